This design comes from an exercise in tuning for small area on the open sky130 flow, not from production work.
Only simulation tests tie the RTL to the original design; equivalence was not proved.
Order is by start time. A run may have started before the one above it ended, and the first run may already hold edits.
Not every run is shown, and edits may drop behaviour that the tests do not exercise.
Power figures rest on the tool's default switching activity, not on a simulated workload.

[run.sh]
#!/bin/bash
# synth_recipe.tcl (not shown) runs the flow's synth.tcl, then flattens the netlist and writes it again
# the make line also repeats each setting of config.mk as NAME=value (left out here)
make -C /OpenROAD-flow-scripts/flow DESIGN_CONFIG=/design/flow/config.mk WORK_HOME=/design/flow/orfs CLKGATE_MAP_FILE= SYNTH_SCRIPT=/design/flow/synth_recipe.tcl finish
[config.mk]
export PLATFORM = sky130hd
export DESIGN_NAME = id_stage
export DESIGN_NICKNAME = id_stage
export VERILOG_FILES = /design/flow/design.v
export SDC_FILE = /design/flow/constraint.sdc
export NUM_CORES = 4
export LEC_CHECK = 0
export CAP_MARGIN = 20
export CORE_MARGIN = 2
export CORE_UTILIZATION = 40
export SLEW_MARGIN = 20
export SYNTH_HIERARCHICAL = 1
[constraint.sdc]
create_clock -name core_clock -period 5.0 [get_ports {clock}]
set_input_delay 1.0000 -clock core_clock [delete_from_list [all_inputs] [get_ports {clock}]]
set_output_delay 1.0000 -clock core_clock [all_outputs]
set_load 0.01 [all_outputs]
[design.v]
package rv32_pkg;
	localparam int XLEN      = 32;
	localparam int REG_IDX_W = 5;
	localparam logic [REG_IDX_W-1:0] ZERO_REG = '0;  
	localparam logic [6:0] OPC_LUI    = 7'b0110111;
	localparam logic [6:0] OPC_AUIPC  = 7'b0010111;
	localparam logic [6:0] OPC_JAL    = 7'b1101111;
	localparam logic [6:0] OPC_JALR   = 7'b1100111;
	localparam logic [6:0] OPC_BRANCH = 7'b1100011;
	localparam logic [6:0] OPC_LOAD   = 7'b0000011;
	localparam logic [6:0] OPC_STORE  = 7'b0100011;
	localparam logic [6:0] OPC_OP_IMM = 7'b0010011;
	localparam logic [6:0] OPC_OP     = 7'b0110011;
	localparam logic [6:0] OPC_SYSTEM = 7'b1110011;  
	localparam logic [XLEN-1:0] WFI_WORD = 32'h1050_0073;
	typedef enum logic [1:0] {
		OPA_IS_RS1  = 2'h0,
		OPA_IS_PC   = 2'h1,
		OPA_IS_ZERO = 2'h2
	} alu_opa_sel_t;
	typedef enum logic [2:0] {
		OPB_IS_RS2   = 3'h0,
		OPB_IS_I_IMM = 3'h1,
		OPB_IS_S_IMM = 3'h2,
		OPB_IS_B_IMM = 3'h3,
		OPB_IS_U_IMM = 3'h4,
		OPB_IS_J_IMM = 3'h5
	} alu_opb_sel_t;
	typedef enum logic [3:0] {
		ALU_ADD  = 4'h0,
		ALU_SUB  = 4'h1,
		ALU_SLT  = 4'h2,
		ALU_SLTU = 4'h3,
		ALU_AND  = 4'h4,
		ALU_OR   = 4'h5,
		ALU_XOR  = 4'h6,
		ALU_SLL  = 4'h7,
		ALU_SRL  = 4'h8,
		ALU_SRA  = 4'h9
	} alu_func_t;
	typedef enum logic [3:0] {
		N_FORWARD    = 4'h0,
		MEM_EX_A     = 4'h1,
		MEM_EX_B     = 4'h2,
		WB_EX_A      = 4'h3,
		WB_EX_B      = 4'h4,
		MEM_A_MEM_B  = 4'h5,
		MEM_A_WB_B   = 4'h6,
		MEM_B_WB_A   = 4'h7,
		WB_A_WB_B    = 4'h8,
		WB_EX_A_HALT = 4'h9,
		WB_EX_B_HALT = 4'ha
	} forward_t;
	typedef struct packed {
		logic [6:0] funct7;
		logic [4:0] rs2;
		logic [4:0] rs1;
		logic [2:0] funct3;
		logic [4:0] rd;
		logic [6:0] opcode;
	} r_fmt_t;
	typedef struct packed {
		logic [11:0] imm;
		logic [4:0]  rs1;
		logic [2:0]  funct3;
		logic [4:0]  rd;
		logic [6:0]  opcode;
	} i_fmt_t;
	typedef struct packed {
		logic [6:0] imm_hi;  
		logic [4:0] rs2;
		logic [4:0] rs1;
		logic [2:0] funct3;
		logic [4:0] imm_lo;  
		logic [6:0] opcode;
	} s_fmt_t;
	typedef struct packed {
		logic       imm12;
		logic [5:0] imm10_5;
		logic [4:0] rs2;
		logic [4:0] rs1;
		logic [2:0] funct3;
		logic [3:0] imm4_1;
		logic       imm11;
		logic [6:0] opcode;
	} b_fmt_t;
	typedef struct packed {
		logic [19:0] imm;  
		logic [4:0]  rd;
		logic [6:0]  opcode;
	} u_fmt_t;
	typedef struct packed {
		logic       imm20;
		logic [9:0] imm10_1;
		logic       imm11;
		logic [7:0] imm19_12;
		logic [4:0] rd;
		logic [6:0] opcode;
	} j_fmt_t;
	typedef union packed {
		r_fmt_t r;  
		i_fmt_t i;
		s_fmt_t s;
		b_fmt_t b;
		u_fmt_t u;
		j_fmt_t j;
	} rv32_inst_t;
endpackage
module id_ctrl (
	input  logic clock,
	input  logic rst_n,
	input  logic req,
	output logic ack,
	output logic ld,    
	output logic hold   
);
	always_ff @(posedge clock) begin
		ack <= rst_n & req;
	end
	assign ld   = !ack;
	assign hold = ack;
endmodule
module hold_bit (
	input  logic clock,
	input  logic ld,
	input  logic hold,
	input  logic d,
	output logic q
);
	always_ff @(posedge clock) begin
		q <= (ld & d) | (hold & q);
	end
endmodule
module hold_word #(
	parameter int W = 32
) (
	input  logic         clock,
	input  logic         ld,
	input  logic         hold,
	input  logic [W-1:0] d,
	output logic [W-1:0] q
);
	for (genvar b = 0; b < W; b++) begin : g_bit
		hold_bit bit_0 (.clock, .ld, .hold, .d(d[b]), .q(q[b]));
	end
endmodule
module inst_decoder (
	input  rv32_pkg::rv32_inst_t           cur_inst,
	input  logic                           stall,
	output rv32_pkg::alu_opa_sel_t         opa_sel,
	output rv32_pkg::alu_opb_sel_t         opb_sel,
	output rv32_pkg::alu_func_t            alu_func,
	output logic [rv32_pkg::REG_IDX_W-1:0] dest_idx,
	output logic                           rd_mem,
	output logic                           wr_mem,
	output logic                           cond_branch,
	output logic                           uncond_branch,
	output logic                           halt,
	output logic                           illegal,
	output logic                           valid
);
	logic       wr_rd;   
	logic [2:0] funct3;
	logic [6:0] funct7;
	assign funct3 = cur_inst.r.funct3;
	assign funct7 = cur_inst.r.funct7;
	assign valid  = !illegal;  
	always_comb begin
		opa_sel       = rv32_pkg::OPA_IS_RS1;
		opb_sel       = rv32_pkg::OPB_IS_RS2;
		alu_func      = rv32_pkg::ALU_ADD;
		wr_rd         = 1'b0;
		rd_mem        = 1'b0;
		wr_mem        = 1'b0;
		cond_branch   = 1'b0;
		uncond_branch = 1'b0;
		halt          = 1'b0;
		illegal       = 1'b0;
		if (!stall) begin
			case (cur_inst.r.opcode)
				rv32_pkg::OPC_LUI: begin
					wr_rd   = 1'b1;
					opa_sel = rv32_pkg::OPA_IS_ZERO;  
					opb_sel = rv32_pkg::OPB_IS_U_IMM;
				end
				rv32_pkg::OPC_AUIPC: begin
					wr_rd   = 1'b1;
					opa_sel = rv32_pkg::OPA_IS_PC;
					opb_sel = rv32_pkg::OPB_IS_U_IMM;
				end
				rv32_pkg::OPC_JAL: begin
					wr_rd         = 1'b1;
					opa_sel       = rv32_pkg::OPA_IS_PC;
					opb_sel       = rv32_pkg::OPB_IS_J_IMM;
					uncond_branch = 1'b1;
				end
				rv32_pkg::OPC_JALR: begin
					wr_rd         = 1'b1;
					opb_sel       = rv32_pkg::OPB_IS_I_IMM;  
					uncond_branch = 1'b1;
					illegal       = (funct3 != 3'b000);
				end
				rv32_pkg::OPC_BRANCH: begin
					opa_sel     = rv32_pkg::OPA_IS_PC;  
					opb_sel     = rv32_pkg::OPB_IS_B_IMM;
					cond_branch = 1'b1;
					illegal     = (funct3 == 3'b010) || (funct3 == 3'b011);
				end
				rv32_pkg::OPC_LOAD: begin
					wr_rd   = 1'b1;
					opb_sel = rv32_pkg::OPB_IS_I_IMM;
					rd_mem  = 1'b1;
					illegal = (funct3 == 3'b011) || (funct3 > 3'b101);  
				end
				rv32_pkg::OPC_STORE: begin
					opb_sel = rv32_pkg::OPB_IS_S_IMM;
					wr_mem  = 1'b1;
					illegal = (funct3 > 3'b010);  
				end
				rv32_pkg::OPC_OP_IMM: begin
					wr_rd   = 1'b1;
					opb_sel = rv32_pkg::OPB_IS_I_IMM;
					case (funct3)
						3'b000: alu_func = rv32_pkg::ALU_ADD;
						3'b010: alu_func = rv32_pkg::ALU_SLT;
						3'b011: alu_func = rv32_pkg::ALU_SLTU;
						3'b100: alu_func = rv32_pkg::ALU_XOR;
						3'b110: alu_func = rv32_pkg::ALU_OR;
						3'b111: alu_func = rv32_pkg::ALU_AND;
						3'b001: begin
							alu_func = rv32_pkg::ALU_SLL;
							illegal  = (funct7 != 7'b0000000);  
						end
						default: begin  
							alu_func = funct7[5] ? rv32_pkg::ALU_SRA : rv32_pkg::ALU_SRL;
							illegal  = (funct7 != 7'b0000000) && (funct7 != 7'b0100000);
						end
					endcase
				end
				rv32_pkg::OPC_OP: begin
					wr_rd = 1'b1;
					case ({funct7, funct3})
						10'b0000000_000: alu_func = rv32_pkg::ALU_ADD;
						10'b0100000_000: alu_func = rv32_pkg::ALU_SUB;
						10'b0000000_001: alu_func = rv32_pkg::ALU_SLL;
						10'b0000000_010: alu_func = rv32_pkg::ALU_SLT;
						10'b0000000_011: alu_func = rv32_pkg::ALU_SLTU;
						10'b0000000_100: alu_func = rv32_pkg::ALU_XOR;
						10'b0000000_101: alu_func = rv32_pkg::ALU_SRL;
						10'b0100000_101: alu_func = rv32_pkg::ALU_SRA;
						10'b0000000_110: alu_func = rv32_pkg::ALU_OR;
						10'b0000000_111: alu_func = rv32_pkg::ALU_AND;
						default:         illegal  = 1'b1;  
					endcase
				end
				rv32_pkg::OPC_SYSTEM: begin
					halt    = (cur_inst == rv32_pkg::WFI_WORD);
					illegal = (cur_inst != rv32_pkg::WFI_WORD);  
				end
				7'b0000000: illegal = (cur_inst != '0);  
				default:    illegal = 1'b1;
			endcase
		end
		if (illegal) begin
			opa_sel       = rv32_pkg::OPA_IS_RS1;
			opb_sel       = rv32_pkg::OPB_IS_RS2;
			alu_func      = rv32_pkg::ALU_ADD;
			wr_rd         = 1'b0;
			rd_mem        = 1'b0;
			wr_mem        = 1'b0;
			cond_branch   = 1'b0;
			uncond_branch = 1'b0;
		end
		dest_idx = wr_rd ? cur_inst.r.rd : rv32_pkg::ZERO_REG;
	end
endmodule
module imm_gen (
	input  rv32_pkg::rv32_inst_t      cur_inst,
	input  rv32_pkg::alu_opb_sel_t    opb_sel,
	output logic [rv32_pkg::XLEN-1:0] imm
);
	always_comb begin
		case (opb_sel)
			rv32_pkg::OPB_IS_I_IMM:  
				imm = {{(rv32_pkg::XLEN-12){cur_inst.i.imm[11]}}, cur_inst.i.imm};
			rv32_pkg::OPB_IS_S_IMM:
				imm = {{(rv32_pkg::XLEN-12){cur_inst.s.imm_hi[6]}},
					cur_inst.s.imm_hi, cur_inst.s.imm_lo};
			rv32_pkg::OPB_IS_B_IMM:  
				imm = {{(rv32_pkg::XLEN-12){cur_inst.b.imm12}},
					cur_inst.b.imm11, cur_inst.b.imm10_5, cur_inst.b.imm4_1, 1'b0};
			rv32_pkg::OPB_IS_U_IMM:  
				imm = {cur_inst.u.imm, 12'b0};
			rv32_pkg::OPB_IS_J_IMM:
				imm = {{(rv32_pkg::XLEN-20){cur_inst.j.imm20}},
					cur_inst.j.imm19_12, cur_inst.j.imm11, cur_inst.j.imm10_1, 1'b0};
			default:
				imm = '0;  
		endcase
	end
endmodule
module regfile (
	input  logic                           clock,
	input  logic [rv32_pkg::REG_IDX_W-1:0] rs1_idx,
	input  logic [rv32_pkg::REG_IDX_W-1:0] rs2_idx,
	output logic [rv32_pkg::XLEN-1:0]      rs1_value,
	output logic [rv32_pkg::XLEN-1:0]      rs2_value,
	input  logic                           wb_en,
	input  logic [rv32_pkg::REG_IDX_W-1:0] wb_idx,
	input  logic [rv32_pkg::XLEN-1:0]      wb_data
);
	localparam int DEPTH = 2 ** rv32_pkg::REG_IDX_W;
	localparam int XLEN  = rv32_pkg::XLEN;
	logic [DEPTH-1:1] we, nwe;     
	logic [DEPTH-1:1] sel1, sel2;  
	logic [XLEN-1:0]  regs [DEPTH-1:1];
	logic [DEPTH-1:1] col [XLEN];   
	for (genvar r = 1; r < DEPTH; r++) begin : g_row
		assign we[r]   = wb_en && (wb_idx == r);
		assign nwe[r]  = !we[r];
		assign sel1[r] = (rs1_idx == r);
		assign sel2[r] = (rs2_idx == r);
		hold_word #(.W(XLEN)) row_0 (.clock, .ld(we[r]), .hold(nwe[r]), .d(wb_data), .q(regs[r]));
		for (genvar b = 0; b < XLEN; b++) begin : g_col
			assign col[b][r] = regs[r][b];
		end
	end
	for (genvar b = 0; b < XLEN; b++) begin : g_rd
		rd_bit rd1_0 (.sel(sel1), .d(col[b]), .y(rs1_value[b]));
		rd_bit rd2_0 (.sel(sel2), .d(col[b]), .y(rs2_value[b]));
	end
endmodule
module rd_bit (
	input  logic [31:1] sel,
	input  logic [31:1] d,
	output logic        y
);
	assign y = |(sel & d);
endmodule
module hazard_unit (
	input  rv32_pkg::rv32_inst_t           cur_inst,
	input  rv32_pkg::rv32_inst_t           cur_ex_inst,
	input  rv32_pkg::rv32_inst_t           cur_mem_inst,
	input  logic [rv32_pkg::REG_IDX_W-1:0] cur_ex_dest,
	input  logic [rv32_pkg::REG_IDX_W-1:0] cur_mem_dest,
	output rv32_pkg::forward_t             forward,
	output logic                           stall
);
	function automatic logic is_read_only(input logic [6:0] opcode);
		is_read_only = ((opcode == rv32_pkg::OPC_BRANCH) || (opcode == rv32_pkg::OPC_JAL) ||
			(opcode == rv32_pkg::OPC_JALR) || (opcode == rv32_pkg::OPC_STORE));
	endfunction
	logic ex_live, mem_live;   
	logic ex_load;
	logic ex_rs1, ex_rs2;      
	logic mem_rs1, mem_rs2;    
	assign ex_live  = !is_read_only(cur_ex_inst.r.opcode) && (cur_ex_dest != rv32_pkg::ZERO_REG);
	assign mem_live = !is_read_only(cur_mem_inst.r.opcode) &&
		(cur_mem_dest != rv32_pkg::ZERO_REG);
	assign ex_load  = (cur_ex_inst.r.opcode == rv32_pkg::OPC_LOAD);
	assign ex_rs1  = ex_live && (cur_ex_dest == cur_inst.r.rs1);
	assign ex_rs2  = ex_live && (cur_ex_dest == cur_inst.r.rs2);
	assign mem_rs1 = mem_live && (cur_mem_dest == cur_inst.r.rs1);
	assign mem_rs2 = mem_live && (cur_mem_dest == cur_inst.r.rs2);
	always_comb begin
		stall = 1'b0;
		if (ex_load) begin
			if (ex_rs1) begin
				stall   = 1'b1;
				forward = rv32_pkg::WB_EX_A_HALT;
			end else if (ex_rs2) begin
				stall   = 1'b1;
				forward = rv32_pkg::WB_EX_B_HALT;
			end else if (mem_rs1 && mem_rs2) forward = rv32_pkg::WB_A_WB_B;
			else if (mem_rs1)                forward = rv32_pkg::WB_EX_A;
			else if (mem_rs2)                forward = rv32_pkg::WB_EX_B;
			else                             forward = rv32_pkg::N_FORWARD;
		end else begin
			if (ex_rs1 && ex_rs2)        forward = rv32_pkg::MEM_A_MEM_B;
			else if (ex_rs1 && mem_rs2)  forward = rv32_pkg::MEM_A_WB_B;
			else if (ex_rs2 && mem_rs1)  forward = rv32_pkg::MEM_B_WB_A;
			else if (mem_rs1 && mem_rs2) forward = rv32_pkg::WB_A_WB_B;
			else if (ex_rs1)             forward = rv32_pkg::MEM_EX_A;
			else if (ex_rs2)             forward = rv32_pkg::MEM_EX_B;
			else if (mem_rs1)            forward = rv32_pkg::WB_EX_A;
			else if (mem_rs2)            forward = rv32_pkg::WB_EX_B;
			else                         forward = rv32_pkg::N_FORWARD;
		end
	end
endmodule
module id_stage (
	input  logic                          clock,
	input  logic                          rst_n,
	input  logic                          req,
	output logic                          ack,
	input  logic [31:0]                   inst,
	input  logic [31:0]                   ex_inst,
	input  logic [4:0]                    ex_dest,
	input  logic [31:0]                   mem_inst,
	input  logic [4:0]                    mem_dest,
	input  logic                          wb_en,
	input  logic [4:0]                    wb_idx,
	input  logic [31:0]                   wb_data,
	output logic [1:0]                    opa_sel,
	output logic [2:0]                    opb_sel,
	output logic [3:0]                    alu_func,
	output logic [4:0]                    dest_idx,
	output logic                          rd_mem,
	output logic                          wr_mem,
	output logic                          cond_branch,
	output logic                          uncond_branch,
	output logic                          halt,
	output logic                          illegal,
	output logic                          valid,
	output logic [31:0]                   rs1_value,
	output logic [31:0]                   rs2_value,
	output logic [31:0]                   imm,
	output logic [3:0]                    forward,
	output logic                          stall
);
	rv32_pkg::rv32_inst_t cur_inst;   
	logic [3:0]           fwd_in;     
	logic                 stall_in;
	logic                 ld, hold;   
	id_ctrl ctrl_0 (.clock, .rst_n, .req, .ack, .ld, .hold);
	hazard_unit hazard_0 (
		.cur_inst(inst), .cur_ex_inst(ex_inst), .cur_mem_inst(mem_inst),
		.cur_ex_dest(ex_dest), .cur_mem_dest(mem_dest),
		.forward(fwd_in), .stall(stall_in)
	);
	hold_word #(.W(32)) inst_q (.clock, .ld, .hold, .d(inst), .q(cur_inst));
	hold_word #(.W(4))  fwd_q  (.clock, .ld, .hold, .d(fwd_in), .q(forward));
	assign stall = forward[3] & (forward[1] | forward[0]);
	inst_decoder decoder_0 (
		.cur_inst, .stall,
		.opa_sel(opa_sel), .opb_sel(opb_sel), .alu_func(alu_func), .dest_idx,
		.rd_mem, .wr_mem, .cond_branch, .uncond_branch,
		.halt, .illegal, .valid
	);
	imm_gen imm_0 (.cur_inst, .opb_sel(rv32_pkg::alu_opb_sel_t'(opb_sel)), .imm);
	regfile regf_0 (
		.clock,
		.rs1_idx   (cur_inst.r.rs1),
		.rs2_idx   (cur_inst.r.rs2),
		.rs1_value,
		.rs2_value,
		.wb_en, .wb_idx, .wb_data
	);
endmodule
==> results of run 1 <==
[layout by cell type, fill, tap and decap left out, types with 8 or more instances in the layout]
| master | count |
|---|---|
| nand2_1 | 33 |
| a22oi_1 | 768 |
| nand3b_1 | 8 |
| buf_12 | 30 |
| clkbuf_1 | 23 |
| dfxtp_1 | 1023 |
| nor2_1 | 17 |
| clkinv_2 | 19 |
| a21o_1 | 18 |
| nand2b_1 | 10 |
| bufinv_16 | 11 |
| nand2_2 | 11 |
| nand4_1 | 130 |
| clkdlybuf4s50_1 | 214 |
| diode_2 | 11 |
| clkbuf_8 | 27 |
| nor2_2 | 20 |
| and2_1 | 11 |
| a222oi_1 | 64 |
| or4_1 | 68 |
| nor2b_1 | 8 |
| nand3_1 | 141 |
| xnor2_1 | 12 |
| xor2_1 | 11 |
| a22o_1 | 1096 |
| buf_4 | 187 |
| clkbuf_16 | 111 |
| a221oi_2 | 64 |
| nor2_4 | 74 |
[final timing paths]
path                            end  depth (start not counted)  slack (ps)                      from
min reg2reg  fwd_q.g_bit[2].bit_0.q                          1         470    fwd_q.g_bit[2].bit_0.q
max reg2reg  fwd_q.g_bit[0].bit_0.q                          4        3500                ctrl_0.ack
min          fwd_q.g_bit[2].bit_0.q                          1         470    fwd_q.g_bit[2].bit_0.q
max                    rs2_value[9]                          7          50  inst_q.g_bit[22].bit_0.q
[area by class of cell]
type / count / area [µm²] / area share, %
antenna: 11 / 27.5 / 0.0527
clock buffer: 161 / 3240 / 6.19
sequential: 1029 / 20600 / 39.4
tap: 1380 / 1730 / 3.31
inverter: 7 / 26.3 / 0.0503
clock inverter: 36 / 497 / 0.951
timing repair buffer: 436 / 4200 / 8.04
multi-input combinational: 2689 / 21900 / 42.0
[state kept, by name, summed over array words and instances (netlist names)]
signal,cells
ctrl_0.ack,1
inst_q.g_bit.bit_0.q,32
fwd_q.g_bit.bit_0.q,4
regf_0.g_row.row_0.g_bit.bit_0.q,992
[power groups by stage]
stage / Combinational (mW) / Sequential (mW) / Clock, mW
finish: 3.25 / 11.2 / 8.54
global route: 3.42 / 11.3 / 8.93
CTS: 3.18 / 11.1 / 8.58
detailed placement: 3.17 / 11.2 / 0
global placement: 3.10 / 11.2 / 0
floorplan: 1.88 / 10.9 / 0
[layer usage]
metal,up-vias,part of all wire [%],GRT usage [%]
li1,17400,-,-
met1,20500,39,46.1
met2,3288,42,50.2
met3,658,13,11.5
met4,12,5.9,19.2
met5,-,0.11,0.976
[per-stage QoR]
step	utilization [%]	worst slack, ps	instances	TNS, ps	hold slack [ps]
after floorplan	-	621	3755	0	449
after global placement	46.5	393	5530	0	459
after detailed placement	46.5	405	5531	0	461
after CTS	50.2	9.51	5730	0	478
after global routing	50.3	-73.7	5746	-908	491
final	50.3	49.1	5749	0	474
[timing repair]
action / in CTS / in global routing
gates resized for setup: 14 / 8
pin swaps: 2 / 5
endpoints found under the hold margin: 0 / 0
setup buffers: 2 / 8
setup endpoints to repair: 49 / 41
[worst max-delay path, cell delays in order (launching register included)]
cell and delay, ps:
dfxtp_1 500, or3b_4 490, nor2_4 620, buf_4 370, a221oi_2 110, nand3_1 340, or4_1 230, clkdlybuf4s50_1 550
==> results.cfg, run 1 <==
[timing]
worst_pin_slew_ps = 1310
finClkSkew_ps = 10.0
rsz0062_at_grt = yes
relSlewSlack_pct = 12.6
finalMaxSlewViolations = 0
fin_crit_ps = 4950
fmax_ghz = 0.202
period_share_pct = 99.0
setup_viol_count_final = 0
final_hold_viol_count = 0

[placed_design]
place_area_um2 = 48300
gp_congestion = 0.932
io_buffers = 219
dp_hpwl_um = 119000

[global_routing]
gr-usage-all-layers_pct = 35.0
gr-total-overflow = 0
grt_pass1_vias = 38600
grt_max_degree = 39
antenna_found_initial = 16
grt_pass1_wl_um = 278000

[setup_path]
startpoint_type = flop
cp_max_fo = 17
crit_type = flop to output port
arrival_ps = 3950
cp-end-kind = output port
crit_required_ps = 4000

[detailed_routing]
drt_iter0_drc = 6652
vias_per_cell = 7.29
dr.pass1.iters = 10
num_vias = 41900
routed_wl_um = 198000
route.detailed.drc = 0
routedWlPerCell_um = 34.4
final_antenna_net_count = 0

[die]
die_h_um = 328
die_w_um = 328
rows = 118
start_util_pct = 40.5
dieArea_um2 = 108000
core_region_area_um2 = 104000
num_io_pins = 270

[power_and_ir_drop]
p_sw_share_pct = 27.8
power.switching_mw = 6.38
vdd.ir_drop.worst_v = 0.000317
pwr-share-seq_pct = 48.6
p_comb_share_pct = 14.2
finalPower_mw = 22.9
powerDensity_nw_per_um2 = 439
p_leak_nw = 20.7
clkPwrFrac_pct = 37.2
p_int_mw = 16.6

[clock_network]
numCtsBuffers = 111
tritoncts = built
ctsHtreeMaxLevel = 3
cts_sinks = 1029
hold_buffers = 0
clock_path_buffers = 3
clk-insertion-delay-late_ps = 700
root_buffer = clkbuf_16
path_clk_slew_ps = 60

[yosys]
syn_area_per_cell_um2 = 11.2
synthCells = 3755
syn_area_um2 = 42000
yosys_warnings = 15
syn-num-nets = 3902

[finish]
area_growth_pct = 24.3
fillers = 9293
fin_area_um2 = 52200
final_nets = 4421
drive_gt1_share_pct = 14.0

[run]
cap_violations = 0

[min_path]
min_path_type = flop to flop

[status]
status = timing/DRC/antenna clean
==> run 2, diff against run 1 <==
--- a/design.v
+++ b/design.v
@@ -335,7 +335,23 @@
 	input  logic [31:1] d,
 	output logic        y
 );
-	assign y = |(sel & d);
+	logic [10:0] grp_n;  
+	for (genvar g = 0; g < 10; g++) begin : g_grp
+		aoi222 aoi_0 (
+			.a0(sel[3*g+1]), .b0(d[3*g+1]),
+			.a1(sel[3*g+2]), .b1(d[3*g+2]),
+			.a2(sel[3*g+3]), .b2(d[3*g+3]),
+			.y(grp_n[g])
+		);
+	end
+	assign grp_n[10] = !(sel[31] & d[31]);
+	assign y = !(&grp_n);
+endmodule
+module aoi222 (
+	input  logic a0, b0, a1, b1, a2, b2,
+	output logic y
+);
+	assign y = !((a0 & b0) | (a1 & b1) | (a2 & b2));
 endmodule
 module hazard_unit (
 	input  rv32_pkg::rv32_inst_t           cur_inst,
--- a/config.mk
+++ b/config.mk
@@ -8,5 +8,6 @@
 export CAP_MARGIN = 20
 export CORE_MARGIN = 2
 export CORE_UTILIZATION = 40
+export CTS_BUF_LIST = sky130_fd_sc_hd__clkbuf_8
 export SLEW_MARGIN = 20
 export SYNTH_HIERARCHICAL = 1
==> results.cfg, run 2 <==
[timing]
fin_crit_ps = 5020
final.setup.tns_ps = -32.8
worst_pin_slew_ps = 1330
finClkSkew_ps = 14.5
setup_viol_count_final = 2
hold_ws_ps = 483
period_share_pct = 100
final_hold_viol_count = 0
relSlewSlack_pct = 11.0
rsz0062_at_grt = yes
finalMaxSlewViolations = 0
fin_ws_ps = -22.3
fmax_ghz = 0.199

[clock_network]
tritoncts = built
root_buffer = clkbuf_8
clock_path_buffers = 3
numCtsBuffers = 171
clk-insertion-delay-late_ps = 880
ctsHtreeMaxLevel = 4
hold_buffers = 0
path_clk_slew_ps = 60
cts_sinks = 1029

[die]
num_io_pins = 270
dieArea_um2 = 103000
die_h_um = 322
rows = 116
start_util_pct = 40.3
core_region_area_um2 = 100000
die_w_um = 322

[placed_design]
dp_slack_ps = 376
gp_congestion = 0.955
dp_hpwl_um = 114000
io_buffers = 219
dp_cells = 5043

[detailed_routing]
num_vias = 41400
route.detailed.drc = 0
routedWlPerCell_um = 36.7
dr.pass1.iters = 13
vias_per_cell = 7.68
routed_wl_um = 198000
drt_iter0_drc = 10100
final_antenna_net_count = 0

[setup_path]
endpoint = rs2_value[2]
path_cells = buf_4 > or3_4 > nor2_4 > buf_6 > a222oi_1 > nand4_1 > a2111o_1 > clkdlybuf4s50_1
crit_type = flop to output port
startpoint = inst_q.g_bit[23].bit_0.q
cp-end-kind = output port
arrival_ps = 4020
crit_path_max_incr_delay_ps = 560
startpoint_type = flop
cpMaxStageDelayCell = clkdlybuf4s50_1
crit_required_ps = 4000
reg2reg_depth = 4
cp_max_fo = 32
reg2reg_slack_ps = 3550
rr_startpoint = ctrl_0.ack
r2r-end = inst_q.g_bit[26].bit_0.q

[finish]
layout_common_cells = a22o_1 (1032), dfxtp_1 (1015), a222oi_1 (640)
largest_reg_flops = 992
mostFrequentLayoutCell = a22o_1
top_regs = regf_0.g_row.row_0.g_bit.bit_0.q (992), inst_q.g_bit.bit_0.q (32), fwd_q.g_bit.bit_0.q (4)
top_register = regf_0.g_row.row_0.g_bit.bit_0.q
area_growth_pct = 26.0
drive_gt1_share_pct = 16.2
fin_cells = 5393
final_nets = 4107

[status]
status = failed layout checks
violations = negative setup slack

[run]
cap_violations = 0

[yosys]
synthCells = 3371
syn-num-nets = 3518
syn_area_um2 = 40300
yosys_warnings = 15
syn_area_per_cell_um2 = 12.0

[global_routing]
grt_pass1_vias = 39000
gr-total-overflow = 0
grt_pass1_wl_um = 278000
antenna_found_initial = 18
grt_max_degree = 39
gr-usage-all-layers_pct = 36.6

[power_and_ir_drop]
vdd.ir_drop.worst_v = 0.000259
p_leak_nw = 20.7
finalPower_mw = 22.2
powerDensity_nw_per_um2 = 437

[min_path]
min_path_type = flop to flop
[run 2: area by class of cell]
class,instances,area (µm²)
Antenna cell,6,15.0
Clock buffer,218,3000
Clock inverter,84,473
Fill cell,8883,49200
Inverter,7,26.3
Multi-Input combinational cell,2309,20500
Sequential cell,1029,20600
Tap cell,1298,1620
Timing Repair Buffer,442,4550
[run 2: routing by layer]
layer | routed length, µm | GRT usage (%)
met5 | 201 | 0.520
met4 | 10500 | 19.0
met3 | 31400 | 14.9
met2 | 81600 | 52.0
met1 | 74400 | 47.3
[run 2: metrics by stage]
| stage | util [%] | cell area [µm²] |
|---|---|---|
| finish | 50.8 | 50800 |
| global route | 50.8 | 50800 |
| CTS | 50.6 | 50600 |
| detailed placement | 46.7 | 46700 |
| global placement | 46.7 | 46700 |
| floorplan | - | 40300 |
[run 2: repair_timing]
action,in CTS,in global routing
endpoints found under the setup margin,93,59
resized for setup,82,33
pin swaps,24,38
cloned,4,0
setup buffers,22,17
[run 2: worst max-delay path: cells and delay by family (launching register included)]
family                 cells  cell delay (ps)
buffers and inverters      3              980
flip-flops                 1              400
AND/OR/NAND/NOR            3              740
AO/OA/AOI/OAI              2             1010
[run 2: worst min-delay path by stage]
stage               cells after the start                       to               startpoint
finish                                  1   fwd_q.g_bit[2].bit_0.q   fwd_q.g_bit[2].bit_0.q
global route                            1   fwd_q.g_bit[2].bit_0.q   fwd_q.g_bit[2].bit_0.q
CTS                                     1   fwd_q.g_bit[2].bit_0.q   fwd_q.g_bit[2].bit_0.q
detailed placement                      1   fwd_q.g_bit[2].bit_0.q   fwd_q.g_bit[2].bit_0.q
global placement                        1   fwd_q.g_bit[2].bit_0.q   fwd_q.g_bit[2].bit_0.q
floorplan                               1  inst_q.g_bit[3].bit_0.q  inst_q.g_bit[3].bit_0.q
[run 2: power by group]
| part | internal [mW] | switching (mW) | total (mW) |
|---|---|---|---|
| logic | 1.77 | 1.67 | 3.44 |
| clock network | 4.07 | 3.59 | 7.66 |
| registers | 9.82 | 1.29 | 11.1 |
==> run 3, diff against run 2 <==
==> flow/run.sh (new file) <==
#!/bin/bash
# The standard layout (standard synthesis, floorplan, power grid,
# placement, CTS, routing) with two knobs changed:
#  - ports are buffered with the smallest buffer instead of a delay cell
#  - CTS does not add dummy loads
# make's full output goes to flow_make.log; each ORFS step keeps its own
# log under orfs/logs/.
set -euo pipefail
cd "$(dirname "${BASH_SOURCE[0]}")/.."
bash standard.sh \
	"BUFFER_PORTS_ARGS=-buffer_cell sky130_fd_sc_hd__buf_1" \
	"CTS_ARGS=-sink_clustering_enable -repair_clock_nets -dont_use_dummy_load" \
	finish > flow_make.log 2>&1
==> standard.sh (new file) <==
#!/bin/bash
# synth_recipe.tcl (not shown) runs the flow's synth.tcl, then flattens the netlist and writes it again
# the make line also repeats each setting of config.mk as NAME=value (left out here)
make -C /OpenROAD-flow-scripts/flow DESIGN_CONFIG=/design/flow/config.mk WORK_HOME=/design/flow/orfs CLKGATE_MAP_FILE= SYNTH_SCRIPT=/design/flow/synth_recipe.tcl "${@:-finish}"
--- a/config.mk
+++ b/config.mk
@@ -8,6 +8,5 @@
 export CAP_MARGIN = 20
 export CORE_MARGIN = 2
 export CORE_UTILIZATION = 40
-export CTS_BUF_LIST = sky130_fd_sc_hd__clkbuf_8
 export SLEW_MARGIN = 20
 export SYNTH_HIERARCHICAL = 1
removed: run.sh
==> results.cfg, run 3 <==
[finish]
drive_gt1_share_pct = 11.5
fin_area_um2 = 47800
top_regs = regf_0.g_row.row_0.g_bit.bit_0.q (992), inst_q.g_bit.bit_0.q (32), fwd_q.g_bit.bit_0.q (4)
final_nets = 3980
post-route-util_pct = 47.8
mostFrequentLayoutCell = a22o_1
area_growth_pct = 18.5
top_register = regf_0.g_row.row_0.g_bit.bit_0.q
fillers = 8985
layout_common_cells = a22o_1 (1032), dfxtp_1 (1027), a222oi_1 (640)
largest_reg_flops = 992

[yosys]
yosys_warnings = 15
syn-num-nets = 3518
synthCells = 3371
syn_area_um2 = 40300
syn_area_per_cell_um2 = 12.0

[clock_network]
path_clk_slew_ps = 60
ctsHtreeMaxLevel = 3
clock_path_buffers = 3
numCtsBuffers = 110
cts_sinks = 1029
root_buffer = clkbuf_16
hold_buffers = 0
tritoncts = built
clk-insertion-delay-late_ps = 700

[status]
status = timing/DRC/antenna clean

[die]
die_h_um = 322
core_region_area_um2 = 100000
start_util_pct = 40.3
dieArea_um2 = 103000
die_w_um = 322
rows = 116
num_io_pins = 270

[setup_path]
crit_path_max_incr_delay_ps = 840
cpMaxStageDelayCell = nor2_4
cp_max_fo = 23
crit_type = flop to output port
path_cells = or3b_1 > nor2_4 > a222oi_1 > nand4_1 > a2111o_1 > buf_1
startpoint_type = flop
arrival_ps = 3990
cp-end-kind = output port
crit_required_ps = 4000

[detailed_routing]
drt_iter0_drc = 9447
final_antenna_net_count = 0
vias_per_cell = 7.94
dr.pass1.iters = 13
route.detailed.drc = 0
routed_wl_um = 195000
routedWlPerCell_um = 38.0
num_vias = 40800

[timing]
setup_viol_count_final = 0
final.setup.tns_ps = 0
final_hold_viol_count = 0
finClkSkew_ps = 22.6
hold_ws_ps = 478
worst_pin_slew_ps = 1320
relSlewSlack_pct = 11.9
fmax_ghz = 0.200
finalMaxSlewViolations = 0
fin_ws_ps = 12.1
fin_crit_ps = 4990
period_share_pct = 99.8
rsz0062_at_grt = no

[global_routing]
grt_pass1_wl_um = 273000
gr-total-overflow = 0
gr-usage-all-layers_pct = 35.9
grt_pass1_vias = 37700
antenna_found_initial = 19
grt_max_degree = 39

[power_and_ir_drop]
powerDensity_nw_per_um2 = 444
pwr-share-seq_pct = 52.4
clkPwrFrac_pct = 32.9
p_leak_nw = 19.0
p_int_mw = 15.1
p_sw_share_pct = 28.7
p_comb_share_pct = 14.7
power.switching_mw = 6.08
vdd.ir_drop.worst_v = 0.000253

[run]
cap_violations = 0

[placed_design]
dp_hpwl_um = 116000
dp_slack_ps = 687
gp_congestion = 0.979
place_area_um2 = 44800
io_buffers = 219

[min_path]
min_path_type = flop to flop
==> run 3: cell types whose count changed in the layout (fill, tap and decap cells not counted), moves of 29 or more <==
cell,change
clkbuf_16,+110
buf_12,-33
clkbuf_8,-218
buf_4,-29
clkdlybuf4s50_1,-180
inv_1,-57
buf_1,+209
==> run 3: area by class of cell <==
cell class / instances / area [µm²] / share of cell area [%]
multi-input combinational: 2305 / 20400 / 42.6
inverter: 7 / 26.3 / 0.0550
sequential: 1029 / 20600 / 43.1
clock buffer: 110 / 2750 / 5.76
antenna: 4 / 10.0 / 0.0209
timing repair buffer: 380 / 2400 / 5.02
tap: 1298 / 1620 / 3.40
==> run 3: worst paths after layout <==
path | slack, ps | cells past startpoint | from | to
min | 480 | 1 | fwd_q.g_bit[2].bit_0.q | fwd_q.g_bit[2].bit_0.q
max | 10 | 6 | inst_q.g_bit[22].bit_0.q | rs2_value[28]
max reg2reg | 3460 | 3 | ctrl_0.ack | inst_q.g_bit[17].bit_0.q
min reg2reg | 480 | 1 | fwd_q.g_bit[2].bit_0.q | fwd_q.g_bit[2].bit_0.q
==> run 3: metrics by stage <==
| stage | cells | power (mW) |
|---|---|---|
| after floorplan | 3371 | 12.8 |
| after global placement | 5009 | 14.1 |
| after detailed placement | 5013 | 14.1 |
| after CTS | 5123 | 21.0 |
| after global routing | 5133 | 21.8 |
| final | 5133 | 21.2 |
==> run 3: worst max-delay path: cells and delay by family (launching register included) <==
| family | cells | cell delay, ps |
|---|---|---|
| AOI/OAI and AO/OA | 2 | 600 |
| buffers and inverters | 1 | 190 |
| DFF | 1 | 660 |
| and+or+nand+nor | 3 | 1830 |
==> run 3: routing by layer <==
metal	vias to the layer above	global-route usage [%]	wire [µm]	part of all wire [%]
met5	-	1.89	393	0.20
met4	26	18.3	11200	5.7
met3	764	13.5	30700	16
met2	3582	50.9	79100	41
met1	19900	47.2	73600	38
li1	16400	-	-	-
==> run 3: power groups by stage <==
stage          logic [mW]  clock network, mW  registers [mW]
2_1_floorplan        1.90                  0            10.9
3_3_place_gp         2.91                  0            11.1
3_5_place_dp         3.00                  0            11.2
4_1_cts              3.00               7.00            11.0
5_1_grt              3.26               7.31            11.3
6_report             3.12               6.97            11.1
==> run 3: timing repair <==
action                     4_1_cts  5_1_grt
setup buffers                    0        1
resized for setup                2        5
pin swaps                        0        2
setup endpoints to repair       11       46
==> run 4, diff against run 3 <==
--- a/config.mk
+++ b/config.mk
@@ -7,6 +7,6 @@
 export LEC_CHECK = 0
 export CAP_MARGIN = 20
 export CORE_MARGIN = 2
-export CORE_UTILIZATION = 40
+export CORE_UTILIZATION = 55
 export SLEW_MARGIN = 20
 export SYNTH_HIERARCHICAL = 1
==> results.cfg, run 4 <==
[timing]
fin_ws_ps = -111
fin_crit_ps = 5110
hold_ws_ps = 479
rsz0062_at_grt = no
setup_viol_count_final = 11
period_share_pct = 102
relSlewSlack_pct = 10.2
fmax_ghz = 0.196
final_hold_viol_count = 0
worst_pin_slew_ps = 1340
finClkSkew_ps = 13.0
finalMaxSlewViolations = 0

[detailed_routing]
drt_iter0_drc = 11600
routedWlPerCell_um = 40.3
num_vias = 42200
route.detailed.drc = 0
vias_per_cell = 8.80
dr.pass1.iters = 17
routed_wl_um = 193000
final_antenna_net_count = 0

[power_and_ir_drop]
p_sw_share_pct = 29.2
vdd.ir_drop.worst_v = 0.000432
p_leak_nw = 18.8
power.switching_mw = 6.15
pwr-share-seq_pct = 53.1
p_int_mw = 14.9
clkPwrFrac_pct = 31.7
powerDensity_nw_per_um2 = 446
p_comb_share_pct = 15.2

[global_routing]
grt_max_degree = 39
antenna_found_initial = 13
gr-total-overflow = 0
grt_pass1_vias = 40300
grt_pass1_wl_um = 273000
gr-usage-all-layers_pct = 48.8

[placed_design]
place_area_um2 = 44300
io_buffers = 219
gp_congestion = 0.972
dp_hpwl_um = 114000
dp_slack_ps = 609

[clock_network]
root_buffer = clkbuf_16
numCtsBuffers = 103
tritoncts = built
clock_path_buffers = 3
hold_buffers = 0
clk-insertion-delay-late_ps = 640
ctsHtreeMaxLevel = 3
cts_sinks = 1029
path_clk_slew_ps = 60

[finish]
fin_area_um2 = 47200
layout_common_cells = a22o_1 (1032), dfxtp_1 (1029), a222oi_1 (640)
final_nets = 3977
largest_reg_flops = 992
area_growth_pct = 16.9
top_regs = regf_0.g_row.row_0.g_bit.bit_0.q (992), inst_q.g_bit.bit_0.q (32), fwd_q.g_bit.bit_0.q (4)
drive_gt1_share_pct = 10.7
mostFrequentLayoutCell = a22o_1
top_register = regf_0.g_row.row_0.g_bit.bit_0.q

[run]
cap_violations = 0

[setup_path]
crit_path_max_incr_delay_ps = 1130
crit_type = flop to output port
startpoint_type = flop
reg2reg_depth = 3
crit_required_ps = 4000
cpMaxStageDelayCell = nor2_4
startpoint = inst_q.g_bit[22].bit_0.q
path_cells = nand3_1 > nor2_4 > a222oi_1 > nand4_1 > a2111o_1 > buf_1
cp_max_fo = 32
r2r-end = inst_q.g_bit[2].bit_0.q
cp-end-kind = output port
rr_startpoint = ctrl_0.ack
arrival_ps = 4110
reg2reg_slack_ps = 3410

[min_path]
min-delay-start = fwd_q.g_bit[2].bit_0.q
min_path_type = flop to flop
holdPathStages = 1
min_to = fwd_q.g_bit[2].bit_0.q

[die]
die_h_um = 275
core_region_area_um2 = 72800
die_w_um = 275
start_util_pct = 55.4
num_io_pins = 270
dieArea_um2 = 75500
rows = 99

[status]
status = failed layout checks
violations = negative setup slack

[yosys]
synthCells = 3371
syn-num-nets = 3518
yosys_warnings = 15
syn_area_um2 = 40300
syn_area_per_cell_um2 = 12.0
run 4: worst max-delay path by stage:
stage / endpoint / slack [ps] / cells past startpoint
2_1_floorplan: imm[21] / 1080 / 10
4_1_cts: rs2_value[11] / 40 / 6
6_report: rs2_value[30] / -110 / 6
3_5_place_dp: imm[20] / 610 / 10
3_3_place_gp: imm[20] / 650 / 10
5_1_grt: rs2_value[30] / 30 / 6
run 4: timing repair:
item | in CTS | in global routing
resized for setup | 2 | 6
setup buffers | 0 | 0
gates cloned | 0 | 1
endpoints found under the setup margin | 11 | 32
pin swaps | 0 | 1
hold endpoints to repair | 0 | 0
run 4: metrics by stage:
stage / instances / TNS, ps / util, % / total power, mW
global placement: 4664 / 0 / 60.5 / 13.9
CTS: 4776 / 0 / 64.3 / 20.7
detailed placement: 4673 / 0 / 60.8 / 14.2
finish: 4793 / -553 / 64.7 / 21.0
floorplan: 3371 / 0 / - / 12.8
global route: 4789 / 0 / 64.7 / 21.5
run 4: power groups by stage:
stage	sequential [mW]	clock (mW)	combinational (mW)
final	11.2	6.67	3.20
after global routing	11.3	6.92	3.31
after CTS	11.1	6.62	3.02
after detailed placement	11.2	0	3.00
after global placement	11.1	0	2.89
after floorplan	10.9	0	1.90
run 4: area by class of cell:
class | instances | area (µm²)
inverter | 7 | 26.3
timing repair buffer | 383 | 2450
multi-input combinational | 2306 | 20300
antenna | 6 | 15.0
clock buffer | 103 | 2580
fill | 5717 | 25700
sequential | 1029 | 20600
tap | 959 | 1200
run 4: layer usage:
layer / up-vias / wire (µm) / track usage, %
met5: - / 81 / 0
met2: 4322 / 78700 / 69.5
met1: 20400 / 64800 / 58.9
met3: 1010 / 33200 / 20.7
met4: 12 / 16400 / 35.2
li1: 16400 / - / -
run 4: critical path, delay by kind of cell (launching register included):
family | cells | cell delay [ps]
AOI/OAI and AO/OA | 2 | 530
buffers and inverters | 1 | 200
and+or+nand+nor | 3 | 2050
DFF | 1 | 680
==> run 5, diff against run 4 <==
--- a/design.v
+++ b/design.v
@@ -147,9 +147,9 @@
 module inst_decoder (
 	input  rv32_pkg::rv32_inst_t           cur_inst,
 	input  logic                           stall,
-	output rv32_pkg::alu_opa_sel_t         opa_sel,
-	output rv32_pkg::alu_opb_sel_t         opb_sel,
-	output rv32_pkg::alu_func_t            alu_func,
+	output logic [1:0]                     opa_sel,
+	output logic [2:0]                     opb_sel,
+	output logic [3:0]                     alu_func,
 	output logic [rv32_pkg::REG_IDX_W-1:0] dest_idx,
 	output logic                           rd_mem,
 	output logic                           wr_mem,
@@ -157,147 +157,108 @@
 	output logic                           uncond_branch,
 	output logic                           halt,
 	output logic                           illegal,
-	output logic                           valid
+	output logic                           valid,
+	output logic [4:0]                     imm_fmt   
 );
-	logic       wr_rd;   
-	logic [2:0] funct3;
-	logic [6:0] funct7;
-	assign funct3 = cur_inst.r.funct3;
-	assign funct7 = cur_inst.r.funct7;
-	assign valid  = !illegal;  
+	logic [6:0] op;
+	logic [2:0] f3;
+	logic [6:0] f7;
+	logic       lo11;      
+	logic       mid_zero;  
+	logic       is_lui, is_auipc, is_jal, is_jalr, is_branch, is_load, is_store;
+	logic       is_opimm, is_op, is_system, is_zero_op;
+	logic       f7_zero, f7_sub;   
+	logic       ok_jalr, ok_branch, ok_load, ok_store, ok_opimm, ok_op;
+	logic       wfi, zero_word;
+	logic       legal;     
+	logic       act;       
+	logic       shift_r;   
+	logic [3:0] alu_raw;
+	assign op = cur_inst.r.opcode;
+	assign f3 = cur_inst.r.funct3;
+	assign f7 = cur_inst.r.funct7;
+	assign lo11       = op[1] & op[0];
+	assign is_lui     = lo11 & (op[6:2] == 5'b01101);
+	assign is_auipc   = lo11 & (op[6:2] == 5'b00101);
+	assign is_jal     = lo11 & (op[6:2] == 5'b11011);
+	assign is_jalr    = lo11 & (op[6:2] == 5'b11001);
+	assign is_branch  = lo11 & (op[6:2] == 5'b11000);
+	assign is_load    = lo11 & (op[6:2] == 5'b00000);
+	assign is_store   = lo11 & (op[6:2] == 5'b01000);
+	assign is_opimm   = lo11 & (op[6:2] == 5'b00100);
+	assign is_op      = lo11 & (op[6:2] == 5'b01100);
+	assign is_system  = lo11 & (op[6:2] == 5'b11100);
+	assign is_zero_op = (op == 7'b0000000);
+	assign f7_zero = (f7 == 7'b0000000);
+	assign f7_sub  = (f7 == 7'b0100000);
+	assign mid_zero  = (cur_inst[31:29] == 3'b000) && (cur_inst[27:23] == 5'b00000) &&
+		!cur_inst[21] && (cur_inst[19:7] == 13'b0) && (cur_inst[3:2] == 2'b00);
+	assign wfi       = mid_zero && cur_inst[28] && cur_inst[22] && cur_inst[20] &&
+		(op[6:4] == 3'b111) && lo11;
+	assign zero_word = mid_zero && !cur_inst[28] && !cur_inst[22] && !cur_inst[20] &&
+		(op[6:4] == 3'b000) && !op[1] && !op[0];
+	assign shift_r   = (f3 == 3'b101);
+	assign ok_jalr   = (f3 == 3'b000);
+	assign ok_branch = f3[2] | !f3[1];
+	assign ok_load   = (f3 != 3'b011) && !(f3[2] & f3[1]);
+	assign ok_store  = !f3[2] && !(f3[1] & f3[0]);
+	assign ok_opimm  = (f3 == 3'b001) ? f7_zero :
+		shift_r ? (f7_zero | f7_sub) : 1'b1;
+	assign ok_op     = f7_zero | (f7_sub & ((f3 == 3'b000) | shift_r));
+	assign legal = is_lui | is_auipc | is_jal | (is_jalr & ok_jalr) |
+		(is_branch & ok_branch) | (is_load & ok_load) | (is_store & ok_store) |
+		(is_opimm & ok_opimm) | (is_op & ok_op) | wfi | zero_word;
+	assign act     = legal & !stall;
+	assign illegal = !legal & !stall;
+	assign valid   = !illegal;
+	assign halt    = wfi & !stall;
+	assign rd_mem        = act & is_load;
+	assign wr_mem        = act & is_store;
+	assign cond_branch   = act & is_branch;
+	assign uncond_branch = act & (is_jal | is_jalr);
+	assign opa_sel[1] = act & is_lui;
+	assign opa_sel[0] = act & (is_auipc | is_jal | is_branch);
+	assign imm_fmt[0] = act & (is_jalr | is_load | is_opimm);
+	assign imm_fmt[1] = act & is_store;
+	assign imm_fmt[2] = act & is_branch;
+	assign imm_fmt[3] = act & (is_lui | is_auipc);
+	assign imm_fmt[4] = act & is_jal;
+	assign opb_sel[0] = imm_fmt[0] | imm_fmt[2] | imm_fmt[4];
+	assign opb_sel[1] = imm_fmt[1] | imm_fmt[2];
+	assign opb_sel[2] = imm_fmt[3] | imm_fmt[4];
 	always_comb begin
-		opa_sel       = rv32_pkg::OPA_IS_RS1;
-		opb_sel       = rv32_pkg::OPB_IS_RS2;
-		alu_func      = rv32_pkg::ALU_ADD;
-		wr_rd         = 1'b0;
-		rd_mem        = 1'b0;
-		wr_mem        = 1'b0;
-		cond_branch   = 1'b0;
-		uncond_branch = 1'b0;
-		halt          = 1'b0;
-		illegal       = 1'b0;
-		if (!stall) begin
-			case (cur_inst.r.opcode)
-				rv32_pkg::OPC_LUI: begin
-					wr_rd   = 1'b1;
-					opa_sel = rv32_pkg::OPA_IS_ZERO;  
-					opb_sel = rv32_pkg::OPB_IS_U_IMM;
-				end
-				rv32_pkg::OPC_AUIPC: begin
-					wr_rd   = 1'b1;
-					opa_sel = rv32_pkg::OPA_IS_PC;
-					opb_sel = rv32_pkg::OPB_IS_U_IMM;
-				end
-				rv32_pkg::OPC_JAL: begin
-					wr_rd         = 1'b1;
-					opa_sel       = rv32_pkg::OPA_IS_PC;
-					opb_sel       = rv32_pkg::OPB_IS_J_IMM;
-					uncond_branch = 1'b1;
-				end
-				rv32_pkg::OPC_JALR: begin
-					wr_rd         = 1'b1;
-					opb_sel       = rv32_pkg::OPB_IS_I_IMM;  
-					uncond_branch = 1'b1;
-					illegal       = (funct3 != 3'b000);
-				end
-				rv32_pkg::OPC_BRANCH: begin
-					opa_sel     = rv32_pkg::OPA_IS_PC;  
-					opb_sel     = rv32_pkg::OPB_IS_B_IMM;
-					cond_branch = 1'b1;
-					illegal     = (funct3 == 3'b010) || (funct3 == 3'b011);
-				end
-				rv32_pkg::OPC_LOAD: begin
-					wr_rd   = 1'b1;
-					opb_sel = rv32_pkg::OPB_IS_I_IMM;
-					rd_mem  = 1'b1;
-					illegal = (funct3 == 3'b011) || (funct3 > 3'b101);  
-				end
-				rv32_pkg::OPC_STORE: begin
-					opb_sel = rv32_pkg::OPB_IS_S_IMM;
-					wr_mem  = 1'b1;
-					illegal = (funct3 > 3'b010);  
-				end
-				rv32_pkg::OPC_OP_IMM: begin
-					wr_rd   = 1'b1;
-					opb_sel = rv32_pkg::OPB_IS_I_IMM;
-					case (funct3)
-						3'b000: alu_func = rv32_pkg::ALU_ADD;
-						3'b010: alu_func = rv32_pkg::ALU_SLT;
-						3'b011: alu_func = rv32_pkg::ALU_SLTU;
-						3'b100: alu_func = rv32_pkg::ALU_XOR;
-						3'b110: alu_func = rv32_pkg::ALU_OR;
-						3'b111: alu_func = rv32_pkg::ALU_AND;
-						3'b001: begin
-							alu_func = rv32_pkg::ALU_SLL;
-							illegal  = (funct7 != 7'b0000000);  
-						end
-						default: begin  
-							alu_func = funct7[5] ? rv32_pkg::ALU_SRA : rv32_pkg::ALU_SRL;
-							illegal  = (funct7 != 7'b0000000) && (funct7 != 7'b0100000);
-						end
-					endcase
-				end
-				rv32_pkg::OPC_OP: begin
-					wr_rd = 1'b1;
-					case ({funct7, funct3})
-						10'b0000000_000: alu_func = rv32_pkg::ALU_ADD;
-						10'b0100000_000: alu_func = rv32_pkg::ALU_SUB;
-						10'b0000000_001: alu_func = rv32_pkg::ALU_SLL;
-						10'b0000000_010: alu_func = rv32_pkg::ALU_SLT;
-						10'b0000000_011: alu_func = rv32_pkg::ALU_SLTU;
-						10'b0000000_100: alu_func = rv32_pkg::ALU_XOR;
-						10'b0000000_101: alu_func = rv32_pkg::ALU_SRL;
-						10'b0100000_101: alu_func = rv32_pkg::ALU_SRA;
-						10'b0000000_110: alu_func = rv32_pkg::ALU_OR;
-						10'b0000000_111: alu_func = rv32_pkg::ALU_AND;
-						default:         illegal  = 1'b1;  
-					endcase
-				end
-				rv32_pkg::OPC_SYSTEM: begin
-					halt    = (cur_inst == rv32_pkg::WFI_WORD);
-					illegal = (cur_inst != rv32_pkg::WFI_WORD);  
-				end
-				7'b0000000: illegal = (cur_inst != '0);  
-				default:    illegal = 1'b1;
-			endcase
-		end
-		if (illegal) begin
-			opa_sel       = rv32_pkg::OPA_IS_RS1;
-			opb_sel       = rv32_pkg::OPB_IS_RS2;
-			alu_func      = rv32_pkg::ALU_ADD;
-			wr_rd         = 1'b0;
-			rd_mem        = 1'b0;
-			wr_mem        = 1'b0;
-			cond_branch   = 1'b0;
-			uncond_branch = 1'b0;
-		end
-		dest_idx = wr_rd ? cur_inst.r.rd : rv32_pkg::ZERO_REG;
+		case (f3)
+			3'b000:  alu_raw = (is_op & f7[5]) ? rv32_pkg::ALU_SUB : rv32_pkg::ALU_ADD;
+			3'b001:  alu_raw = rv32_pkg::ALU_SLL;
+			3'b010:  alu_raw = rv32_pkg::ALU_SLT;
+			3'b011:  alu_raw = rv32_pkg::ALU_SLTU;
+			3'b100:  alu_raw = rv32_pkg::ALU_XOR;
+			3'b101:  alu_raw = f7[5] ? rv32_pkg::ALU_SRA : rv32_pkg::ALU_SRL;
+			3'b110:  alu_raw = rv32_pkg::ALU_OR;
+			default: alu_raw = rv32_pkg::ALU_AND;
+		endcase
 	end
+	assign alu_func = (act & (is_op | is_opimm)) ? alu_raw : rv32_pkg::ALU_ADD;
+	assign dest_idx = (act & (is_lui | is_auipc | is_jal | is_jalr | is_load | is_opimm | is_op)) ?
+		cur_inst.r.rd : rv32_pkg::ZERO_REG;
 endmodule
 module imm_gen (
 	input  rv32_pkg::rv32_inst_t      cur_inst,
-	input  rv32_pkg::alu_opb_sel_t    opb_sel,
+	input  logic [4:0]                imm_fmt,  
 	output logic [rv32_pkg::XLEN-1:0] imm
 );
-	always_comb begin
-		case (opb_sel)
-			rv32_pkg::OPB_IS_I_IMM:  
-				imm = {{(rv32_pkg::XLEN-12){cur_inst.i.imm[11]}}, cur_inst.i.imm};
-			rv32_pkg::OPB_IS_S_IMM:
-				imm = {{(rv32_pkg::XLEN-12){cur_inst.s.imm_hi[6]}},
-					cur_inst.s.imm_hi, cur_inst.s.imm_lo};
-			rv32_pkg::OPB_IS_B_IMM:  
-				imm = {{(rv32_pkg::XLEN-12){cur_inst.b.imm12}},
-					cur_inst.b.imm11, cur_inst.b.imm10_5, cur_inst.b.imm4_1, 1'b0};
-			rv32_pkg::OPB_IS_U_IMM:  
-				imm = {cur_inst.u.imm, 12'b0};
-			rv32_pkg::OPB_IS_J_IMM:
-				imm = {{(rv32_pkg::XLEN-20){cur_inst.j.imm20}},
-					cur_inst.j.imm19_12, cur_inst.j.imm11, cur_inst.j.imm10_1, 1'b0};
-			default:
-				imm = '0;  
-		endcase
-	end
+	localparam int XLEN = rv32_pkg::XLEN;
+	logic [XLEN-1:0] i_imm, s_imm, b_imm, u_imm, j_imm;
+	assign i_imm = {{(XLEN-12){cur_inst.i.imm[11]}}, cur_inst.i.imm};
+	assign s_imm = {{(XLEN-12){cur_inst.s.imm_hi[6]}}, cur_inst.s.imm_hi, cur_inst.s.imm_lo};
+	assign b_imm = {{(XLEN-12){cur_inst.b.imm12}},
+		cur_inst.b.imm11, cur_inst.b.imm10_5, cur_inst.b.imm4_1, 1'b0};
+	assign u_imm = {cur_inst.u.imm, 12'b0};
+	assign j_imm = {{(XLEN-20){cur_inst.j.imm20}},
+		cur_inst.j.imm19_12, cur_inst.j.imm11, cur_inst.j.imm10_1, 1'b0};
+	assign imm = ({XLEN{imm_fmt[0]}} & i_imm) | ({XLEN{imm_fmt[1]}} & s_imm) |
+		({XLEN{imm_fmt[2]}} & b_imm) | ({XLEN{imm_fmt[3]}} & u_imm) |
+		({XLEN{imm_fmt[4]}} & j_imm);
 endmodule
 module regfile (
 	input  logic                           clock,
@@ -363,13 +324,14 @@
 	output logic                           stall
 );
 	function automatic logic is_read_only(input logic [6:0] opcode);
-		is_read_only = ((opcode == rv32_pkg::OPC_BRANCH) || (opcode == rv32_pkg::OPC_JAL) ||
-			(opcode == rv32_pkg::OPC_JALR) || (opcode == rv32_pkg::OPC_STORE));
+		is_read_only = (opcode[1:0] == 2'b11) && !opcode[4] &&
+			((opcode[6:5] == 2'b11) ? ((opcode[3:2] != 2'b10)) : (opcode[6:2] == 5'b01000));
 	endfunction
 	logic ex_live, mem_live;   
 	logic ex_load;
 	logic ex_rs1, ex_rs2;      
 	logic mem_rs1, mem_rs2;    
+	logic ex_a, ex_b;          
 	assign ex_live  = !is_read_only(cur_ex_inst.r.opcode) && (cur_ex_dest != rv32_pkg::ZERO_REG);
 	assign mem_live = !is_read_only(cur_mem_inst.r.opcode) &&
 		(cur_mem_dest != rv32_pkg::ZERO_REG);
@@ -378,30 +340,20 @@
 	assign ex_rs2  = ex_live && (cur_ex_dest == cur_inst.r.rs2);
 	assign mem_rs1 = mem_live && (cur_mem_dest == cur_inst.r.rs1);
 	assign mem_rs2 = mem_live && (cur_mem_dest == cur_inst.r.rs2);
+	assign stall = ex_load && (ex_rs1 || ex_rs2);
+	assign ex_a  = ex_rs1 && !ex_load;
+	assign ex_b  = ex_rs2 && !ex_load;
 	always_comb begin
-		stall = 1'b0;
-		if (ex_load) begin
-			if (ex_rs1) begin
-				stall   = 1'b1;
-				forward = rv32_pkg::WB_EX_A_HALT;
-			end else if (ex_rs2) begin
-				stall   = 1'b1;
-				forward = rv32_pkg::WB_EX_B_HALT;
-			end else if (mem_rs1 && mem_rs2) forward = rv32_pkg::WB_A_WB_B;
-			else if (mem_rs1)                forward = rv32_pkg::WB_EX_A;
-			else if (mem_rs2)                forward = rv32_pkg::WB_EX_B;
-			else                             forward = rv32_pkg::N_FORWARD;
-		end else begin
-			if (ex_rs1 && ex_rs2)        forward = rv32_pkg::MEM_A_MEM_B;
-			else if (ex_rs1 && mem_rs2)  forward = rv32_pkg::MEM_A_WB_B;
-			else if (ex_rs2 && mem_rs1)  forward = rv32_pkg::MEM_B_WB_A;
-			else if (mem_rs1 && mem_rs2) forward = rv32_pkg::WB_A_WB_B;
-			else if (ex_rs1)             forward = rv32_pkg::MEM_EX_A;
-			else if (ex_rs2)             forward = rv32_pkg::MEM_EX_B;
-			else if (mem_rs1)            forward = rv32_pkg::WB_EX_A;
-			else if (mem_rs2)            forward = rv32_pkg::WB_EX_B;
-			else                         forward = rv32_pkg::N_FORWARD;
-		end
+		if (stall)                   forward = ex_rs1 ? rv32_pkg::WB_EX_A_HALT : rv32_pkg::WB_EX_B_HALT;
+		else if (ex_a && ex_b)       forward = rv32_pkg::MEM_A_MEM_B;
+		else if (ex_a && mem_rs2)    forward = rv32_pkg::MEM_A_WB_B;
+		else if (ex_b && mem_rs1)    forward = rv32_pkg::MEM_B_WB_A;
+		else if (mem_rs1 && mem_rs2) forward = rv32_pkg::WB_A_WB_B;
+		else if (ex_a)               forward = rv32_pkg::MEM_EX_A;
+		else if (ex_b)               forward = rv32_pkg::MEM_EX_B;
+		else if (mem_rs1)            forward = rv32_pkg::WB_EX_A;
+		else if (mem_rs2)            forward = rv32_pkg::WB_EX_B;
+		else                         forward = rv32_pkg::N_FORWARD;
 	end
 endmodule
 module id_stage (
@@ -438,6 +390,7 @@
 	logic [3:0]           fwd_in;     
 	logic                 stall_in;
 	logic                 ld, hold;   
+	logic [4:0]           imm_fmt;    
 	id_ctrl ctrl_0 (.clock, .rst_n, .req, .ack, .ld, .hold);
 	hazard_unit hazard_0 (
 		.cur_inst(inst), .cur_ex_inst(ex_inst), .cur_mem_inst(mem_inst),
@@ -451,9 +404,9 @@
 		.cur_inst, .stall,
 		.opa_sel(opa_sel), .opb_sel(opb_sel), .alu_func(alu_func), .dest_idx,
 		.rd_mem, .wr_mem, .cond_branch, .uncond_branch,
-		.halt, .illegal, .valid
+		.halt, .illegal, .valid, .imm_fmt
 	);
-	imm_gen imm_0 (.cur_inst, .opb_sel(rv32_pkg::alu_opb_sel_t'(opb_sel)), .imm);
+	imm_gen imm_0 (.cur_inst, .imm_fmt, .imm);
 	regfile regf_0 (
 		.clock,
 		.rs1_idx   (cur_inst.r.rs1),
==> flow/run.sh (replaced) <==
#!/bin/bash
# The standard layout (standard synthesis, floorplan, power grid,
# placement, CTS, routing) with these knobs changed:
#  - ports are buffered with the smallest buffer instead of a delay cell
#  - CTS does not add dummy loads and clusters up to 24 sinks within
#    80 um per leaf buffer
# make's full output goes to flow_make.log; each ORFS step keeps its own
# log under orfs/logs/.
set -euo pipefail
cd "$(dirname "${BASH_SOURCE[0]}")/.."
bash standard.sh \
	"BUFFER_PORTS_ARGS=-buffer_cell sky130_fd_sc_hd__buf_1" \
	"CTS_ARGS=-sink_clustering_enable -repair_clock_nets -dont_use_dummy_load -sink_clustering_size 24 -sink_clustering_max_diameter 80" \
	finish > flow_make.log 2>&1
==> results.cfg, run 5 <==
[status]
status = failed layout checks
violations = negative setup slack

[clock_network]
cts_setup_buffers = 0
clk-insertion-delay-late_ps = 620
root_buffer = clkbuf_16
clock_path_buffers = 3
numCtsBuffers = 50
hold_buffers = 0
tritoncts = built
cts_sinks = 1029
ctsHtreeMaxLevel = 2
path_clk_slew_ps = 80

[power_and_ir_drop]
clkPwrFrac_pct = 23.7
vdd.ir_drop.worst_v = 0.000395
p_int_mw = 13.1
pwr-share-seq_pct = 59.3
p_sw_share_pct = 30.4
power.switching_mw = 5.70
p_leak_nw = 18.1
finalPower_mw = 18.8
powerDensity_nw_per_um2 = 412
p_comb_share_pct = 16.9

[finish]
final_nets = 3917
layout_common_cells = a22o_1 (1033), dfxtp_1 (1027), a222oi_1 (640)
fin_area_um2 = 45600
multi_input_area_um2 = 20100
fillers = 5860
top_register = regf_0.g_row.row_0.g_bit.bit_0.q
post-route-util_pct = 62.8
fin_cells = 4730
mostFrequentLayoutCell = a22o_1
top_regs = regf_0.g_row.row_0.g_bit.bit_0.q (992), inst_q.g_bit.bit_0.q (32), fwd_q.g_bit.bit_0.q (4)
largest_reg_flops = 992
regArea_um2 = 20600
drive_gt1_share_pct = 9.42
area_growth_pct = 13.6

[yosys]
syn-num-nets = 3509
syn_area_um2 = 40100
synthCells = 3362
syn_area_per_cell_um2 = 11.9
yosys_warnings = 14

[global_routing]
gr-usage-all-layers_pct = 48.8
grt_pass1_vias = 39100
grt_pass1_wl_um = 272000
gr-total-overflow = 0
grt_max_degree = 39
antenna_found_initial = 13

[timing]
hold_ws_ps = 485
final_hold_viol_count = 0
period_share_pct = 101
setup_viol_count_final = 1
fin_crit_ps = 5040
finalMaxSlewViolations = 0
rsz0062_at_grt = no
worst_pin_slew_ps = 1340
fmax_ghz = 0.198
finClkSkew_ps = 21.5
relSlewSlack_pct = 10.4
final.setup.tns_ps = -40.1
fin_ws_ps = -40.1

[setup_path]
startpoint = inst_q.g_bit[23].bit_0.q
rr_startpoint = ctrl_0.ack
cp_max_fo = 32
arrival_ps = 4040
crit_type = flop to output port
cp-end-kind = output port
startpoint_type = flop
crit_required_ps = 4000

[detailed_routing]
wl_met3_um = 33500
drt_iter0_drc = 11100
drt-met1-wl_um = 66300
routed_wl_um = 193000
dr.pass1.iters = 15
vias_per_cell = 8.83
route.detailed.drc = 0
num_vias = 41800
final_antenna_net_count = 0
routedWlPerCell_um = 40.8
top_layer = met5
route.met2.wl_um = 78400

[min_path]
min_path_type = flop to flop
min-delay-start = fwd_q.g_bit[2].bit_0.q

[placed_design]
gp_congestion = 1.01
place_area_um2 = 44000
dp_hpwl_um = 113000
dp_slack_ps = 427
io_buffers = 219
dp_cells = 4667

[die]
start_util_pct = 55.3
num_io_pins = 270
die_w_um = 274
dieArea_um2 = 75100
rows = 99
core_region_area_um2 = 72600
die_h_um = 274

[run]
cap_violations = 0
[run 5: final timing paths]
kind	endpoint	slack (ps)	cells past startpoint
worst max-delay path	rs2_value[1]	-40	8
worst min-delay path	fwd_q.g_bit[2].bit_0.q	490	1
worst max register to register	inst_q.g_bit[30].bit_0.q	3130	4
worst min register to register	fwd_q.g_bit[2].bit_0.q	490	1
[run 5: layout make-up]
class | instances | share of cell area, %
Antenna cell | 3 | 0.0165
Clock buffer | 50 | 2.75
Inverter | 3 | 0.0247
Multi-Input combinational cell | 2300 | 44.1
Sequential cell | 1029 | 45.2
Tap cell | 959 | 2.63
Timing Repair Buffer | 386 | 5.25
[run 5: power by group through the flow]
stage                     Combinational, mW  Clock (mW)  Sequential [mW]
after CTS                              3.02        4.42             11.0
after global placement                 2.90           0             11.0
after global routing                   3.29        4.71             11.3
after floorplan                        1.89           0             10.9
final                                  3.17        4.45             11.1
after detailed placement               3.00           0             11.2
[run 5: what timing repair did]
| item | CTS | global route |
|---|---|---|
| pin swaps | 0 | 1 |
| hold endpoints to repair | 0 | 0 |
| endpoints found under the setup margin | 29 | 10 |
| gates resized for setup | 1 | 9 |
[run 5: worst max-delay path, stage by stage (launching register included)]
cell	delay (ps)
dfxtp_1	370
buf_4	230
nand3b_1	560
nor2_4	60
buf_4	340
a222oi_1	370
nand4_1	700
a2111o_1	610
buf_1	160
[run 5: per-layer routing]
layer / track usage (%) / vias up
met2: 69.0 / 4258
li1: - / 16300
met5: 0.578 / -
met1: 61.2 / 20300
met3: 19.8 / 891
met4: 31.8 / 22
==> run 6, diff against run 5 <==
--- a/design.v
+++ b/design.v
@@ -273,22 +273,49 @@
 	localparam int DEPTH = 2 ** rv32_pkg::REG_IDX_W;
 	localparam int XLEN  = rv32_pkg::XLEN;
 	logic [DEPTH-1:1] we, nwe;     
-	logic [DEPTH-1:1] sel1, sel2;  
+	logic [3:0]       lo1_n, lo2_n;  
+	logic [7:0]       hi1_n, hi2_n;  
 	logic [XLEN-1:0]  regs [DEPTH-1:1];
-	logic [DEPTH-1:1] col [XLEN];   
+	logic [XLEN*(DEPTH-1)-1:0] cols;  
+	for (genvar i = 0; i < 4; i++) begin : g_lo
+		assign lo1_n[i] = (rs1_idx[1:0] != i);
+		assign lo2_n[i] = (rs2_idx[1:0] != i);
+	end
+	for (genvar i = 0; i < 8; i++) begin : g_hi
+		assign hi1_n[i] = (rs1_idx[4:2] != i);
+		assign hi2_n[i] = (rs2_idx[4:2] != i);
+	end
 	for (genvar r = 1; r < DEPTH; r++) begin : g_row
 		assign we[r]   = wb_en && (wb_idx == r);
 		assign nwe[r]  = !we[r];
-		assign sel1[r] = (rs1_idx == r);
-		assign sel2[r] = (rs2_idx == r);
 		hold_word #(.W(XLEN)) row_0 (.clock, .ld(we[r]), .hold(nwe[r]), .d(wb_data), .q(regs[r]));
 		for (genvar b = 0; b < XLEN; b++) begin : g_col
-			assign col[b][r] = regs[r][b];
+			assign cols[b*(DEPTH-1)+r-1] = regs[r][b];
 		end
 	end
-	for (genvar b = 0; b < XLEN; b++) begin : g_rd
-		rd_bit rd1_0 (.sel(sel1), .d(col[b]), .y(rs1_value[b]));
-		rd_bit rd2_0 (.sel(sel2), .d(col[b]), .y(rs2_value[b]));
+	for (genvar h = 0; h < 2; h++) begin : g_half
+		rd_half half_0 (
+			.lo1_n, .hi1_n, .lo2_n, .hi2_n,
+			.d (cols[h*16*(DEPTH-1) +: 16*(DEPTH-1)]),
+			.y1(rs1_value[h*16 +: 16]),
+			.y2(rs2_value[h*16 +: 16])
+		);
+	end
+endmodule
+module rd_half (
+	input  logic [3:0]     lo1_n, lo2_n,  
+	input  logic [7:0]     hi1_n, hi2_n,  
+	input  logic [16*31-1:0] d,       
+	output logic [15:0]    y1, y2
+);
+	logic [31:1] sel1, sel2;  
+	for (genvar r = 1; r < 32; r++) begin : g_sel
+		assign sel1[r] = !(lo1_n[r%4] | hi1_n[r/4]);
+		assign sel2[r] = !(lo2_n[r%4] | hi2_n[r/4]);
+	end
+	for (genvar b = 0; b < 16; b++) begin : g_rd
+		rd_bit rd1_0 (.sel(sel1), .d(d[b*31 +: 31]), .y(y1[b]));
+		rd_bit rd2_0 (.sel(sel2), .d(d[b*31 +: 31]), .y(y2[b]));
 	end
 endmodule
 module rd_bit (
--- a/config.mk
+++ b/config.mk
@@ -7,6 +7,6 @@
 export LEC_CHECK = 0
 export CAP_MARGIN = 20
 export CORE_MARGIN = 2
-export CORE_UTILIZATION = 55
+export CORE_UTILIZATION = 40
 export SLEW_MARGIN = 20
 export SYNTH_HIERARCHICAL = 1
==> results.cfg, run 6 <==
[status]
status = failed layout checks
violations = negative setup slack

[power_and_ir_drop]
p_sw_share_pct = 29.7
finalPower_mw = 18.7
p_comb_share_pct = 16.1
p_leak_nw = 18.4
power.switching_mw = 5.57
vdd.ir_drop.worst_v = 0.000251
clkPwrFrac_pct = 24.6
p_int_mw = 13.2
powerDensity_nw_per_um2 = 407
pwr-share-seq_pct = 59.3

[clock_network]
tritoncts = built
path_clk_slew_ps = 90
numCtsBuffers = 53
root_buffer = clkbuf_16
clk-insertion-delay-late_ps = 670
clock_path_buffers = 3
cts_setup_buffers = 0
ctsHtreeMaxLevel = 2
cts_sinks = 1029

[die]
rows = 116
die_h_um = 322
die_w_um = 322
core_region_area_um2 = 100000
num_io_pins = 270
start_util_pct = 40.4
dieArea_um2 = 104000

[setup_path]
reg2reg_slack_ps = 3430
cp-end-kind = output port
rr_startpoint = ctrl_0.ack
crit_required_ps = 4000
startpoint_type = flop
cp_max_fo = 16
r2r-end = inst_q.g_bit[5].bit_0.q
arrival_ps = 4060
crit_type = flop to output port
reg2reg_depth = 3

[yosys]
syn_area_um2 = 40500
synthCells = 3432
syn_area_per_cell_um2 = 11.8
yosys_warnings = 12
syn-num-nets = 3579

[timing]
finClkSkew_ps = 28.7
period_share_pct = 101
finalMaxSlewViolations = 0
fin_crit_ps = 5060
rsz0062_at_grt = no
worst_pin_slew_ps = 1190
final.setup.tns_ps = -55.3
relSlewSlack_pct = 20.2
hold_ws_ps = 485
fin_ws_ps = -55.3
setup_viol_count_final = 1
final_hold_viol_count = 0
fmax_ghz = 0.198

[placed_design]
io_buffers = 219
gp_congestion = 0.897
dp_hpwl_um = 108000

[global_routing]
grt_max_degree = 38
gr-total-overflow = 0
grt_pass1_wl_um = 258000
gr-usage-all-layers_pct = 33.2
antenna_found_initial = 19
grt_pass1_vias = 37000

[detailed_routing]
drt_iter0_drc = 8960
routed_wl_um = 182000
final_antenna_net_count = 0
routedWlPerCell_um = 35.1
dr.pass1.iters = 11
route.detailed.drc = 0
vias_per_cell = 7.68
num_vias = 39800

[run]
cap_violations = 0

[finish]
post-route-util_pct = 45.9
mostFrequentLayoutCell = a22o_1
layout_common_cells = a22o_1 (1033), dfxtp_1 (1028), a222oi_1 (640)
top_register = regf_0.g_row.row_0.g_bit.bit_0.q
fillers = 9379
final_nets = 4028
top_regs = regf_0.g_row.row_0.g_bit.bit_0.q (992), inst_q.g_bit.bit_0.q (32), fwd_q.g_bit.bit_0.q (4)
area_growth_pct = 13.6
largest_reg_flops = 992
drive_gt1_share_pct = 8.87

[min_path]
min-delay-start = fwd_q.g_bit[2].bit_0.q
min_path_type = flop to flop
holdPathStages = 1
min_to = fwd_q.g_bit[2].bit_0.q
[run 6: worst max path at each step]
| stage | endpoint | cells after the start | slack [ps] | startpoint |
|---|---|---|---|---|
| 2_1_floorplan | imm[12] | 7 | 980 | inst_q.g_bit[26].bit_0.q |
| 3_3_place_gp | imm[12] | 10 | 780 | inst_q.g_bit[3].bit_0.q |
| 3_5_place_dp | imm[12] | 10 | 770 | inst_q.g_bit[3].bit_0.q |
| 4_1_cts | imm[12] | 10 | 90 | inst_q.g_bit[3].bit_0.q |
| 5_1_grt | rs2_value[12] | 7 | 3 | inst_q.g_bit[24].bit_0.q |
| 6_report | rs1_value[30] | 7 | -60 | inst_q.g_bit[15].bit_0.q |
[run 6: stage by stage]
stage | cells | area (µm²) | worst slack, ps
floorplan | 3432 | 40500 | 979
global placement | 5120 | 44500 | 782
detailed placement | 5122 | 44500 | 774
CTS | 5175 | 45900 | 85.8
global route | 5178 | 46000 | 2.53
finish | 5180 | 46000 | -55.3
[run 6: power groups by stage]
stage          Combinational (mW)  Sequential (mW)  Clock [mW]
5_1_grt                      3.19             11.3        4.94
6_report                     3.02             11.1        4.61
3_3_place_gp                 2.85             11.1           0
4_1_cts                      2.92             11.0        4.66
2_1_floorplan                1.92             10.9           0
3_5_place_dp                 2.93             11.2           0
[run 6: area by class of cell]
type / instances / area (µm²) / share of cell area (%)
Antenna cell: 3 / 7.51 / 0.0163
Clock buffer: 53 / 1330 / 2.89
Inverter: 3 / 11.3 / 0.0245
Multi-Input combinational cell: 2364 / 19900 / 43.3
Sequential cell: 1029 / 20600 / 44.8
Tap cell: 1298 / 1620 / 3.53
Timing Repair Buffer: 430 / 2500 / 5.44
[run 6: what timing repair did]
action | 4_1_cts | 5_1_grt
gates resized for setup | 0 | 11
setup endpoints to repair | 0 | 33
endpoints found under the hold margin | 0 | 0
hold buffers | 0 | 0
[run 6: worst max-delay path, cell delays in order, from the launching register on]
cell and delay [ps]:
dfxtp_1 580, nand2b_1 530, buf_4 350, nor2_2 790, a222oi_1 290, nand4_1 340, a2111o_1 310, buf_1 200
[run 6: routing by layer]
layer / GRT usage (%) / vias up / routed length (µm)
met3: 10.1 / 538 / 25800
met1: 44.3 / 19500 / 70200
met5: 0 / - / 122
li1: - / 16600 / -
met4: 13.0 / 18 / 7760
met2: 50.2 / 3210 / 77800
==> run 7, diff against run 6 <==
--- a/config.mk
+++ b/config.mk
@@ -8,5 +8,6 @@
 export CAP_MARGIN = 20
 export CORE_MARGIN = 2
 export CORE_UTILIZATION = 40
+export SETUP_SLACK_MARGIN = 0.15
 export SLEW_MARGIN = 20
 export SYNTH_HIERARCHICAL = 1
==> results.cfg, run 7 <==
[status]
status = timing/DRC/antenna clean

[die]
start_util_pct = 40.4
num_io_pins = 270
dieArea_um2 = 104000
rows = 116
die_h_um = 322
core_region_area_um2 = 100000
die_w_um = 322

[global_routing]
antenna_found_initial = 19
gr-total-overflow = 0
gr-usage-all-layers_pct = 33.2
grt_pass1_wl_um = 258000
grt_max_degree = 38
grt_pass1_vias = 37000

[placed_design]
place_area_um2 = 44500
dp_cells = 5122
dp_hpwl_um = 108000
gp_congestion = 0.897
dp_slack_ps = 774
io_buffers = 219

[setup_path]
cpMaxStageDelayCell = nand2_1
cp_max_fo = 12
reg2reg_slack_ps = 3420
arrival_ps = 3850
rr_startpoint = ctrl_0.ack
cp-end-kind = output port
crit_path_max_incr_delay_ps = 590
path_cells = nand2_1 > nor2_1 > buf_4 > a222oi_1 > nand4_1 > a2111o_1 > buf_1
crit_required_ps = 4000
cp.depth = 7
reg2reg_depth = 3
critPathBufInv = 2
crit_type = flop to output port
startpoint_type = flop
startpoint = inst_q.g_bit[21].bit_0.q
r2r-end = inst_q.g_bit[5].bit_0.q
cp_top_family = simple AND/OR/NAND/NOR gates
endpoint = rs2_value[24]

[clock_network]
numCtsBuffers = 53
cts_sinks = 1029
clock_path_buffers = 3
root_buffer = clkbuf_16
clk-insertion-delay-late_ps = 680
hold_buffers = 0
path_clk_slew_ps = 90
ctsHtreeMaxLevel = 2
tritoncts = built

[yosys]
synthCells = 3432
syn_area_um2 = 40500
syn_area_per_cell_um2 = 11.8
yosys_warnings = 12
syn-num-nets = 3579

[power_and_ir_drop]
power.switching_mw = 5.58
clkPwrFrac_pct = 24.7
p_sw_share_pct = 29.8
p_leak_nw = 18.4
p_comb_share_pct = 16.1
p_int_mw = 13.2
pwr-share-seq_pct = 59.2
powerDensity_nw_per_um2 = 407
vdd.ir_drop.worst_v = 0.000253

[detailed_routing]
route.detailed.drc = 0
routed_wl_um = 182000
vias_per_cell = 7.69
drt_iter0_drc = 8734
num_vias = 39800
routedWlPerCell_um = 35.1
final_antenna_net_count = 0
dr.pass1.iters = 12

[finish]
drive_gt1_share_pct = 9.12
mostFrequentLayoutCell = a22o_1
largest_reg_flops = 992
fin_cells = 5183
top_register = regf_0.g_row.row_0.g_bit.bit_0.q
top_regs = regf_0.g_row.row_0.g_bit.bit_0.q (992), inst_q.g_bit.bit_0.q (32), fwd_q.g_bit.bit_0.q (4)
layout_common_cells = a22o_1 (1033), dfxtp_1 (1027), a222oi_1 (640)
post-route-util_pct = 46.0
area_growth_pct = 13.8
fin_area_um2 = 46100
fillers = 9380
final_nets = 4032

[run]
cap_violations = 0

[timing]
fin_ws_ps = 150
fin_crit_ps = 4850
period_share_pct = 97.0
rsz0062_at_grt = no
relSlewSlack_pct = 18.0
worst_pin_slew_ps = 1230
fmax_ghz = 0.206
final_hold_viol_count = 0
setup_viol_count_final = 0
final.setup.tns_ps = 0
finalMaxSlewViolations = 0
finClkSkew_ps = 30.7

[min_path]
min_path_type = flop to flop
==> run 7: layout make-up <==
cell class	count	area [µm²]	share of cell area, %
sequential	1029	20600	44.7
multi-input combinational	2364	19900	43.3
timing repair buffer	434	2540	5.52
tap	1298	1620	3.53
clock buffer	53	1330	2.88
inverter	3	11.3	0.0245
antenna	2	5.00	0.0109
==> run 7: metal layers <==
metal	vias to the layer above	global-route usage, %	wire [µm]
met2	3187	50.2	77700
met1	19500	44.2	70400
li1	16600	-	-
met3	538	10.1	25800
met4	20	13.1	7740
met5	-	0	130
==> run 7: what timing repair did <==
item                                    4_1_cts  5_1_grt
endpoints found under the setup margin       10       68
setup buffers                                 0        4
gates resized for setup                       3       18
==> run 7: worst min path at each step <==
stage | from | end | slack (ps) | cells past startpoint
after floorplan | inst_q.g_bit[3].bit_0.q | inst_q.g_bit[3].bit_0.q | 430 | 1
after global placement | fwd_q.g_bit[2].bit_0.q | fwd_q.g_bit[2].bit_0.q | 460 | 1
after detailed placement | fwd_q.g_bit[2].bit_0.q | fwd_q.g_bit[2].bit_0.q | 460 | 1
after CTS | fwd_q.g_bit[2].bit_0.q | fwd_q.g_bit[2].bit_0.q | 490 | 1
after global routing | fwd_q.g_bit[2].bit_0.q | fwd_q.g_bit[2].bit_0.q | 510 | 1
final | fwd_q.g_bit[2].bit_0.q | fwd_q.g_bit[2].bit_0.q | 490 | 1
==> run 7: power by group through the flow <==
| stage | registers, mW | logic [mW] | clock network [mW] |
|---|---|---|---|
| 4_1_cts | 11.0 | 2.93 | 4.66 |
| 3_3_place_gp | 11.1 | 2.85 | 0 |
| 2_1_floorplan | 10.9 | 1.92 | 0 |
| 6_report | 11.1 | 3.02 | 4.62 |
| 5_1_grt | 11.3 | 3.20 | 4.94 |
| 3_5_place_dp | 11.2 | 2.93 | 0 |
==> run 7: per-stage QoR <==
| stage | power (mW) | hold WS (ps) |
|---|---|---|
| finish | 18.7 | 485 |
| global route | 19.4 | 507 |
| CTS | 18.6 | 488 |
| detailed placement | 14.1 | 459 |
| global placement | 14.0 | 460 |
| floorplan | 12.8 | 434 |
==> run 8, diff against run 7 <==
--- a/design.v
+++ b/design.v
@@ -171,7 +171,7 @@
 	logic       ok_jalr, ok_branch, ok_load, ok_store, ok_opimm, ok_op;
 	logic       wfi, zero_word;
 	logic       legal;     
-	logic       act;       
+	logic       jalr_v, br_v, ld_v, st_v, oi_v, op_v;  
 	logic       shift_r;   
 	logic [3:0] alu_raw;
 	assign op = cur_inst.r.opcode;
@@ -205,24 +205,28 @@
 	assign ok_opimm  = (f3 == 3'b001) ? f7_zero :
 		shift_r ? (f7_zero | f7_sub) : 1'b1;
 	assign ok_op     = f7_zero | (f7_sub & ((f3 == 3'b000) | shift_r));
-	assign legal = is_lui | is_auipc | is_jal | (is_jalr & ok_jalr) |
-		(is_branch & ok_branch) | (is_load & ok_load) | (is_store & ok_store) |
-		(is_opimm & ok_opimm) | (is_op & ok_op) | wfi | zero_word;
-	assign act     = legal & !stall;
+	assign jalr_v = is_jalr & ok_jalr;
+	assign br_v   = is_branch & ok_branch;
+	assign ld_v   = is_load & ok_load;
+	assign st_v   = is_store & ok_store;
+	assign oi_v   = is_opimm & ok_opimm;
+	assign op_v   = is_op & ok_op;
+	assign legal = is_lui | is_auipc | is_jal | jalr_v | br_v | ld_v | st_v | oi_v | op_v |
+		wfi | zero_word;
 	assign illegal = !legal & !stall;
 	assign valid   = !illegal;
 	assign halt    = wfi & !stall;
-	assign rd_mem        = act & is_load;
-	assign wr_mem        = act & is_store;
-	assign cond_branch   = act & is_branch;
-	assign uncond_branch = act & (is_jal | is_jalr);
-	assign opa_sel[1] = act & is_lui;
-	assign opa_sel[0] = act & (is_auipc | is_jal | is_branch);
-	assign imm_fmt[0] = act & (is_jalr | is_load | is_opimm);
-	assign imm_fmt[1] = act & is_store;
-	assign imm_fmt[2] = act & is_branch;
-	assign imm_fmt[3] = act & (is_lui | is_auipc);
-	assign imm_fmt[4] = act & is_jal;
+	assign rd_mem        = !stall & ld_v;
+	assign wr_mem        = !stall & st_v;
+	assign cond_branch   = !stall & br_v;
+	assign uncond_branch = !stall & (is_jal | jalr_v);
+	assign opa_sel[1] = !stall & is_lui;
+	assign opa_sel[0] = !stall & (is_auipc | is_jal | br_v);
+	assign imm_fmt[0] = !stall & (jalr_v | ld_v | oi_v);
+	assign imm_fmt[1] = !stall & st_v;
+	assign imm_fmt[2] = !stall & br_v;
+	assign imm_fmt[3] = !stall & (is_lui | is_auipc);
+	assign imm_fmt[4] = !stall & is_jal;
 	assign opb_sel[0] = imm_fmt[0] | imm_fmt[2] | imm_fmt[4];
 	assign opb_sel[1] = imm_fmt[1] | imm_fmt[2];
 	assign opb_sel[2] = imm_fmt[3] | imm_fmt[4];
@@ -238,8 +242,8 @@
 			default: alu_raw = rv32_pkg::ALU_AND;
 		endcase
 	end
-	assign alu_func = (act & (is_op | is_opimm)) ? alu_raw : rv32_pkg::ALU_ADD;
-	assign dest_idx = (act & (is_lui | is_auipc | is_jal | is_jalr | is_load | is_opimm | is_op)) ?
+	assign alu_func = (!stall & (op_v | oi_v)) ? alu_raw : rv32_pkg::ALU_ADD;
+	assign dest_idx = (!stall & (is_lui | is_auipc | is_jal | jalr_v | ld_v | oi_v | op_v)) ?
 		cur_inst.r.rd : rv32_pkg::ZERO_REG;
 endmodule
 module imm_gen (
@@ -262,8 +266,10 @@
 endmodule
 module regfile (
 	input  logic                           clock,
-	input  logic [rv32_pkg::REG_IDX_W-1:0] rs1_idx,
-	input  logic [rv32_pkg::REG_IDX_W-1:0] rs2_idx,
+	input  logic [3:0]                     lo1_n,   
+	input  logic [7:0]                     hi1_n,   
+	input  logic [3:0]                     lo2_n,
+	input  logic [7:0]                     hi2_n,
 	output logic [rv32_pkg::XLEN-1:0]      rs1_value,
 	output logic [rv32_pkg::XLEN-1:0]      rs2_value,
 	input  logic                           wb_en,
@@ -273,18 +279,8 @@
 	localparam int DEPTH = 2 ** rv32_pkg::REG_IDX_W;
 	localparam int XLEN  = rv32_pkg::XLEN;
 	logic [DEPTH-1:1] we, nwe;     
-	logic [3:0]       lo1_n, lo2_n;  
-	logic [7:0]       hi1_n, hi2_n;  
 	logic [XLEN-1:0]  regs [DEPTH-1:1];
 	logic [XLEN*(DEPTH-1)-1:0] cols;  
-	for (genvar i = 0; i < 4; i++) begin : g_lo
-		assign lo1_n[i] = (rs1_idx[1:0] != i);
-		assign lo2_n[i] = (rs2_idx[1:0] != i);
-	end
-	for (genvar i = 0; i < 8; i++) begin : g_hi
-		assign hi1_n[i] = (rs1_idx[4:2] != i);
-		assign hi2_n[i] = (rs2_idx[4:2] != i);
-	end
 	for (genvar r = 1; r < DEPTH; r++) begin : g_row
 		assign we[r]   = wb_en && (wb_idx == r);
 		assign nwe[r]  = !we[r];
@@ -418,14 +414,36 @@
 	logic                 stall_in;
 	logic                 ld, hold;   
 	logic [4:0]           imm_fmt;    
+	logic [23:0]          pre_in;     
+	logic [23:0]          pre_q;      
 	id_ctrl ctrl_0 (.clock, .rst_n, .req, .ack, .ld, .hold);
 	hazard_unit hazard_0 (
 		.cur_inst(inst), .cur_ex_inst(ex_inst), .cur_mem_inst(mem_inst),
 		.cur_ex_dest(ex_dest), .cur_mem_dest(mem_dest),
 		.forward(fwd_in), .stall(stall_in)
 	);
-	hold_word #(.W(32)) inst_q (.clock, .ld, .hold, .d(inst), .q(cur_inst));
+	logic [21:0] word_q;
+	hold_word #(.W(22)) inst_q (.clock, .ld, .hold, .d({inst[31:25], inst[14:0]}), .q(word_q));
+	logic [4:0] rs1_q, rs2_q;    
+	assign rs1_q = {!(pre_q[8] & pre_q[9] & pre_q[10] & pre_q[11]),
+		!(pre_q[6] & pre_q[7] & pre_q[10] & pre_q[11]),
+		!(pre_q[5] & pre_q[7] & pre_q[9] & pre_q[11]),
+		!(pre_q[2] & pre_q[3]), !(pre_q[1] & pre_q[3])};
+	assign rs2_q = {!(pre_q[20] & pre_q[21] & pre_q[22] & pre_q[23]),
+		!(pre_q[18] & pre_q[19] & pre_q[22] & pre_q[23]),
+		!(pre_q[17] & pre_q[19] & pre_q[21] & pre_q[23]),
+		!(pre_q[14] & pre_q[15]), !(pre_q[13] & pre_q[15])};
+	assign cur_inst = {word_q[21:15], rs2_q, rs1_q, word_q[14:0]};
 	hold_word #(.W(4))  fwd_q  (.clock, .ld, .hold, .d(fwd_in), .q(forward));
+	for (genvar i = 0; i < 4; i++) begin : g_lo
+		assign pre_in[i]      = (inst[16:15] != i);
+		assign pre_in[12 + i] = (inst[21:20] != i);
+	end
+	for (genvar i = 0; i < 8; i++) begin : g_hi
+		assign pre_in[4 + i]  = (inst[19:17] != i);
+		assign pre_in[16 + i] = (inst[24:22] != i);
+	end
+	hold_word #(.W(24)) pre_q_0 (.clock, .ld, .hold, .d(pre_in), .q(pre_q));
 	assign stall = forward[3] & (forward[1] | forward[0]);
 	inst_decoder decoder_0 (
 		.cur_inst, .stall,
@@ -436,8 +454,10 @@
 	imm_gen imm_0 (.cur_inst, .imm_fmt, .imm);
 	regfile regf_0 (
 		.clock,
-		.rs1_idx   (cur_inst.r.rs1),
-		.rs2_idx   (cur_inst.r.rs2),
+		.lo1_n     (pre_q[3:0]),
+		.hi1_n     (pre_q[11:4]),
+		.lo2_n     (pre_q[15:12]),
+		.hi2_n     (pre_q[23:16]),
 		.rs1_value,
 		.rs2_value,
 		.wb_en, .wb_idx, .wb_data
--- a/config.mk
+++ b/config.mk
@@ -8,6 +8,5 @@
 export CAP_MARGIN = 20
 export CORE_MARGIN = 2
 export CORE_UTILIZATION = 40
-export SETUP_SLACK_MARGIN = 0.15
 export SLEW_MARGIN = 20
 export SYNTH_HIERARCHICAL = 1
==> results.cfg, run 8 <==
[status]
status = timing/DRC/antenna clean

[power_and_ir_drop]
p_leak_nw = 18.3
vdd.ir_drop.worst_v = 0.000209
finalPower_mw = 20.1
powerDensity_nw_per_um2 = 434

[global_routing]
gr-usage-all-layers_pct = 33.0
gr-total-overflow = 0
antenna_found_initial = 9
grt_pass1_vias = 37400
grt_pass1_wl_um = 258000
grt_max_degree = 52

[clock_network]
tritoncts = built
cts_setup_buffers = 0
clock_path_buffers = 3
clk-insertion-delay-late_ps = 670
numCtsBuffers = 52
root_buffer = clkbuf_16
cts_sinks = 1043
hold_buffers = 0
post_cts_resized = 0
path_clk_slew_ps = 80
ctsHtreeMaxLevel = 2

[finish]
fillers = 9522
layout_common_cells = a22o_1 (1047), dfxtp_1 (1042), a222oi_1 (640)
top_register = regf_0.g_row.row_0.g_bit.bit_0.q
drive_gt1_share_pct = 8.61
area_growth_pct = 13.3
top_regs = regf_0.g_row.row_0.g_bit.bit_0.q (992), pre_q_0.g_bit.bit_0.q (24), inst_q.g_bit.bit_0.q (22)
final_nets = 4039
regArea_um2 = 20900
multi_input_area_um2 = 20000
largest_reg_flops = 992
mostFrequentLayoutCell = a22o_1

[min_path]
min-delay-start = fwd_q.g_bit[2].bit_0.q
holdPathStages = 1
min_to = fwd_q.g_bit[2].bit_0.q
min_path_type = flop to flop

[setup_path]
rr_startpoint = ctrl_0.ack
crit_path_max_incr_delay_ps = 1030
arrival_ps = 3870
reg2reg_depth = 4
cp-end-kind = output port
crit_required_ps = 4000
reg2reg_slack_ps = 3380
cp_max_fo = 16
crit_type = flop to output port
r2r-end = fwd_q.g_bit[1].bit_0.q
startpoint_type = flop
cpMaxStageDelayCell = dfxtp_1
cp_top_family = compound AO/OA/AOI/OAI gates
critPathBufInv = 1
path_cells = nor2_2 > a222oi_1 > nand4_1 > a2111o_1 > buf_1

[detailed_routing]
drt_iter0_drc = 9956
final_antenna_net_count = 0
routed_wl_um = 183000
dr.pass1.iters = 14
route.detailed.drc = 0
num_vias = 40200
vias_per_cell = 7.64
routedWlPerCell_um = 34.8

[die]
die_h_um = 324
dieArea_um2 = 105000
num_io_pins = 270
die_w_um = 324
core_region_area_um2 = 102000
start_util_pct = 40.3
rows = 117

[timing]
rsz0062_at_grt = no
final_hold_viol_count = 0
fin_crit_ps = 4870
setup_viol_count_final = 0
finalMaxSlewViolations = 0
fmax_ghz = 0.205
relSlewSlack_pct = 15.9
final.setup.tns_ps = 0
period_share_pct = 97.5
finClkSkew_ps = 32.7
worst_pin_slew_ps = 1260

[placed_design]
dp_hpwl_um = 109000
gp_congestion = 0.941
io_buffers = 219

[run]
cap_violations = 0

[yosys]
syn_area_um2 = 40900
yosys_warnings = 12
syn-num-nets = 3601
syn_area_per_cell_um2 = 11.8
synthCells = 3454
## run 8: cell types whose count changed in the layout (fill, tap and decap cells not counted), sizes merged, moves of 4 or more
cell / change
nand4: +7
nand2b: -5
clkbuf: -4
nor4: -8
buf: -12
nor2: -5
dfxtp: +14
a22o: +14
## run 8: layout make-up
type,count,share of cell area [%]
Inverter,4,0.0324
Antenna cell,4,0.0216
Clock buffer,52,2.81
Timing Repair Buffer,419,5.15
Tap cell,1368,3.69
Sequential cell,1043,45.1
Multi-Input combinational cell,2372,43.2
## run 8: worst max-delay path by stage
stage / startpoint / end / slack [ps] / depth (start not counted)
after floorplan: inst_q.g_bit[6].bit_0.q / imm[12] / 1860 / 6
after global placement: inst_q.g_bit[18].bit_0.q / imm[18] / 1130 / 7
after detailed placement: inst_q.g_bit[18].bit_0.q / imm[18] / 1120 / 7
after CTS: inst_q.g_bit[18].bit_0.q / imm[18] / 420 / 7
after global routing: pre_q_0.g_bit[3].bit_0.q / rs1_value[7] / 190 / 5
final: pre_q_0.g_bit[3].bit_0.q / rs1_value[25] / 130 / 5
## run 8: layer usage
layer	wire length, µm	global-route usage (%)	vias to the layer above
met2	77700	49.5	3188
met1	70600	42.4	19800
met5	72	0	-
met4	8620	14.0	12
li1	-	-	16600
met3	26000	12.1	572
## run 8: worst register-to-register path, cell delays in order (launching register included)
cell	delay, ps
dfxtp_2	330
buf_4	450
inv_1	100
buf_4	300
a22o_1	350
## run 8: stage by stage
stage | setup WS [ps] | util, % | cells | area (µm²) | hold slack (ps)
3_5_place_dp | 1120 | 44.2 | 5203 | 44900 | 477
6_report | 127 | 45.6 | 5262 | 46300 | 486
5_1_grt | 193 | 45.6 | 5258 | 46300 | 506
4_1_cts | 419 | 45.5 | 5255 | 46200 | 497
3_3_place_gp | 1130 | 44.2 | 5203 | 44900 | 468
2_1_floorplan | 1860 | - | 3454 | 40900 | 441
## run 8: power by group
part	internal (mW)	leakage, nW	switching, mW	total [mW]
sequential	9.92	8.68	1.35	11.3
combinational	1.86	8.97	2.38	4.24
clock	1.86	0.641	2.74	4.59
==> run 9, diff against run 8 <==
--- a/flow/run.sh
+++ b/flow/run.sh
@@ -4,11 +4,15 @@
 #  - ports are buffered with the smallest buffer instead of a delay cell
 #  - CTS does not add dummy loads and clusters up to 24 sinks within
 #    80 um per leaf buffer
+#  - timing-driven global placement keeps the resizer's changes only once
+#    placement has spread out (overflow below 0.3), not from its first,
+#    still-clumped pass
 # make's full output goes to flow_make.log; each ORFS step keeps its own
 # log under orfs/logs/.
 set -euo pipefail
 cd "$(dirname "${BASH_SOURCE[0]}")/.."
 bash standard.sh \
 	"BUFFER_PORTS_ARGS=-buffer_cell sky130_fd_sc_hd__buf_1" \
+	"GPL_KEEP_OVERFLOW=0.3" \
 	"CTS_ARGS=-sink_clustering_enable -repair_clock_nets -dont_use_dummy_load -sink_clustering_size 24 -sink_clustering_max_diameter 80" \
 	finish > flow_make.log 2>&1
==> results.cfg, run 9 <==
[finish]
final_nets = 3928
top_register = regf_0.g_row.row_0.g_bit.bit_0.q
drive_gt1_share_pct = 8.73
fin_area_um2 = 45800
mostFrequentLayoutCell = a22o_1
area_growth_pct = 12.0
post-route-util_pct = 45.1
largest_reg_flops = 992
fin_cells = 5153
layout_common_cells = a22o_1 (1047), dfxtp_1 (1042), a222oi_1 (640)
top_regs = regf_0.g_row.row_0.g_bit.bit_0.q (992), pre_q_0.g_bit.bit_0.q (24), inst_q.g_bit.bit_0.q (22)

[clock_network]
post_cts_resized = 0
hold_buffers = 0
clock_path_buffers = 3
numCtsBuffers = 52
cts_setup_buffers = 0
tritoncts = built
cts_sinks = 1043
ctsHtreeMaxLevel = 2
root_buffer = clkbuf_16
path_clk_slew_ps = 100
clk-insertion-delay-late_ps = 670

[die]
die_w_um = 324
start_util_pct = 40.3
rows = 117
core_region_area_um2 = 102000
num_io_pins = 270
dieArea_um2 = 105000
die_h_um = 324

[detailed_routing]
route.met2.wl_um = 77600
final_antenna_net_count = 0
num_vias = 40200
route.detailed.drc = 0
drt_iter0_drc = 9770
routed_wl_um = 183000
wl_met3_um = 25500
top_layer = met5
vias_per_cell = 7.80
dr.pass1.iters = 13
drt-met1-wl_um = 71400
routedWlPerCell_um = 35.4

[yosys]
syn_area_um2 = 40900
syn_area_per_cell_um2 = 11.8
syn-num-nets = 3601
yosys_warnings = 12
synthCells = 3454

[timing]
fmax_ghz = 0.209
final_hold_viol_count = 0
rsz0062_at_grt = no
period_share_pct = 95.7
setup_viol_count_final = 0
final.setup.tns_ps = 0
finalMaxSlewViolations = 0
finClkSkew_ps = 45.9
worst_pin_slew_ps = 1260
fin_crit_ps = 4780
relSlewSlack_pct = 16.0
hold_ws_ps = 489

[setup_path]
cp-end-kind = output port
crit_type = flop to output port
crit_required_ps = 4000
reg2reg_slack_ps = 2760
r2r-end = fwd_q.g_bit[1].bit_0.q
arrival_ps = 3780
reg2reg_depth = 2
startpoint_type = flop
cp_max_fo = 16
rr_startpoint = ctrl_0.ack

[placed_design]
place_area_um2 = 44400
io_buffers = 219
dp_cells = 5091
gp_congestion = 0.898
dp_hpwl_um = 108000

[min_path]
min-delay-start = fwd_q.g_bit[2].bit_0.q
min_path_type = flop to flop
holdPathStages = 1
min_to = fwd_q.g_bit[2].bit_0.q

[power_and_ir_drop]
vdd.ir_drop.worst_v = 0.000230
p_leak_nw = 17.8
powerDensity_nw_per_um2 = 438

[global_routing]
antenna_found_initial = 14
grt_max_degree = 53
grt_pass1_vias = 36800
gr-total-overflow = 0
grt_pass1_wl_um = 258000
gr-usage-all-layers_pct = 32.9

[status]
status = timing/DRC/antenna clean

[run]
cap_violations = 0
## run 9: per-layer routing
metal,GRT usage (%),up-vias
met2,49.1,3444
met3,10.0,600
li1,-,16400
met1,44.3,19700
met4,13.5,16
met5,0,-
## run 9: cell type report
| cell class | count | area (µm²) |
|---|---|---|
| flip-flops and latches | 1043 | 20900 |
| multi-input cells | 2372 | 20200 |
| inverters | 4 | 15.0 |
| repair buffers | 308 | 1620 |
| clock buffers | 52 | 1300 |
| fillers | 9574 | 55800 |
| well taps | 1368 | 1710 |
| diodes | 6 | 15.0 |
## run 9: where the power goes
group          internal (mW)  switching, mW
Sequential              9.92           1.35
Clock                   1.86           2.76
Combinational           1.82           2.36
## run 9: worst max-delay path by stage
stage / start / end / slack [ps] / cells past startpoint
2_1_floorplan: inst_q.g_bit[6].bit_0.q / imm[12] / 1860 / 6
3_3_place_gp: inst_q.g_bit[18].bit_0.q / imm[18] / 1130 / 7
3_5_place_dp: inst_q.g_bit[18].bit_0.q / imm[15] / 1110 / 7
4_1_cts: inst_q.g_bit[18].bit_0.q / imm[15] / 420 / 7
5_1_grt: pre_q_0.g_bit[0].bit_0.q / rs1_value[24] / 170 / 5
6_report: pre_q_0.g_bit[0].bit_0.q / rs1_value[24] / 220 / 5
## run 9: per-stage QoR
| stage | setup slack (ps) | power [mW] |
|---|---|---|
| 5_1_grt | 168 | 20.7 |
| 4_1_cts | 425 | 19.8 |
| 2_1_floorplan | 1860 | 13.5 |
| 3_3_place_gp | 1130 | 15.2 |
| 6_report | 216 | 20.1 |
| 3_5_place_dp | 1110 | 15.3 |
## run 9: critical path, stage by stage (launching register included)
cell,delay [ps]
dfxtp_1,1000
nor2_2,460
a222oi_1,470
nand4_1,400
a2111o_1,570
buf_1,190
==> run 10, diff against run 9 <==
==> flow/run.sh (replaced) <==
#!/bin/bash
# The standard layout (standard synthesis, floorplan, power grid,
# placement, CTS, routing) with these knobs changed:
#  - ports are buffered with the smallest buffer instead of a delay cell
#  - CTS does not add dummy loads and clusters up to 28 sinks within
#    90 um per leaf buffer
#  - timing-driven global placement keeps the resizer's changes only once
#    placement has spread out (overflow below 0.3), not from its first,
#    still-clumped pass
# make's full output goes to flow_make.log; each ORFS step keeps its own
# log under orfs/logs/.
set -euo pipefail
cd "$(dirname "${BASH_SOURCE[0]}")/.."
bash standard.sh \
	"BUFFER_PORTS_ARGS=-buffer_cell sky130_fd_sc_hd__buf_1" \
	"GPL_KEEP_OVERFLOW=0.3" \
	"CTS_ARGS=-sink_clustering_enable -repair_clock_nets -dont_use_dummy_load -sink_clustering_size 28 -sink_clustering_max_diameter 90" \
	finish > flow_make.log 2>&1
==> results.cfg, run 10 <==
[placed_design]
dp_hpwl_um = 108000
dp_slack_ps = 1110
io_buffers = 219
gp_congestion = 0.898

[timing]
final_hold_viol_count = 0
relSlewSlack_pct = 15.1
finalMaxSlewViolations = 0
worst_pin_slew_ps = 1270
fmax_ghz = 0.211
rsz0062_at_grt = no
finClkSkew_ps = 31.2
final.setup.tns_ps = 0
fin_ws_ps = 255
setup_viol_count_final = 0
fin_crit_ps = 4740
period_share_pct = 94.9

[global_routing]
antenna_found_initial = 16
grt_pass1_vias = 36700
gr-total-overflow = 0
grt_pass1_wl_um = 257000
gr-usage-all-layers_pct = 32.8
grt_max_degree = 53

[die]
die_h_um = 324
start_util_pct = 40.3
die_w_um = 324
dieArea_um2 = 105000
core_region_area_um2 = 102000
rows = 117
num_io_pins = 270

[finish]
drive_gt1_share_pct = 8.61
mostFrequentLayoutCell = a22o_1
area_growth_pct = 11.7
top_register = regf_0.g_row.row_0.g_bit.bit_0.q
layout_common_cells = a22o_1 (1047), dfxtp_1 (1042), a222oi_1 (640)
largest_reg_flops = 992
final_nets = 3923
top_regs = regf_0.g_row.row_0.g_bit.bit_0.q (992), pre_q_0.g_bit.bit_0.q (24), inst_q.g_bit.bit_0.q (22)

[yosys]
syn_area_um2 = 40900
yosys_warnings = 12
syn_area_per_cell_um2 = 11.8
syn-num-nets = 3601
synthCells = 3454

[detailed_routing]
drt_iter0_drc = 10000
routed_wl_um = 182000
routedWlPerCell_um = 35.4
final_antenna_net_count = 0
route.detailed.drc = 0
dr.pass1.iters = 13
vias_per_cell = 7.80
num_vias = 40100

[run]
cap_violations = 0

[setup_path]
startpoint_type = flop
cp-end-kind = output port
crit_type = flop to output port
crit_required_ps = 4000
cp_max_fo = 16
arrival_ps = 3740

[clock_network]
clk-insertion-delay-late_ps = 650
numCtsBuffers = 46
tritoncts = built
hold_buffers = 0
cts_sinks = 1043
ctsHtreeMaxLevel = 2
root_buffer = clkbuf_16
path_clk_slew_ps = 90
clock_path_buffers = 3
cts_setup_buffers = 0
post_cts_resized = 0

[min_path]
min_path_type = flop to flop

[power_and_ir_drop]
powerDensity_nw_per_um2 = 433
p_leak_nw = 17.8
vdd.ir_drop.worst_v = 0.000234

[status]
status = timing/DRC/antenna clean
run 10: through the flow:
step	std cells	total power, mW	instance area [µm²]	util (%)	hold WS [ps]
final	5144	19.8	45700	44.9	497
after detailed placement	5091	15.3	44400	43.7	475
after CTS	5137	19.6	45500	44.8	498
after global placement	5089	15.2	44300	43.6	469
after global routing	5144	20.5	45700	44.9	515
after floorplan	3454	13.5	40900	-	441
run 10: per-layer routing:
| metal | vias to the layer above | track usage [%] | part of all wire (%) |
|---|---|---|---|
| li1 | 16400 | - | - |
| met1 | 19700 | 43.9 | 39 |
| met2 | 3374 | 48.9 | 42 |
| met3 | 612 | 10.2 | 14 |
| met4 | 18 | 13.3 | 4.6 |
| met5 | - | 0 | 0.061 |
run 10: area by class of cell:
class / count / area, µm²
Clock buffer: 46 / 1150
Antenna cell: 2 / 5.00
Multi-Input combinational cell: 2372 / 20200
Inverter: 4 / 15.0
Sequential cell: 1043 / 20900
Fill cell: 9567 / 55900
Tap cell: 1368 / 1710
Timing Repair Buffer: 309 / 1650
run 10: worst paths after layout:
| path | start | to | slack [ps] | cells after the start |
|---|---|---|---|---|
| hold / removal | fwd_q.g_bit[2].bit_0.q | fwd_q.g_bit[2].bit_0.q | 500 | 1 |
| setup reg to reg | ctrl_0.ack | fwd_q.g_bit[1].bit_0.q | 2790 | 2 |
| hold reg to reg | fwd_q.g_bit[2].bit_0.q | fwd_q.g_bit[2].bit_0.q | 500 | 1 |
| setup / recovery | pre_q_0.g_bit[0].bit_0.q | rs1_value[5] | 260 | 5 |
run 10: worst max-delay path, stage by stage (launching register included):
cell and delay (ps):
dfxtp_1 1000, nor2_2 470, a222oi_1 460, nand4_1 410
a2111o_1 590, buf_1 170
run 10: where the power goes:
group | internal (mW) | leakage, nW | switching [mW]
Combinational | 1.82 | 8.51 | 2.35
Clock | 1.66 | 0.567 | 2.69
Sequential | 9.92 | 8.68 | 1.35

what the ideal ports hide:
How much do the figures lean on ideal ports? The routed layouts below were timed once more, with nothing changed but the port constraints.
Step 1 (the two cells are an assumption about what drives the block):
set clk [get_ports {clock}]
set_driving_cell -lib_cell sky130_fd_sc_hd__clkbuf_16 $clk
set_driving_cell -lib_cell sky130_fd_sc_hd__buf_2 [delete_from_list [all_inputs] $clk]
Step 2 times the ports against the registers' clock, not the clock port: input delays grow and output delays shrink by t, the midpoint of the rising clock arrivals with the driver on.
Slacks: no drivers / after step 1 / after step 2; pairs: no drivers / after step 1.
| run | shift t [ns] | setup slack, ns | worst setup path at the end | slew at the worst register clock pin (ns) | pins driven straight from the clock port |
|---|---|---|---|---|---|
| run 1 | 0.776 | 0.049 / -0.027 / 0.749 | register to output | 0.07 / 0.07 | 1 |
| run 2 | 0.939 | -0.022 / -0.093 / 0.846 | register to output | 0.07 / 0.07 | 1 |
| run 3 | 0.756 | 0.012 / -0.058 / 0.698 | register to output | 0.06 / 0.06 | 1 |
| run 4 | 0.732 | -0.111 / -0.188 / 0.544 | register to output | 0.07 / 0.07 | 1 |
| run 5 | 0.708 | -0.040 / -0.117 / 0.590 | register to output | 0.10 / 0.10 | 1 |
| run 6 | 0.722 | -0.055 / -0.125 / 0.597 | register to output | 0.10 / 0.10 | 1 |
| run 7 | 0.728 | 0.150 / 0.081 / 0.809 | register to output | 0.10 / 0.10 | 1 |
| run 8 | 0.717 | 0.127 / 0.059 / 0.776 | register to output | 0.10 / 0.10 | 1 |
| run 9 | 0.722 | 0.216 / 0.147 / 0.868 | register to output | 0.10 / 0.10 | 1 |
| run 10 | 0.705 | 0.255 / 0.187 / 0.892 | register to output | 0.12 / 0.12 | 1 |
